Background: an optimization exercise with open tools, aiming at small area. Do not read the settings as production practice.
At most, simulation tests tie the RTL to the original design; equivalence was not proved.
Runs are listed by start time; runs that overlapped did not see each other's results, and the first one shown may already differ from the original design.
The series may have gaps, and a smaller design here may also do less where the tests do not look.
No functional check of the RTL was part of runs 1 and 4.
No activity file was given, so power comes from the tool's default toggle rates. The flow treats the clock pin as an ideal source, which a real chip does not have.

## flow/run.sh

```bash
#!/bin/bash
# synth_recipe.tcl (not shown) runs the flow's synth.tcl, then flattens the netlist and writes it again
# the make line also repeats each setting of config.mk as NAME=value (left out here)
make -C /OpenROAD-flow-scripts/flow DESIGN_CONFIG=/design/flow/config.mk WORK_HOME=/design/flow/orfs CLKGATE_MAP_FILE= SYNTH_SCRIPT=/design/flow/synth_recipe.tcl finish
```

## flow/config.mk

```make
export PLATFORM = sky130hd
export DESIGN_NAME = mpu_core_p
export DESIGN_NICKNAME = mpu_core_p
export VERILOG_FILES = /design/flow/design.v
export SDC_FILE = /design/flow/constraint.sdc
export NUM_CORES = 4
export LEC_CHECK = 0
export CAP_MARGIN = 20
export CORE_MARGIN = 2
export CORE_UTILIZATION = 40
export PLACE_DENSITY = 0.6
export SLEW_MARGIN = 20
```

## flow/constraint.sdc

```tcl
create_clock -name core_clock -period 10.0 [get_ports {iClk}]
set_input_delay 2.0000 -clock core_clock [delete_from_list [all_inputs] [get_ports {iClk}]]
set_output_delay 2.0000 -clock core_clock [all_outputs]
set_load 0.01 [all_outputs]
```

## flow/design.v

```verilog
package mpu_pkg;
  typedef enum logic [2:0] {
    S_IDLE     = 3'd0,
    S_FETCH    = 3'd1,
    S_OPERAND  = 3'd2,
    S_EXEC     = 3'd3,
    S_WAIT_IN  = 3'd4,
    S_WAIT_OUT = 3'd5,
    S_HALT     = 3'd6
  } stateT;
  localparam logic [3:0] OP_NOP = 4'h0;
  localparam logic [3:0] OP_LDA = 4'h1;
  localparam logic [3:0] OP_STA = 4'h2;
  localparam logic [3:0] OP_ADD = 4'h3;
  localparam logic [3:0] OP_SUB = 4'h4;
  localparam logic [3:0] OP_AND = 4'h5;
  localparam logic [3:0] OP_OR  = 4'h6;
  localparam logic [3:0] OP_XOR = 4'h7;
  localparam logic [3:0] OP_INC = 4'h8;
  localparam logic [3:0] OP_DEC = 4'h9;
  localparam logic [3:0] OP_JMP = 4'hA;
  localparam logic [3:0] OP_JZ  = 4'hB;
  localparam logic [3:0] OP_JNZ = 4'hC;
  localparam logic [3:0] OP_IN  = 4'hD;
  localparam logic [3:0] OP_OUT = 4'hE;
  localparam logic [3:0] OP_HLT = 4'hF;
endpackage
import mpu_pkg::*;
module mpu_alu
#(
  parameter int DATA_W = 8
) (
  input  logic [3:0]        op,
  input  logic [DATA_W-1:0] a,
  input  logic [DATA_W-1:0] b,
  output logic [DATA_W-1:0] res,
  output logic              zero,
  output logic              sign,
  output logic              carry,
  output logic              writeAcc,
  output logic              writeCarry
);
  logic [DATA_W:0] wide;
  always_comb begin
    wide       = '0;
    res        = '0;
    carry      = 1'b0;
    writeAcc   = 1'b1;
    writeCarry = 1'b0;
    case (op)
      OP_LDA, OP_IN: res = b;
      OP_ADD: begin
        wide       = {1'b0, a} + {1'b0, b};
        res        = wide[DATA_W-1:0];
        carry      = wide[DATA_W];
        writeCarry = 1'b1;
      end
      OP_SUB: begin
        wide       = {1'b0, a} - {1'b0, b};
        res        = wide[DATA_W-1:0];
        carry      = wide[DATA_W];
        writeCarry = 1'b1;
      end
      OP_AND:  res = a & b;
      OP_OR:   res = a | b;
      OP_XOR:  res = a ^ b;
      OP_INC:  res = a + 1'b1;
      OP_DEC:  res = a - 1'b1;
      default: writeAcc = 1'b0;
    endcase
    zero = (res == '0);
    sign = res[DATA_W-1];
  end
endmodule
import mpu_pkg::*;
module mpu_core_p
#(
  parameter int DATA_W = 8,
  parameter int ADDR_W = 8
) (
  input  logic              iClk,
  input  logic              iRst,
  input  logic              iStart,
  input  logic              iLoadEn,
  input  logic [ADDR_W-1:0] iLoadAddr,
  input  logic [DATA_W-1:0] iLoadData,
  input  logic [DATA_W-1:0] iInData,
  input  logic              iInValid,
  output logic              oInReady,
  output logic [DATA_W-1:0] oOutData,
  output logic              oOutValid,
  input  logic              iOutReady,
  output logic [ADDR_W-1:0] oPC,
  output logic [DATA_W-1:0] oAcc,
  output logic [DATA_W-1:0] oIR,
  output logic [2:0]        oState,
  output logic              oZero,
  output logic              oSign,
  output logic              oCarry,
  output logic              oHalt,
  output logic              oBusy
);
  localparam int DEPTH = 2 ** ADDR_W;
  mpu_pkg::stateT    state;
  logic [ADDR_W-1:0] pc, arg;
  logic [DATA_W-1:0] acc, ir;
  logic [DATA_W-1:0] mem [0:DEPTH-1];
  logic [DATA_W-1:0] memAtPc, memAtArg, aluB, aluRes;
  logic [3:0]        op;
  logic              aluZero, aluSign, aluCarry, aluWriteAcc, aluWriteCarry;
  logic              loadOk;
  logic              fetchHasArg;
  assign memAtPc  = mem[pc];
  assign memAtArg = mem[arg];
  assign op       = ir[3:0];
  assign fetchHasArg = ((memAtPc[3:0] >= OP_LDA) && (memAtPc[3:0] <= OP_XOR)) ||
                       ((memAtPc[3:0] >= OP_JMP) && (memAtPc[3:0] <= OP_JNZ));
  assign loadOk   = (state == S_IDLE) || (state == S_HALT);
  assign aluB     = (state == S_WAIT_IN) ? iInData : memAtArg;
  mpu_alu #(.DATA_W(DATA_W)) uAlu (
    .op        (op),
    .a         (acc),
    .b         (aluB),
    .res       (aluRes),
    .zero      (aluZero),
    .sign      (aluSign),
    .carry     (aluCarry),
    .writeAcc  (aluWriteAcc),
    .writeCarry(aluWriteCarry)
  );
  always_ff @(posedge iClk) begin
    if (loadOk && iLoadEn)
      mem[iLoadAddr] <= iLoadData;
    else if ((state == S_EXEC) && (op == OP_STA))
      mem[arg] <= acc;
  end
  always_ff @(posedge iClk or negedge iRst) begin
    if (!iRst) begin
      state     <= S_IDLE;
      pc        <= '0;
      arg       <= '0;
      acc       <= '0;
      ir        <= '0;
      oOutData  <= '0;
      oZero     <= 1'b0;
      oSign     <= 1'b0;
      oCarry    <= 1'b0;
      oInReady  <= 1'b0;
      oOutValid <= 1'b0;
      oHalt     <= 1'b0;
      oBusy     <= 1'b0;
    end else begin
      case (state)
        S_IDLE, S_HALT: begin
          if (iStart) begin
            pc    <= '0;
            oHalt <= 1'b0;
            oBusy <= 1'b1;
            state <= S_FETCH;
          end
        end
        S_FETCH: begin
          ir    <= memAtPc;
          pc    <= pc + 1'b1;
          state <= fetchHasArg ? S_OPERAND : S_EXEC;
        end
        S_OPERAND: begin
          arg   <= memAtPc[ADDR_W-1:0];
          pc    <= pc + 1'b1;
          state <= S_EXEC;
        end
        S_EXEC: begin
          state <= S_FETCH;
          if (aluWriteAcc && (op != OP_IN)) begin
            acc   <= aluRes;
            oZero <= aluZero;
            oSign <= aluSign;
            if (aluWriteCarry) oCarry <= aluCarry;
          end
          case (op)
            OP_JMP: pc <= arg;
            OP_JZ:  if (oZero)  pc <= arg;
            OP_JNZ: if (!oZero) pc <= arg;
            OP_IN: begin
              oInReady <= 1'b1;
              state    <= S_WAIT_IN;
            end
            OP_OUT: begin
              oOutValid <= 1'b1;
              oOutData  <= acc;
              state     <= S_WAIT_OUT;
            end
            OP_HLT: begin
              oHalt <= 1'b1;
              oBusy <= 1'b0;
              state <= S_HALT;
            end
            default: ;
          endcase
        end
        S_WAIT_IN: begin
          if (iInValid && oInReady) begin
            acc      <= aluRes;
            oZero    <= aluZero;
            oSign    <= aluSign;
            oInReady <= 1'b0;
            state    <= S_FETCH;
          end
        end
        S_WAIT_OUT: begin
          if (iOutReady) begin
            oOutValid <= 1'b0;
            state     <= S_FETCH;
          end
        end
        default: state <= S_IDLE;
      endcase
    end
  end
  assign oPC    = pc;
  assign oAcc   = acc;
  assign oIR    = ir;
  assign oState = state;
endmodule
```

==> summary.txt, run 1 <==
status=timing/DRC/antenna clean; residual DRC count=0; # fillers=between 20000 and 25000; EDFF count, synth=approximately 2000; crit path DAT=roughly 8400 ps; GRT overflow=0; post-route antenna net violation count=0; crit path time final=about 7500 ps; final wirelength=368 mm; Post-Syn Area per Cell=16.8 um2; io pins=between 70 and 80; # setup viols final=0; Final TNS setup=0 ps; First-pass DRT Iterations=9; full die area=about 250000 um2; first-pass GRT wire length=a little over 500 mm; post-DP HPWL=~240 mm; total power=32.6 mW; # clock sinks=2097; Area growth, synth to finish=11.6%; Die Width=505 um; Power Density=291 nW/um2; HP Class=reg2reg; CORE AREA=249000 um2; clock latency on the worst-skew pair=slightly above 900 ps; Mapped Cells=roughly 6000; root buf cell=clkbuf_16; Cell Rows=183; ratio of final minimum period to clock period=75.4%; crit-path max FO=40; post-synthesis sequential area ratio=62.5%; P_leak=34.7 nW; dpl cell area=105000 um2; number of synthesized register bits=2097; Max-Cap Viols=0; clk buf depth=3; Worst Setup SP=arg[2]; number of global-route vias before repair=between 60000 and 70000; maximum vdd drop=0.236 mV; unrepaired setup endpoints after global routing=no; crit path launch type=register; setup repair bufs after CTS=0; Clock transition at path regs=70 ps; min-delay src=oBusy; H-tree levels=4; highest clock rate=between 0.1 and 0.15 GHz; Async S/R FF share, synth=2.34%; vias per cell=6.77; CP required=around 11000 ps; cts hold-fix bufs=0; CTS tree=done; crit path capture type=register; Slew @ Worst Pin=1300 ps; via count=64200; largest net degree at the start of global routing=169; initial antenna violation count=23; Hold Slack=488 ps; Slew Limit Fails=0; Slew headroom=between 10% and 20%; die height=505 um; area leader, netlist=edfxtp_1; Ys Warns=2; critical path class=reg2reg; GRT Resource Usage Total=between 20% and 30%; post-synth top area share=61.3%; final hold viol count=0; origin of the critical flop-to-flop path=arg[2]; Syn Nets=6027; placed insts=9073; Final nets=6030; fin area=approximately 110000 um2; main flop type after synthesis=edfxtp_1; Routed WL per cell=38.8 um; non-filler cells, final=9479; mapped cell area=100000 um2; Synth area leaders=edfxtp_1 61%, mux4_2 17%, mux2i_1 6.5%; share of layout cells above drive strength 1=~22%; unique cell type count in the Yosys netlist=77; Clock Skew=57.8 ps; Initial Utilization=40.3%; 1st-iter DRT viols=roughly 9600; IO buf count=71; cts bufs inserted=214; cts repair resizes=0; GPL Wtd Cong=1.00
## registers in the layout, indices dropped and copies added (netlist names)
signal / cells
acc: 7
state: 3
oSign: 1
pc: 8
oCarry: 1
oZero: 1
oBusy: 1
oOutValid: 1
oOutData: 8
ir: 8
oHalt: 1
oInReady: 1
arg: 8
mem: 2048
## worst max-delay path, stage by stage (launching register included)
cell and delay, ps:
dfrtp_4 920, buf_4 720, nor2b_4 640, buf_4 500, a22oi_1 170, a311oi_1 1040, nand3_1 230, and3_1 260
nand2_1 90, and2_1 170, inv_1 70, ha_1 240, a21o_1 200, a21oi_1 300, o21ai_0 170, nor2_1 180
xnor2_1 90, a221oi_1 340, o221ai_2 150, or4_1 570, o32ai_2 250
## power by group
group	internal [mW]	switching (mW)	total, mW
sequential	10.1	0.342	10.4
combinational	4.93	9.10	14.0
clock	4.57	3.59	8.17
total	19.6	13.0	32.6
## synth_stat cells, types with 8 or more instances
cell type	n
o21ai_0	85
mux2i_1	655
a22o_1	22
o211ai_1	8
and3_1	11
o221ai_1	207
nor3_1	32
buf_1	59
mux2_2	39
nor2b_1	20
nand2_1	308
a21oi_1	186
buf_4	75
a221oi_1	32
edfxtp_1	2048
dfrtp_1	49
a22oi_1	160
nand3b_1	8
nand4_1	16
nor2_1	327
nor4_1	14
a31oi_1	22
o22ai_1	143
a211oi_1	38
nand3_1	66
mux4_2	746
inv_1	35
ha_1	33
buf_2	74
and2_1	16
buf_6	23
nand2b_1	24
a21o_1	9
o31ai_1	8
clkbuf_1	237
## per-layer routing
metal | wire, um | track usage [%] | vias up
met1 | 136000 | 37.3 | 33600
met3 | 45100 | 8.31 | 959
met2 | 162000 | 41.7 | 4625
met5 | 204 | 0.244 | -
met4 | 24500 | 16.3 | 14
li1 | - | - | 25000
## area by class of cell
| cell class | instances | area [um2] | share of cell area (%) |
|---|---|---|---|
| Sequential cell | 2097 | 62800 | 56.0 |
| Multi-Input combinational cell | 3356 | 35500 | 31.7 |
| Clock buffer | 259 | 5570 | 4.97 |
| Tap cell | 3330 | 4170 | 3.72 |
| Timing Repair Buffer | 258 | 2400 | 2.14 |
| Clock inverter | 133 | 1460 | 1.30 |
| Inverter | 37 | 145 | 0.130 |
| Antenna cell | 9 | 22.5 | 0.0201 |
## through the flow
| stage | util (%) | setup WS (ps) |
|---|---|---|
| CTS | 44.9 | 2770 |
| finish | 45.0 | 2460 |
| global route | 44.9 | 2260 |
| floorplan | - | -3960 |
| global placement | 42.1 | 2810 |
| detailed placement | 42.1 | 2790 |
## cell families (layout without fill, tap and decap cells)
family	after synthesis	after routing	share of synthesized area, %
DFF	2097	2097	62.5
and+or+nand+nor	872	872	3.76
xor gates and xnor gates	10	10	0.0872
muxes	1440	1440	23.7
buffers and inverters	508	687	2.49
adders and majority gates	36	36	0.471
AOI/OAI and AO/OA	998	998	7.00
other	0	9	0
## path summary, 6_finish.rpt
| path | cells after the start | slack, ps | end |
|---|---|---|---|
| max | 20 | 2460 | oZero |
| min | 2 | 490 | oBusy |
| max reg2reg | 20 | 2460 | oZero |
| min reg2reg | 2 | 490 | oBusy |
| max in group asynchronous | 2 | 8090 | pc[3] |
| min in group asynchronous | 2 | 1240 | oSign |
## cells in the final DEF, fill, tap and decap left out, types with 23 or more instances in the layout
master | synthesis | layout
nand3_1 | 66 | 66
clkdlybuf4s50_1 | 0 | 70
ha_1 | 33 | 33
bufinv_16 | 0 | 23
nor3_1 | 32 | 32
clkinv_1 | 0 | 44
a211oi_1 | 38 | 37
a221oi_1 | 32 | 32
buf_4 | 75 | 162
a21oi_1 | 186 | 186
a22oi_1 | 160 | 160
edfxtp_1 | 2048 | 2048
nor2_1 | 327 | 305
nand2_1 | 308 | 291
clkinv_2 | 0 | 37
inv_1 | 35 | 33
clkbuf_16 | 0 | 216
mux2i_1 | 655 | 655
mux2_2 | 39 | 39
o221ai_1 | 207 | 207
dfrtp_1 | 49 | 40
mux4_2 | 746 | 746
o22ai_1 | 143 | 143
clkbuf_1 | 237 | 43
o21ai_0 | 85 | 72
==> inputs of run 2 (changes only) <==
==> flow/design.v (replaced) <==
package mpu_pkg;
  typedef enum logic [2:0] {
    S_IDLE     = 3'd0,
    S_FETCH    = 3'd1,
    S_OPERAND  = 3'd2,
    S_EXEC     = 3'd3,
    S_WAIT_IN  = 3'd4,
    S_WAIT_OUT = 3'd5,
    S_HALT     = 3'd6
  } stateT;
  localparam logic [3:0] OP_NOP = 4'h0;
  localparam logic [3:0] OP_LDA = 4'h1;
  localparam logic [3:0] OP_STA = 4'h2;
  localparam logic [3:0] OP_ADD = 4'h3;
  localparam logic [3:0] OP_SUB = 4'h4;
  localparam logic [3:0] OP_AND = 4'h5;
  localparam logic [3:0] OP_OR  = 4'h6;
  localparam logic [3:0] OP_XOR = 4'h7;
  localparam logic [3:0] OP_INC = 4'h8;
  localparam logic [3:0] OP_DEC = 4'h9;
  localparam logic [3:0] OP_JMP = 4'hA;
  localparam logic [3:0] OP_JZ  = 4'hB;
  localparam logic [3:0] OP_JNZ = 4'hC;
  localparam logic [3:0] OP_IN  = 4'hD;
  localparam logic [3:0] OP_OUT = 4'hE;
  localparam logic [3:0] OP_HLT = 4'hF;
endpackage
import mpu_pkg::*;
module mpu_alu
#(
  parameter int DATA_W = 8
) (
  input  logic [3:0]        op,
  input  logic [DATA_W-1:0] a,
  input  logic [DATA_W-1:0] b,
  output logic [DATA_W-1:0] res,
  output logic              carry
);
  logic [DATA_W-1:0] addB;
  logic              addCin;
  logic [DATA_W:0]   sum;
  always_comb begin
    case (op)
      OP_ADD:  begin addB = b;        addCin = 1'b0; end
      OP_SUB:  begin addB = ~b;       addCin = 1'b1; end
      OP_INC:  begin addB = '0;       addCin = 1'b1; end
      default: begin addB = '1;       addCin = 1'b0; end
    endcase
  end
  assign sum = {1'b0, a} + {1'b0, addB} + {{DATA_W{1'b0}}, addCin};
  assign carry = sum[DATA_W] ^ op[2];
  always_comb begin
    case (op)
      OP_AND:  res = a & b;
      OP_OR:   res = a | b;
      OP_XOR:  res = a ^ b;
      OP_LDA:  res = b;
      default: res = sum[DATA_W-1:0];
    endcase
  end
endmodule
import mpu_pkg::*;
module mpu_core_p
#(
  parameter int DATA_W = 8,
  parameter int ADDR_W = 8
) (
  input  logic              iClk,
  input  logic              iRst,
  input  logic              iStart,
  input  logic              iLoadEn,
  input  logic [ADDR_W-1:0] iLoadAddr,
  input  logic [DATA_W-1:0] iLoadData,
  input  logic [DATA_W-1:0] iInData,
  input  logic              iInValid,
  output logic              oInReady,
  output logic [DATA_W-1:0] oOutData,
  output logic              oOutValid,
  input  logic              iOutReady,
  output logic [ADDR_W-1:0] oPC,
  output logic [DATA_W-1:0] oAcc,
  output logic [DATA_W-1:0] oIR,
  output logic [2:0]        oState,
  output logic              oZero,
  output logic              oSign,
  output logic              oCarry,
  output logic              oHalt,
  output logic              oBusy
);
  localparam int DEPTH = 2 ** ADDR_W;
  mpu_pkg::stateT    state;
  logic [ADDR_W-1:0] pc, arg, addr;
  logic [DATA_W-1:0] acc, ir;
  logic [DATA_W-1:0] mem [0:DEPTH-1];
  logic [DATA_W-1:0] rdata, wdata, aluRes, accNext;
  logic [DEPTH-1:0]  wordSel;
  logic [3:0]        op;
  logic              aluCarry;
  logic              loadOk, inExec, memWe, fetchHasArg;
  assign op     = ir[3:0];
  assign loadOk = (state == S_IDLE) || (state == S_HALT);
  assign inExec = (state == S_EXEC);
  assign addr   = loadOk ? iLoadAddr : (inExec ? arg : pc);
  assign memWe  = loadOk ? iLoadEn : (inExec && (op == OP_STA));
  assign wdata  = memWe ? (loadOk ? iLoadData : acc) : rdata;
  logic [15:0] hiN, loN;
  always_comb begin
    for (int j = 0; j < 16; j++) begin
      hiN[j]   = (addr[7:4] != j[3:0]);
      loN[j]   = (addr[3:0] != j[3:0]);
    end
  end
  logic [DATA_W-1:0] rdPart [0:85];
  genvar w, b, k;
  generate
    for (w = 0; w < DEPTH; w++) begin : gWord
      mpu_nor2 uSel (.a(hiN[w / 16]),   .b(loN[w % 16]), .y(wordSel[w]));
      always_ff @(posedge iClk) begin
        if (wordSel[w])
          mem[w] <= wdata;
      end
    end
    for (b = 0; b < DATA_W; b++) begin : gBit
      for (k = 0; k < 85; k++) begin : gPart
        mpu_aoi222 uAoi (
          .a0(mem[3*k][b]),   .s0(wordSel[3*k]),
          .a1(mem[3*k+1][b]), .s1(wordSel[3*k+1]),
          .a2(mem[3*k+2][b]), .s2(wordSel[3*k+2]),
          .y (rdPart[k][b])
        );
      end
      mpu_nand2 uLast (.a(mem[255][b]), .b(wordSel[255]), .y(rdPart[85][b]));
    end
  endgenerate
  always_comb begin
    rdata = '1;
    for (int i = 0; i < 86; i++)
      rdata = rdata & rdPart[i];
    rdata = ~rdata;
  end
  assign fetchHasArg = ((rdata[3:0] >= OP_LDA) && (rdata[3:0] <= OP_XOR)) ||
                       ((rdata[3:0] >= OP_JMP) && (rdata[3:0] <= OP_JNZ));
  mpu_alu #(.DATA_W(DATA_W)) uAlu (
    .op   (op),
    .a    (acc),
    .b    (rdata),
    .res  (aluRes),
    .carry(aluCarry)
  );
  assign accNext = (state == S_WAIT_IN) ? iInData : aluRes;
  always_ff @(posedge iClk) begin
    arg <= rdata;
  end
  always_ff @(posedge iClk or negedge iRst) begin
    if (!iRst) begin
      state    <= S_IDLE;
      pc       <= '0;
      acc      <= '0;
      ir       <= '0;
      oOutData <= '0;
      oZero    <= 1'b0;
      oSign    <= 1'b0;
      oCarry   <= 1'b0;
    end else begin
      case (state)
        S_IDLE, S_HALT: begin
          if (iStart) begin
            pc    <= '0;
            state <= S_FETCH;
          end
        end
        S_FETCH: begin
          ir    <= rdata;
          pc    <= pc + 1'b1;
          state <= fetchHasArg ? S_OPERAND : S_EXEC;
        end
        S_OPERAND: begin
          pc    <= pc + 1'b1;
          state <= S_EXEC;
        end
        S_EXEC: begin
          state <= S_FETCH;
          case (op)
            OP_LDA, OP_ADD, OP_SUB, OP_AND, OP_OR, OP_XOR, OP_INC, OP_DEC: begin
              acc   <= accNext;
              oZero <= (accNext == '0);
              oSign <= accNext[DATA_W-1];
              if ((op == OP_ADD) || (op == OP_SUB)) oCarry <= aluCarry;
            end
            OP_JMP: pc <= arg;
            OP_JZ:  if (oZero)  pc <= arg;
            OP_JNZ: if (!oZero) pc <= arg;
            OP_IN:  state <= S_WAIT_IN;
            OP_OUT: begin
              oOutData <= acc;
              state    <= S_WAIT_OUT;
            end
            OP_HLT: state <= S_HALT;
            default: ;
          endcase
        end
        S_WAIT_IN: begin
          if (iInValid) begin
            acc   <= accNext;
            oZero <= (accNext == '0);
            oSign <= accNext[DATA_W-1];
            state <= S_FETCH;
          end
        end
        S_WAIT_OUT: begin
          if (iOutReady) state <= S_FETCH;
        end
        default: state <= S_IDLE;
      endcase
    end
  end
  assign oInReady  = (state == S_WAIT_IN);
  assign oOutValid = (state == S_WAIT_OUT);
  assign oHalt     = (state == S_HALT);
  assign oBusy     = (state == S_FETCH) || (state == S_OPERAND) || (state == S_EXEC) ||
                     (state == S_WAIT_IN) || (state == S_WAIT_OUT);
  assign oPC    = pc;
  assign oAcc   = acc;
  assign oIR    = ir;
  assign oState = state;
endmodule
module mpu_nor2 (
  input  logic a,
  input  logic b,
  output logic y
);
  assign y = ~(a | b);
endmodule
module mpu_nand2 (
  input  logic a,
  input  logic b,
  output logic y
);
  assign y = ~(a & b);
endmodule
module mpu_aoi222 (
  input  logic a0, s0,
  input  logic a1, s1,
  input  logic a2, s2,
  output logic y
);
  assign y = ~((a0 & s0) | (a1 & s1) | (a2 & s2));
endmodule
--- a/flow/config.mk
+++ b/flow/config.mk
@@ -9,4 +9,7 @@
 export CORE_MARGIN = 2
-export CORE_UTILIZATION = 40
-export PLACE_DENSITY = 0.6
+export CORE_UTILIZATION = 60
+export CTS_BUF_LIST = sky130_fd_sc_hd__clkbuf_8
+export PLACE_DENSITY = 0.72
 export SLEW_MARGIN = 20
+export SYNTH_HIERARCHICAL = 1
+export SYNTH_MINIMUM_KEEP_SIZE = 0
==> summary.txt, run 2 <==
status=timing/DRC/antenna clean; HP Class=reg2reg; io pins=approximately 70; commonest non-fill, non-tap cell in the layout=edfxtp_1; number of global-route vias before repair=41700; Routed WL per cell=29.3 um; Worst Setup Slack, final=1240 ps; critical path class=in2reg; Cell Rows=129; Async S/R FF share, synth=1.77%; Post-synth top cells=2048 x edfxtp_1, 680 x a222oi_1, 293 x nor2_1; mapped cell area=74800 um2; GRT overflow=0; register area=62600 um2; unrepaired setup endpoints after global routing=no; min-delay src=oOutData[3]; First-pass DRT Iterations=14; post-DP HPWL=114 mm; Largest Register=mem; EDFF count, synth=roughly 2000; Largest register FFs=2048; CP required=10940 ps; Slew Limit Fails=0; largest net degree at the start of global routing=248; H-tree levels=5; cts hold-fix bufs=0; Ys Warns=11; Final nets=4531; post-synthesis sequential area ratio=83.7%; post-synth top area share=82.3%; clk buf depth=4; area leader, netlist=edfxtp_1; root buf cell=clkbuf_8; die height=about 360 um; IO buf count=71; setup repair bufs after CTS=0; pre-CTS WS=704 ps; crit-path max FO=11; # setup viols final=0; Initial Utilization=60.5%; via count=roughly 44000; origin of the critical flop-to-flop path=state[2]; # fillers=7667; Clock Skew=75.1 ps; # clock sinks=2093; GRT Resource Usage Total=29.1%; crit path DAT=9690 ps; residual DRC count=0; unique cell type count in the Yosys netlist=71; Final TNS setup=0 ps; 1st-iter DRT viols=8656; final wirelength=about 190 mm; highest clock rate=0.114 GHz; initial antenna violation count=7; GPL Wtd Cong=~0.89; first-pass GRT wire length=around 270 mm; Clock transition at path regs=~60 ps; cts repair resizes=0; crit path launch type=input pin; ratio of final minimum period to clock period=87.6%; cts bufs inserted=330; share of layout cells above drive strength 1=17.0%; Area growth, synth to finish=15.4%; clock latency on the worst-skew pair=1020 ps; Syn Nets=3778; Multi-input gate area=12000 um2; CORE AREA=around 120000 um2; Synth area leaders=edfxtp_1 82%, a222oi_1 9.1%, nand4_1 1.6%; number of synthesized register bits=2093; Slew @ Worst Pin=1200 ps; r2r endpoint=oZero; main flop type after synthesis=edfxtp_1; most frequent cell after synthesis=edfxtp_1; Worst R2R Path Depth=26; full die area=about 130000 um2; crit path capture type=register; Max-Cap Viols=0; Mapped Cells=3722; hold path endpoint=oOutData[3]; r2r setup slk=about 1300 ps; crit path time final=8760 ps; final hold viol count=0; CTS tree=done; hold depth=1; Die Width=357 um; post-route antenna net violation count=0; vias per cell=6.89; Slew headroom=20.2%; Post-Syn Area per Cell=between 20 and 25 um2; most frequent cells in the layout=2048 x edfxtp_1, 680 x a222oi_1, 358 x buf_4
==> run 2: cell count changes after synthesis, sizes merged, moves of 206 or more <==
cell,before,now
mux4,746,0
a222oi,0,680
mux2i,655,27
nand2,308,71
clkbuf,237,8
buf,234,20
o221ai,208,2
==> run 2: per-module statistics from Yosys, one instance, submodules excluded, excerpt <==
module,flops+latches,cells,copies in the design
mpu_nand2,0,1,8
mpu_core_p,2093,2617,1
mpu_nor2,0,1,256
mpu_aoi222,0,1,680
==> run 2: routing by layer <==
metal	track usage (%)	wire, um
met4	9.82	5520
met5	0	51
met3	6.90	22500
met1	41.6	70500
met2	45.0	87600
==> run 2: layout make-up <==
class | instances | share of cell area [%]
tap | 1637 | 2.37
clock buffer | 341 | 5.44
timing repair buffer | 449 | 4.41
multi-input combinational | 1569 | 14.0
inverter | 32 | 0.139
sequential | 2093 | 72.6
antenna | 3 | 0.00870
clock inverter | 220 | 1.12
==> run 2: through the flow <==
step | cells | util [%] | cell area (um2) | hold WS (ps)
finish | 6344 | 69.8 | 86300 | 483
global route | 6342 | 69.8 | 86300 | 498
CTS | 6338 | 69.7 | 86200 | 489
detailed placement | 5777 | 65.1 | 80500 | 474
global placement | 5774 | 65.1 | 80500 | 467
floorplan | 3722 | - | 74800 | 492
==> run 2: kinds of logic (layout without fill, tap and decap cells) <==
group	after synthesis	after routing	share of synthesized area, %
other	0	3	0
adders and majority gates	26	26	0.455
and+or+nand+nor	665	665	4.39
buffers and inverters	60	1042	0.358
muxes	39	39	0.542
AOI/OAI and AO/OA	833	833	10.5
xor gates and xnor gates	6	6	0.0703
DFF	2093	2093	83.7
==> run 2: how the worst max path moves through the flow <==
stage	from	endpoint	slack, ps
after CTS	state[2]	oZero	1670
after global routing	state[2]	oZero	910
final	iLoadAddr[7]	oZero	1240
after global placement	iLoadAddr[2]	oZero	560
after detailed placement	iLoadAddr[7]	oZero	700
after floorplan	iLoadAddr[2]	mem[0][3]	-2870
==> run 2: worst max-delay path: stages <==
cell             delay [ps]
clkdlybuf4s50_1         520
a21oi_2                 360
nor2_1                  150
nand3_1                 640
nor2_1                  420
buf_4                   280
a222oi_1                510
nand4_1                 260
nor4_1                  760
nand4_1                 360
nor4_1                  940
inv_1                   320
a21oi_1                 210
o22a_1                  160
ha_1                    270
and3_1                  220
a221oi_1                330
xnor2_1                 110
o32a_1                  190
nor4_1                  260
nand2_1                  90
nor2_1                  110
a31oi_1                  50
o21ai_0                 150
Power of run 2 is not shown: default switching activity piles up to over one toggle a cycle in this logic, so the estimate is an artifact.
==> inputs of run 3 (changes only) <==
==> flow/flow/run.sh (new file) <==
#!/bin/bash
# Standard layout, with a leaner clock tree: larger sink clusters on
# clkbuf_16 and no dummy loads. Everything else is the standard flow.
set -euo pipefail
bash standard.sh \
  SYNTH_HIERARCHICAL=1 SYNTH_MINIMUM_KEEP_SIZE=0 \
  CORE_UTILIZATION=60 PLACE_DENSITY=0.72 \
  CTS_ARGS="-sink_clustering_enable -repair_clock_nets -dont_use_dummy_load -buf_list sky130_fd_sc_hd__clkbuf_16 -sink_clustering_size 30 -sink_clustering_max_diameter 80" \
  finish > flow_make.log 2>&1
==> flow/standard.sh (new file) <==
#!/bin/bash
# synth_recipe.tcl (not shown) runs the flow's synth.tcl, then flattens the netlist and writes it again
# the make line also repeats each setting of config.mk as NAME=value (left out here)
make -C /OpenROAD-flow-scripts/flow DESIGN_CONFIG=/design/flow/config.mk WORK_HOME=/design/flow/orfs CLKGATE_MAP_FILE= SYNTH_SCRIPT=/design/flow/synth_recipe.tcl "${@:-finish}"
--- a/flow/config.mk
+++ b/flow/config.mk
@@ -10,3 +10,2 @@
 export CORE_UTILIZATION = 60
-export CTS_BUF_LIST = sky130_fd_sc_hd__clkbuf_8
 export PLACE_DENSITY = 0.72
removed: flow/run.sh
==> summary.txt, run 3 <==
unique cell type count in the Yosys netlist=71; mapped cell area=~75000 um2; die height=357 um; largest net degree at the start of global routing=248; Initial Utilization=around 60%; 1st-iter DRT viols=8594; H-tree levels=3; Routed WL per cell=30.9 um; status=timing/DRC/antenna clean; Synth area leaders=edfxtp_1 82%, a222oi_1 9.1%, nand4_1 1.6%; Area growth, synth to finish=10.6%; GRT overflow=0; final hold viol count=0; Clock Skew=~53 ps; Async S/R FF share, synth=1.77%; Post-Syn Area per Cell=about 20 um2; area share of fa/ha/maj cells after synthesis=0.455%; Max-Cap Viols=0; area leader, netlist=edfxtp_1; commonest non-fill, non-tap cell in the layout=edfxtp_1; dpl cell area=80500 um2; Largest Register=mem; Diodes inserted=0; largest family of logic cells by synthesized area=compound AO/OA/AOI/OAI gates; Slew Limit Fails=0; GRT Resource Usage Total=28.1%; post-DP HPWL=114 mm; Slew headroom=16.0%; HP Class=reg2reg; Cell Rows=129; number of global-route vias before repair=39500; number of synthesized register bits=2093; most frequent cell after synthesis=edfxtp_1; post-synthesis mux area share=0.542%; first-pass GRT wire length=264 mm; root buf cell=clkbuf_16; CORE AREA=124000 um2; vias per cell=just over 7; io pins=72; ratio of final minimum period to clock period=about nine tenths; clk buf depth=3; cts hold-fix bufs=0; XOR/XNOR Fraction of Synth Area=0.0703%; CTS tree=done; Die Width=357 um; residual DRC count=0; # clock sinks=between 2000 and 2500; Slew @ Worst Pin=1260 ps; cts repair resizes=0; Ys Warns=11; unrepaired setup endpoints after global routing=no; post-route antenna net violation count=0; most frequent cells in the layout=2048 x edfxtp_1, 680 x a222oi_1, 358 x buf_4; final wirelength=roughly 180 mm; highest clock rate=around 0.11 GHz; IO buf count=between 70 and 80; cts bufs inserted=83; EDFF count, synth=2048; # setup viols final=0; Syn Nets=3778; post-synthesis sequential area ratio=83.7%; clock latency on the worst-skew pair=710 ps; crit path launch type=input pin; crit path time final=8980 ps; full die area=127000 um2; GPL Wtd Cong=roughly 0.89; post-synth top area share=about 82%; share of layout cells above drive strength 1=11.9%; via count=42000; fin area=82700 um2; critical path class=in2reg; # fillers=around 8000; Largest register FFs=2048; Final nets=around 4300; main flop type after synthesis=edfxtp_1; crit path DAT=9560 ps; Mapped Cells=roughly 3700; Post-synth top cells=2048 x edfxtp_1, 680 x a222oi_1, 293 x nor2_1; Compound-Gate Fraction of Synth Area=10.5%; initial antenna violation count=6; post-synthesis simple-gate area fraction=4.39%; setup repair bufs after CTS=0; First-pass DRT Iterations=12; non-filler cells, final=5863; crit-path max FO=11; CP required=10580 ps; Clock transition at path regs=60 ps; Final TNS setup=0 ps; placed insts=5777; crit path capture type=register
-- run 3: cell counts after synthesis --
No cell type changed its count.
-- run 3: modules after synthesis (local to each module, per instance), a selection --
module,cells inside,cell area (um2),times used,flip-flops and latches
mpu_core_p,2617,65800,1,2093
mpu_aoi222,1,10.0,680,0
mpu_nor2,1,3.75,256,0
mpu_nand2,1,3.75,8,0
-- run 3: critical path: stages --
cell and delay, ps:
clkdlybuf4s50_1 530, a21oi_2 370, nor2_1 150, nand3_1 630
nor2_1 410, buf_4 280, a222oi_1 450, nand4_1 250
nor4_1 740, nand4_1 360, nor4_1 930, inv_1 300
a21oi_1 200, o22a_1 160, ha_1 270, and3_1 220
a221oi_1 340, xnor2_1 110, o32a_1 190, nor4_1 260
nand2_1 80, nor2_1 110, a31oi_1 50, o21ai_0 150
-- run 3: cell type report --
class                           instances  area (um2)  share of cell area [%]
Multi-Input combinational cell       1569       12000                    14.6
Sequential cell                      2093       62600                    75.7
Clock buffer                           83        2080                    2.51
Tap cell                             1637        2050                    2.48
Inverter                               32         120                   0.145
Timing Repair Buffer                  449        3800                    4.60
-- run 3: path summary, 6_finish.rpt --
| kind | start | end | slack, ps | cells past startpoint |
|---|---|---|---|---|
| max | iLoadAddr[7] | oZero | 1020 | 24 |
| min | oOutData[4] | oOutData[4] | 480 | 1 |
| max reg2reg | state[1] | oZero | 1290 | 26 |
| min reg2reg | oOutData[4] | oOutData[4] | 480 | 1 |
| max in group asynchronous | iRst | pc[7] | 8020 | 1 |
| min in group asynchronous | iRst | state[1] | 1400 | 1 |
-- run 3: logic make-up after synthesis --
logic type,after synthesis
buf+inv,60
flops,2093
simple gates,665
xor+xnor,6
compound gates,833
mux,39
fa+ha+maj,26
-- run 3: metal layers --
layer | track usage (%) | routed length (um)
met5 | 0 | 55
met4 | 7.94 | 5240
met3 | 4.79 | 19700
met2 | 44.4 | 86300
met1 | 41.3 | 69700
-- run 3: through the flow --
step / util [%] / worst slack [ps] / hold WS, ps
floorplan: - / -2870 / 492
global placement: 65.1 / 560 / 467
detailed placement: 65.1 / 704 / 474
CTS: 66.8 / 1390 / 488
global route: 66.9 / 696 / 507
finish: 66.9 / 1020 / 485
Power of run 3 is left out for the same reason.
==> inputs of run 4 (changes only) <==
--- a/flow/design.v
+++ b/flow/design.v
@@ -38,22 +38,27 @@
 );
-  logic [DATA_W-1:0] addB;
-  logic              addCin;
-  logic [DATA_W:0]   sum;
+  logic              useB, invB, cin;
+  logic [DATA_W-1:0] y, x, g, p;
+  logic [DATA_W:0]   c;
+  assign useB = !op[3];
+  assign invB = op[2] | (op[3] & op[0]);
+  assign cin  = op[2] | (op[3] & !op[0]);
+  assign y    = ({DATA_W{useB}} & b) ^ {DATA_W{invB}};
+  assign c[0] = cin;
+  genvar i;
+  generate
+    for (i = 0; i < DATA_W; i++) begin : gAdd
+      assign c[i+1] = (a[i] & y[i]) | (c[i] & (a[i] ^ y[i]));
+    end
+  endgenerate
+  assign carry = c[DATA_W] ^ op[2];
+  assign g = a & b;
+  assign p = a | b;
+  assign x = a ^ b;
   always_comb begin
     case (op)
-      OP_ADD:  begin addB = b;        addCin = 1'b0; end
-      OP_SUB:  begin addB = ~b;       addCin = 1'b1; end
-      OP_INC:  begin addB = '0;       addCin = 1'b1; end
-      default: begin addB = '1;       addCin = 1'b0; end
-    endcase
-  end
-  assign sum = {1'b0, a} + {1'b0, addB} + {{DATA_W{1'b0}}, addCin};
-  assign carry = sum[DATA_W] ^ op[2];
-  always_comb begin
-    case (op)
-      OP_AND:  res = a & b;
-      OP_OR:   res = a | b;
-      OP_XOR:  res = a ^ b;
+      OP_AND:  res = g;
+      OP_OR:   res = p;
+      OP_XOR:  res = x;
       OP_LDA:  res = b;
-      default: res = sum[DATA_W-1:0];
+      default: res = a ^ y ^ c[DATA_W-1:0];
     endcase
@@ -95,3 +100,4 @@
   logic [DATA_W-1:0] rdata, wdata, aluRes, accNext;
-  logic [DEPTH-1:0]  wordSel;
+  logic [DEPTH-1:0]  wordSel, wordSelN;
+  logic [DATA_W-1:0] memD [0:DEPTH-1];
   logic [3:0]        op;
@@ -105,7 +111,7 @@
   assign wdata  = memWe ? (loadOk ? iLoadData : acc) : rdata;
-  logic [15:0] hiN, loN;
+  logic [15:0] hi, lo;
   always_comb begin
     for (int j = 0; j < 16; j++) begin
-      hiN[j]   = (addr[7:4] != j[3:0]);
-      loN[j]   = (addr[3:0] != j[3:0]);
+      hi[j] = (addr[7:4] == j[3:0]);
+      lo[j] = (addr[3:0] == j[3:0]);
     end
@@ -116,6 +122,10 @@
     for (w = 0; w < DEPTH; w++) begin : gWord
-      mpu_nor2 uSel (.a(hiN[w / 16]),   .b(loN[w % 16]), .y(wordSel[w]));
+      mpu_and2  uSel  (.a(hi[w / 16]), .b(lo[w % 16]), .y(wordSel[w]));
+      mpu_nand2 uSelN (.a(hi[w / 16]), .b(lo[w % 16]), .y(wordSelN[w]));
+      for (b = 0; b < DATA_W; b++) begin : gBitCell
+        mpu_ao22 uHold (.a1(mem[w][b]), .a2(wordSelN[w]), .b1(wdata[b]), .b2(wordSel[w]),
+                        .y(memD[w][b]));
+      end
       always_ff @(posedge iClk) begin
-        if (wordSel[w])
-          mem[w] <= wdata;
+        mem[w] <= memD[w];
       end
@@ -226,3 +236,3 @@
 endmodule
-module mpu_nor2 (
+module mpu_and2 (
   input  logic a,
@@ -231,3 +241,3 @@
 );
-  assign y = ~(a | b);
+  assign y = a & b;
 endmodule
@@ -248 +258,8 @@
 endmodule
+module mpu_ao22 (
+  input  logic a1, a2,
+  input  logic b1, b2,
+  output logic y
+);
+  assign y = (a1 & a2) | (b1 & b2);
+endmodule
==> flow/flow/run.sh (replaced) <==
#!/bin/bash
set -euo pipefail
bash standard.sh \
  BUFFER_PORTS_ARGS="-buffer_cell sky130_fd_sc_hd__buf_1" \
  CTS_ARGS="-sink_clustering_enable -repair_clock_nets -dont_use_dummy_load -buf_list sky130_fd_sc_hd__clkbuf_4" \
  finish > flow_make.log 2>&1
--- a/flow/config.mk
+++ b/flow/config.mk
@@ -7,3 +7,3 @@
 export LEC_CHECK = 0
-export CAP_MARGIN = 20
+export CAP_MARGIN = 0
 export CORE_MARGIN = 2
@@ -11,3 +11,3 @@
 export PLACE_DENSITY = 0.72
-export SLEW_MARGIN = 20
+export SLEW_MARGIN = 0
 export SYNTH_HIERARCHICAL = 1
==> summary.txt, run 4 <==
status=timing/DRC/antenna clean; crit path DAT=10860 ps; # clock sinks=2093; Power Density=244 nW/um2; Slew headroom=7.24%; Post-synth top cells=2056 x dfxtp_1, 2048 x a22o_1, 688 x a222oi_1; maximum vdd drop=0.592 mV; highest clock rate=0.103 GHz; crit-path max FO=32; Initial Utilization=60.6%; Worst Setup Slack, final=approximately 280 ps; Slew Limit Fails=0; commonest non-fill, non-tap cell in the layout=dfxtp_1; most frequent cells in the layout=2056 x dfxtp_1, 2048 x a22o_1, 688 x a222oi_1; first-pass GRT wire length=between 300 and 400 mm; Cell Rows=128; main flop type after synthesis=dfxtp_1; largest net degree at the start of global routing=185; most frequent cell after synthesis=dfxtp_1; placed insts=8185; Mapped Cells=~6000; Async S/R FF share, synth=1.77%; vias per cell=7.43; Die Width=about 360 um; root buf cell=clkbuf_4; Post-Syn Area per Cell=roughly 12 um2; share of layout cells above drive strength 1=15.0%; Area growth, synth to finish=14.0%; hold depth=1; post-synth top area share=55.5%; EDFF count, synth=0; # setup viols final=0; final wirelength=252 mm; HP Class=reg2reg; mapped cell area=around 74000 um2; clock latency on the worst-skew pair=about 1300 ps; crit path capture type=register; GRT overflow=0; post-synthesis sequential area ratio=56.8%; clk buf depth=4; Synth area leaders=dfxtp_1 56%, a22o_1 24%, a222oi_1 9.3%; IO buf count=71; initial antenna violation count=15; Slew @ Worst Pin=1380 ps; First-pass DRT Iterations=13; cts bufs inserted=542; non-filler cells, final=8745; Final TNS setup=0 ps; Clock Skew=102 ps; GRT Resource Usage Total=38.3%; via count=65000; Largest register FFs=2048; Worst R2R Path Depth=32; Syn Nets=~6000; die height=355 um; slowest CP cell=dfrtp_1; CP required=11140 ps; post-route antenna net violation count=0; number of synthesized register bits=2093; full die area=126000 um2; GPL Wtd Cong=0.965; unique cell type count in the Yosys netlist=59; Ys Warns=12; pre-CTS WS=-126 ps; cts hold-fix bufs=0; ratio of final minimum period to clock period=between 90% and 100%; H-tree levels=6; Max stage delay on crit path=650 ps; crit path time final=9720 ps; CTS tree=done; Largest Register=mem; number of global-route vias before repair=60300; most used cell, CP=fa_1; P_leak=32.7 nW; crit path launch type=register; area leader, netlist=dfxtp_1; 1st-iter DRT viols=roughly 11000; residual DRC count=0; Final nets=7165; CORE AREA=122000 um2; io pins=a little over 70; Max-Cap Viols=0; critical path class=reg2reg; Routed WL per cell=28.8 um; post-DP HPWL=169 mm; final hold viol count=0; Clock transition at path regs=around 60 ps
-- run 4: cell count changes in the layout (fill, tap and decap cells not counted), moves of 31 or more --
cell and change:
clkdlybuf4s50_1 -70, nand2_1 +239, buf_4 +77, nor4_2 +31, and2_1 +255, nand4_1 +64, buf_1 +70, dfxtp_1 +2048
a22o_1 +2048, clkbuf_4 +542, nor2_1 -273, edfxtp_1 -2048, clkbuf_16 -83
-- run 4: cells by family (layout without fill, tap and decap cells) --
logic type      Yosys count  count (layout)  synth area share (%)
simple gates            987             987                  7.29
buf+inv                  59            1105                 0.346
mux                      38              38                 0.530
other cells               0              12                     0
flops                  2093            2093                  56.8
xor+xnor                 10              10                 0.118
fa+ha+maj                25              25                 0.503
compound gates         2849            2850                  34.4
-- run 4: layer usage --
metal	vias to the layer above	GRT usage, %	share of wire (%)
met5	-	0	0.023
li1	28400	-	-
met2	4051	54.9	42
met3	580	10.0	12
met1	31900	53.3	41
met4	10	18.9	4.7
-- run 4: Yosys stat by module (local to each module, per instance), a selection --
module      area, um2  cells inside
mpu_core_p      45900          2709
mpu_and2         6.26             1
mpu_aoi222       10.0             1
mpu_nand2        3.75             1
mpu_ao22         8.76             1
-- run 4: final cells by class --
cell class / instances / area (um2)
timing repair buffer: 531 / 4030
tap: 1625 / 2030
antenna: 12 / 30.0
multi-input combinational: 3910 / 32100
fill: 9324 / 37700
sequential: 2093 / 42100
clock buffer: 542 / 4070
inverter: 32 / 120
-- run 4: per-stage QoR --
step,cell area (um2),power [mW],utilization [%],hold slack [ps]
floorplan,74200,12.5,-,455
global placement,80300,15.0,65.7,465
detailed placement,80300,15.1,65.7,470
CTS,84400,20.5,69.0,484
global route,84500,21.4,69.1,492
finish,84500,20.6,69.1,480
-- run 4: report_power, final --
part | internal (mW) | switching [mW]
clock | 2.47 | 2.99
sequential | 9.06 | 0.462
combinational | 1.40 | 4.24
-- run 4: final timing paths --
check                            start           to  slack (ps)
min in group asynchronous         iRst        ir[7]         910
max in group asynchronous         iRst        ir[4]        8480
setup reg to reg              state[2]        oZero         280
setup / recovery              state[2]        oZero         280
hold reg to reg            mem[166][7]  mem[166][7]         480
hold / removal             mem[166][7]  mem[166][7]         480
-- run 4: timing repair --
item	in CTS	in global routing
gates resized for setup	0	4
setup buffers	0	5
endpoints found under the setup margin	0	1
-- run 4: worst max-delay path, delay by kind of cell, from the launching register on --
kind,cells,cell delay (ps)
fa+ha+maj,8,3060
simple gates,9,2740
compound gates,8,2100
buf+inv,6,890
flops,1,650
xor+xnor,1,160
==> inputs of run 5 (changes only) <==
--- a/flow/design.v
+++ b/flow/design.v
@@ -36,2 +36,3 @@
   output logic [DATA_W-1:0] res,
+  output logic              zero,
   output logic              carry
@@ -45,9 +46,5 @@
   assign y    = ({DATA_W{useB}} & b) ^ {DATA_W{invB}};
-  assign c[0] = cin;
-  genvar i;
-  generate
-    for (i = 0; i < DATA_W; i++) begin : gAdd
-      assign c[i+1] = (a[i] & y[i]) | (c[i] & (a[i] ^ y[i]));
-    end
-  endgenerate
+  logic [DATA_W:0] sum;
+  assign sum = {1'b0, a} + {1'b0, y} + {{DATA_W{1'b0}}, cin};
+  assign c   = {sum[DATA_W], {DATA_W{1'b0}}};
   assign carry = c[DATA_W] ^ op[2];
@@ -56,2 +53,18 @@
   assign x = a ^ b;
+  logic [DATA_W-1:0] ay, need;
+  logic              zeroSum, zeroLogic, isLogic;
+  assign ay      = a ^ y;
+  assign need    = {a[DATA_W-2:0] | y[DATA_W-2:0], cin};
+  assign zeroSum = (ay == need);
+  assign isLogic = (op == OP_LDA) || (op == OP_AND) || (op == OP_OR) || (op == OP_XOR);
+  logic [DATA_W-1:0] logicRes;
+  always_comb begin
+    case (op[1:0])
+      2'b01:   logicRes = (op[2]) ? g : b;
+      2'b10:   logicRes = p;
+      default: logicRes = x;
+    endcase
+  end
+  assign zeroLogic = (logicRes == '0);
+  assign zero      = isLogic ? zeroLogic : zeroSum;
   always_comb begin
@@ -62,3 +75,3 @@
       OP_LDA:  res = b;
-      default: res = a ^ y ^ c[DATA_W-1:0];
+      default: res = sum[DATA_W-1:0];
     endcase
@@ -103,7 +116,8 @@
   logic [3:0]        op;
-  logic              aluCarry;
+  logic              aluCarry, aluZero, zeroNext;
   logic              loadOk, inExec, memWe, fetchHasArg;
   assign op     = ir[3:0];
-  assign loadOk = (state == S_IDLE) || (state == S_HALT);
-  assign inExec = (state == S_EXEC);
+  logic loadOkQ, inExecQ;
+  assign loadOk = loadOkQ;
+  assign inExec = inExecQ;
   assign addr   = loadOk ? iLoadAddr : (inExec ? arg : pc);
@@ -122,4 +136,4 @@
     for (w = 0; w < DEPTH; w++) begin : gWord
-      mpu_and2  uSel  (.a(hi[w / 16]), .b(lo[w % 16]), .y(wordSel[w]));
       mpu_nand2 uSelN (.a(hi[w / 16]), .b(lo[w % 16]), .y(wordSelN[w]));
+      mpu_inv   uSel  (.a(wordSelN[w]), .y(wordSel[w]));
       for (b = 0; b < DATA_W; b++) begin : gBitCell
@@ -157,5 +171,7 @@
     .res  (aluRes),
+    .zero (aluZero),
     .carry(aluCarry)
   );
-  assign accNext = (state == S_WAIT_IN) ? iInData : aluRes;
+  assign accNext  = (state == S_WAIT_IN) ? iInData : aluRes;
+  assign zeroNext = (state == S_WAIT_IN) ? (iInData == '0) : aluZero;
   always_ff @(posedge iClk) begin
@@ -163,5 +179,35 @@
   end
+  mpu_pkg::stateT stateNext;
+  always_comb begin
+    stateNext = state;
+    case (state)
+      S_IDLE, S_HALT: if (iStart) stateNext = S_FETCH;
+      S_FETCH:        stateNext = fetchHasArg ? S_OPERAND : S_EXEC;
+      S_OPERAND:      stateNext = S_EXEC;
+      S_EXEC: begin
+        case (op)
+          OP_IN:   stateNext = S_WAIT_IN;
+          OP_OUT:  stateNext = S_WAIT_OUT;
+          OP_HLT:  stateNext = S_HALT;
+          default: stateNext = S_FETCH;
+        endcase
+      end
+      S_WAIT_IN:  if (iInValid)  stateNext = S_FETCH;
+      S_WAIT_OUT: if (iOutReady) stateNext = S_FETCH;
+      default:    stateNext = S_IDLE;
+    endcase
+  end
   always_ff @(posedge iClk or negedge iRst) begin
     if (!iRst) begin
-      state    <= S_IDLE;
+      state   <= S_IDLE;
+      loadOkQ <= 1'b1;
+      inExecQ <= 1'b0;
+    end else begin
+      state   <= stateNext;
+      loadOkQ <= (stateNext == S_IDLE) || (stateNext == S_HALT);
+      inExecQ <= (stateNext == S_EXEC);
+    end
+  end
+  always_ff @(posedge iClk or negedge iRst) begin
+    if (!iRst) begin
       pc       <= '0;
@@ -176,18 +222,12 @@
         S_IDLE, S_HALT: begin
-          if (iStart) begin
-            pc    <= '0;
-            state <= S_FETCH;
-          end
+          if (iStart) pc <= '0;
         end
         S_FETCH: begin
-          ir    <= rdata;
-          pc    <= pc + 1'b1;
-          state <= fetchHasArg ? S_OPERAND : S_EXEC;
+          ir <= rdata;
+          pc <= pc + 1'b1;
         end
         S_OPERAND: begin
-          pc    <= pc + 1'b1;
-          state <= S_EXEC;
+          pc <= pc + 1'b1;
         end
         S_EXEC: begin
-          state <= S_FETCH;
           case (op)
@@ -195,3 +235,3 @@
               acc   <= accNext;
-              oZero <= (accNext == '0);
+              oZero <= zeroNext;
               oSign <= accNext[DATA_W-1];
@@ -202,8 +242,3 @@
             OP_JNZ: if (!oZero) pc <= arg;
-            OP_IN:  state <= S_WAIT_IN;
-            OP_OUT: begin
-              oOutData <= acc;
-              state    <= S_WAIT_OUT;
-            end
-            OP_HLT: state <= S_HALT;
+            OP_OUT: oOutData <= acc;
             default: ;
@@ -214,11 +249,7 @@
             acc   <= accNext;
-            oZero <= (accNext == '0);
+            oZero <= zeroNext;
             oSign <= accNext[DATA_W-1];
-            state <= S_FETCH;
           end
         end
-        S_WAIT_OUT: begin
-          if (iOutReady) state <= S_FETCH;
-        end
-        default: state <= S_IDLE;
+        default: ;
       endcase
@@ -236,8 +267,7 @@
 endmodule
-module mpu_and2 (
+module mpu_inv (
   input  logic a,
-  input  logic b,
-  output logic y
-);
-  assign y = a & b;
+  output logic y
+);
+  assign y = ~a;
 endmodule
==> flow/flow/run.sh (replaced) <==
#!/bin/bash
set -euo pipefail
bash standard.sh \
  BUFFER_PORTS_ARGS="-buffer_cell sky130_fd_sc_hd__buf_1" \
  CTS_ARGS="-sink_clustering_enable -repair_clock_nets -dont_use_dummy_load -buf_list sky130_fd_sc_hd__clkbuf_16 -sink_clustering_size 26 -sink_clustering_max_diameter 70" \
  finish > flow_make.log 2>&1
--- a/flow/config.mk
+++ b/flow/config.mk
@@ -7,7 +7,7 @@
 export LEC_CHECK = 0
-export CAP_MARGIN = 0
+export CAP_MARGIN = 20
 export CORE_MARGIN = 2
-export CORE_UTILIZATION = 60
-export PLACE_DENSITY = 0.72
-export SLEW_MARGIN = 0
+export CORE_UTILIZATION = 72
+export PLACE_DENSITY = 0.82
+export SLEW_MARGIN = 20
 export SYNTH_HIERARCHICAL = 1
==> summary.txt, run 5 <==
status=timing/DRC/antenna clean; min-delay src=oOutData[2]; clk buf depth=3; highest clock rate=0.113 GHz; P_leak=31.8 nW; Syn Nets=6233; slowest CP cell=nor4_1; area leader, netlist=dfxtp_1; Max-Cap Viols=0; Clock Power Share=a little under a quarter; Clock Skew=~63 ps; setup repair bufs after CTS=0; final hold viol count=0; Net Sw Frac=35.7%; cts repair resizes=0; post-DP HPWL=~160 mm; Worst R2R Path Depth=25; post-route antenna net violation count=0; crit path time final=between 8000 and 9000 ps; CORE AREA=102000 um2; Cell Rows=approximately 120; # clock sinks=around 2100; most frequent cell after synthesis=dfxtp_1; H-tree levels=3; cts bufs inserted=99; CTS tree=done; Slew headroom=8.10%; Worst path depth=26; internal power=11.6 mW; final wirelength=242 mm; largest net degree at the start of global routing=just under 200; Initial Utilization=72.6%; GRT overflow=0; r2r setup slk=about 1400 ps; post-synthesis sequential area ratio=56.9%; initial antenna violation count=13; Max stage delay on crit path=1160 ps; share of layout cells above drive strength 1=4.29%; utilization after layout=78.3%; first-pass GRT wire length=approximately 360 mm; HP Class=reg2reg; Area growth, synth to finish=7.74%; register area=approximately 42000 um2; post-synth top area share=55.6%; cts hold-fix bufs=0; r2r endpoint=oCarry; Mapped Cells=6167; # setup viols final=0; commonest non-fill, non-tap cell in the layout=dfxtp_1; sequential power share=roughly half; Post-synth top cells=2056 x dfxtp_1, 2048 x a22o_1, 683 x a222oi_1; residual DRC count=0; maximum vdd drop=0.289 mV; Worst Setup SP=iLoadAddr[0]; Final nets=6497; unique cell type count in the Yosys netlist=63; pre-CTS WS=830 ps; CP required=between 10000 and 15000 ps; Ys Warns=12; via count=62400; combinational share of power=25.7%; Hold Slack=490 ps; most frequent cells in the layout=2056 x dfxtp_1, 2048 x a22o_1, 683 x a222oi_1; # fillers=6604; crit path capture type=register; crit-path max FO=16; clock latency on the worst-skew pair=~750 ps; Top Family by Delay on Critical Path=simple AND/OR/NAND/NOR gates; Multi-input gate area=30900 um2; full die area=105000 um2; First-pass DRT Iterations=15; io pins=between 70 and 80; Sw Pwr=6.45 mW; Slew @ Worst Pin=about 1400 ps; unrepaired setup endpoints after global routing=no; origin of the critical flop-to-flop path=loadOkQ; Synth area leaders=dfxtp_1 56%, a22o_1 24%, a222oi_1 9.2%; vias per cell=8.00; Worst Setup Slack, final=1140 ps; IO buf count=a little over 70; Post-Syn Area per Cell=12.0 um2; GRT Resource Usage Total=43.5%; Largest Register=mem; number of synthesized register bits=2095; Die Width=325 um; critical path class=in2reg; number of global-route vias before repair=around 56000; Largest register FFs=2048; Async S/R FF share, synth=approximately 1.9%; root buf cell=clkbuf_16; main flop type after synthesis=dfxtp_1; die height=325 um; Slew Limit Fails=0; 1st-iter DRT viols=11700; Clock transition at path regs=~70 ps; ratio of final minimum period to clock period=between 80% and 90%; EDFF count, synth=0; Routed WL per cell=about 31 um; crit path launch type=input pin; Power Density=227 nW/um2; mapped cell area=between 70000 and 80000 um2; Critical Path End=oCarry; worst path buffer plus inverter count=6; crit path DAT=9440 ps; GPL Wtd Cong=1.04
run 5: cell types whose count changed after synthesis, sizes merged, moves of 11 or more:
cell / before / now
nand2: 310 / 339
nor4: 93 / 65
ha: 17 / 34
nor2: 16 / 67
and2: 256 / 0
inv: 32 / 299
o21ai: 50 / 63
o21a: 1 / 12
run 5: how the worst min path moves through the flow:
| stage | end | slack, ps | cells after the start |
|---|---|---|---|
| 2_1_floorplan | mem[0][0] | 460 | 1 |
| 3_3_place_gp | mem[9][4] | 470 | 1 |
| 3_5_place_dp | mem[150][3] | 470 | 1 |
| 4_1_cts | mem[223][4] | 490 | 1 |
| 5_1_grt | mem[223][4] | 500 | 1 |
| 6_report | oOutData[2] | 490 | 1 |
run 5: metrics by stage:
stage	cells	instance area [um2]	total power, mW	setup TNS [ps]
detailed placement	7692	77100	13.7	0
CTS	7791	79600	17.8	0
global placement	7683	77000	13.6	0
global route	7799	79700	18.5	0
finish	7808	79700	18.1	0
floorplan	6167	74000	11.7	-2291620
run 5: Yosys stat by module (local to each module, per instance), excerpt:
| module | cell area (um2) | cells inside | times used |
|---|---|---|---|
| mpu_nand2 | 3.75 | 1 | 264 |
| mpu_ao22 | 8.76 | 1 | 2048 |
| mpu_inv | 3.75 | 1 | 256 |
| mpu_core_p | 45900 | 2729 | 1 |
| mpu_aoi222 | 10.0 | 1 | 680 |
run 5: routing by layer:
layer	track usage (%)	vias to the layer above	wire, um
li1	-	26700	-
met1	61.1	30600	93100
met2	61.3	4380	101000
met3	10.3	761	31400
met4	25.3	14	16400
met5	0	-	238
run 5: kinds of logic after synthesis:
family	after synthesis	share of synthesized area, %
adders and majority gates	37	0.643
buffers and inverters	323	1.66
DFF	2095	56.9
and+or+nand+nor	794	5.40
muxes	41	0.583
AOI/OAI and AO/OA	2856	34.5
xor gates and xnor gates	21	0.249
run 5: power groups by stage:
stage	clock network [mW]	logic, mW	registers (mW)
floorplan	0	2.50	9.21
global placement	0	4.30	9.30
detailed placement	0	4.39	9.31
CTS	4.29	4.40	9.13
global route	4.58	4.76	9.19
finish	4.31	4.64	9.15
run 5: cell type report:
| class | count | share of cell area [%] |
|---|---|---|
| timing repair buffer | 187 | 1.67 |
| inverter | 299 | 1.41 |
| multi-input combinational | 3749 | 38.8 |
| tap | 1368 | 2.15 |
| antenna | 11 | 0.0345 |
| sequential | 2095 | 52.8 |
| clock buffer | 99 | 3.11 |
==> inputs of run 6 (changes only) <==
--- a/flow/config.mk
+++ b/flow/config.mk
@@ -9,4 +9,4 @@
 export CORE_MARGIN = 2
-export CORE_UTILIZATION = 72
-export PLACE_DENSITY = 0.82
+export CORE_UTILIZATION = 60
+export PLACE_DENSITY = 0.72
 export SLEW_MARGIN = 20
==> summary.txt, run 6 <==
largest net degree at the start of global routing=176; post-DP HPWL=164 mm; Net Sw Frac=35.7%; area leader, netlist=dfxtp_1; main flop type after synthesis=dfxtp_1; unrepaired setup endpoints after global routing=no; crit path launch type=input pin; Top Family by Delay on Critical Path=simple AND/OR/NAND/NOR gates; Mapped Cells=6167; non-filler cells, final=just over 8000; Area growth, synth to finish=8.54%; Ys Warns=12; critical path class=in2reg; most frequent cells in the layout=2056 x dfxtp_1, 2048 x a22o_1, 683 x a222oi_1; register area=about 42000 um2; setup repair bufs after CTS=0; mapped cell area=74000 um2; Synth area leaders=dfxtp_1 56%, a22o_1 24%, a222oi_1 9.2%; final wirelength=249 mm; Largest register FFs=just over 2000; commonest non-fill, non-tap cell in the layout=dfxtp_1; full die area=~130000 um2; crit-path max FO=16; Post-Syn Area per Cell=12.0 um2; via count=60900; post-synth top area share=55.6%; Initial Utilization=60.6%; Sw Pwr=6.57 mW; status=timing/DRC/antenna clean; Final nets=6523; H-tree levels=3; highest clock rate=0.112 GHz; crit path DAT=9530 ps; P_leak=32.0 nW; cts bufs inserted=109; number of synthesized register bits=2095; # clock sinks=2095; Max stage delay on crit path=slightly below 900 ps; io pins=a little over 70; final hold viol count=0; # fillers=9663; GRT overflow=0; GPL Wtd Cong=0.953; die height=~360 um; crit path capture type=register; Routed WL per cell=30.8 um; CP required=10590 ps; residual DRC count=0; most frequent cell after synthesis=dfxtp_1; IO buf count=between 70 and 80; Slew Limit Fails=0; First-pass DRT Iterations=15; maximum vdd drop=0.504 mV; total power=18.4 mW; # setup viols final=0; placed insts=7968; Power Density=229 nW/um2; Clock Power Share=24.8%; unique cell type count in the Yosys netlist=63; Cell Rows=128; Clock transition at path regs=approximately 70 ps; Clock Skew=84.5 ps; Multi-input gate area=30900 um2; Slew headroom=11.0%; cts hold-fix bufs=0; Max-Cap Viols=0; GRT Resource Usage Total=37.7%; clk buf depth=3; root buf cell=clkbuf_16; internal power=11.8 mW; HP Class=reg2reg; post-synthesis sequential area ratio=56.9%; number of global-route vias before repair=54800; EDFF count, synth=0; clock latency on the worst-skew pair=770 ps; initial antenna violation count=9; Async S/R FF share, synth=under 10%; Syn Nets=roughly 6200; 1st-iter DRT viols=around 10000; cts repair resizes=0; first-pass GRT wire length=367 mm; sequential power share=49.7%; post-route antenna net violation count=0; CORE AREA=~120000 um2; slowest CP cell=nor4_2; pre-CTS WS=between 400 and 500 ps; Post-synth top cells=2056 x dfxtp_1, 2048 x a22o_1, 683 x a222oi_1; Die Width=355 um; Hold Slack=slightly below 500 ps; crit path time final=between 8000 and 9000 ps; Slew @ Worst Pin=between 1000 and 1500 ps; CTS tree=done; utilization after layout=roughly two thirds; Worst Setup Slack, final=roughly 1100 ps; share of layout cells above drive strength 1=approximately 4.6%; vias per cell=between 7 and 8; worst path buffer plus inverter count=6; Largest Register=mem; combinational share of power=roughly a quarter; ratio of final minimum period to clock period=between 80% and 90%
## run 6: metrics by stage
stage	TNS (ps)	instance area [um2]
after floorplan	-2291620	74000
after global placement	0	77500
after detailed placement	0	77600
after CTS	0	80300
after global routing	0	80300
final	0	80300
## run 6: layout make-up
| cell class | count | area share (%) |
|---|---|---|
| Antenna cell | 4 | 0.0125 |
| Clock buffer | 109 | 3.40 |
| Inverter | 299 | 1.40 |
| Multi-Input combinational cell | 3749 | 38.5 |
| Sequential cell | 2095 | 52.5 |
| Tap cell | 1625 | 2.53 |
| Timing Repair Buffer | 203 | 1.72 |
## run 6: path summary, 6_finish.rpt
kind | slack, ps | cells after the start | start | to
hold / removal | 490 | 1 | mem[246][0] | mem[246][0]
min in group asynchronous | 1410 | 1 | iRst | oOutData[7]
max in group asynchronous | 7990 | 1 | iRst | ir[4]
setup reg to reg | 1300 | 25 | loadOkQ | oCarry
setup / recovery | 1070 | 26 | iLoadAddr[0] | oCarry
hold reg to reg | 490 | 1 | mem[246][0] | mem[246][0]
## run 6: cells by family after synthesis
logic type	synth area share, %
DFF	56.9
xor gates and xnor gates	0.249
muxes	0.583
adders and majority gates	0.643
and+or+nand+nor	5.40
buffers and inverters	1.66
AOI/OAI and AO/OA	34.5
## run 6: worst register-to-register path: stages, from the launching register on
cell	delay, ps
dfstp_2	960
nand2_1	310
o21a_1	200
nand2_1	260
nor2_4	150
buf_4	320
nand2_1	350
inv_1	330
a222oi_1	530
nand4_1	630
nor4_2	880
nand4_1	480
nor4_2	420
buf_4	240
inv_1	140
xor2_1	180
o21ai_0	310
fa_1	250
inv_1	60
fa_1	420
a21oi_2	170
nor2_1	90
a2111oi_4	330
a21oi_1	140
xor2_1	160
mux2_1	300
## run 6: power by group through the flow
stage	combinational [mW]	sequential, mW	clock (mW)
2_1_floorplan	2.50	9.21	0
3_3_place_gp	4.47	9.30	0
3_5_place_dp	4.54	9.31	0
4_1_cts	4.55	9.12	4.58
5_1_grt	4.86	9.19	4.87
6_report	4.69	9.14	4.55
## run 6: Yosys stat by module (local to each module, per instance), excerpt
module      times used  cells
mpu_inv            256      1
mpu_nand2          264      1
mpu_aoi222         680      1
mpu_ao22          2048      1
mpu_core_p           1   2729
## run 6: metal layers
layer | global-route usage, % | part of all wire [%] | wire length (um) | vias to the layer above
li1 | - | - | - | 26700
met5 | 0 | 0.031 | 77 | -
met3 | 8.63 | 11 | 28500 | 549
met2 | 53.8 | 42 | 104000 | 3385
met4 | 18.1 | 5.5 | 13800 | 12
met1 | 53.9 | 41 | 103000 | 30200
==> inputs of run 7 (changes only) <==
--- a/flow/design.v
+++ b/flow/design.v
@@ -36,3 +36,2 @@
   output logic [DATA_W-1:0] res,
-  output logic              zero,
   output logic              carry
@@ -53,18 +52,2 @@
   assign x = a ^ b;
-  logic [DATA_W-1:0] ay, need;
-  logic              zeroSum, zeroLogic, isLogic;
-  assign ay      = a ^ y;
-  assign need    = {a[DATA_W-2:0] | y[DATA_W-2:0], cin};
-  assign zeroSum = (ay == need);
-  assign isLogic = (op == OP_LDA) || (op == OP_AND) || (op == OP_OR) || (op == OP_XOR);
-  logic [DATA_W-1:0] logicRes;
-  always_comb begin
-    case (op[1:0])
-      2'b01:   logicRes = (op[2]) ? g : b;
-      2'b10:   logicRes = p;
-      default: logicRes = x;
-    endcase
-  end
-  assign zeroLogic = (logicRes == '0);
-  assign zero      = isLogic ? zeroLogic : zeroSum;
   always_comb begin
@@ -116,3 +99,3 @@
   logic [3:0]        op;
-  logic              aluCarry, aluZero, zeroNext;
+  logic              aluCarry, zeroNext;
   logic              loadOk, inExec, memWe, fetchHasArg;
@@ -171,3 +154,2 @@
     .res  (aluRes),
-    .zero (aluZero),
     .carry(aluCarry)
@@ -175,3 +157,3 @@
   assign accNext  = (state == S_WAIT_IN) ? iInData : aluRes;
-  assign zeroNext = (state == S_WAIT_IN) ? (iInData == '0) : aluZero;
+  assign zeroNext = (accNext == '0);
   always_ff @(posedge iClk) begin
==> flow/flow/run.sh (replaced) <==
#!/bin/bash
set -euo pipefail
bash standard.sh \
  BUFFER_PORTS_ARGS="-buffer_cell sky130_fd_sc_hd__buf_1" \
  CTS_ARGS="-sink_clustering_enable -repair_clock_nets -dont_use_dummy_load -buf_list sky130_fd_sc_hd__clkbuf_16 -sink_clustering_size 30 -sink_clustering_max_diameter 80" \
  finish > flow_make.log 2>&1
==> summary.txt, run 7 <==
status=timing/DRC/antenna clean; first-pass GRT wire length=362 mm; met3 GRT Util=8.72%; Initial Utilization=60.5%; crit path launch type=input pin; Mapped Cells=6133; Post-Syn Area per Cell=12.0 um2; Multi-input gate area=~31000 um2; 1st-iter DRT viols=11700; Routed WL per cell=a little over 30 um; pre-CTS WS=just under 600 ps; H-tree levels=3; unique cell type count in the Yosys netlist=72; Largest Register=mem; maximum vdd drop=0.315 mV; clock latency on the worst-skew pair=730 ps; M1 GR Usage=between 50% and 60%; Ys Warns=12; cts hold-fix bufs=0; post-route antenna net violation count=0; highest clock rate=0.111 GHz; number of global-route vias before repair=54800; full die area=between 100000 and 150000 um2; total power=~17 mW; most frequent cells in the layout=2056 x dfxtp_1, 2049 x a22o_1, 683 x a222oi_1; GRT overflow=0; clk buf depth=3; Clock Skew=just under 80 ps; post-synthesis sequential area ratio=between 50 and 60%; Synth area leaders=dfxtp_1 56%, a22o_1 24%, a222oi_1 9.3%; initial antenna violation count=8; via count=61000; most used cell, CP=nand2_1; EDFF count, synth=0; critical path class=in2reg; cts repair resizes=0; register area=~42000 um2; Slew @ Worst Pin=1380 ps; area leader, netlist=dfxtp_1; mapped cell area=73700 um2; Async S/R FF share, synth=1.86%; crit path DAT=around 9600 ps; final hold viol count=0; Max-Cap Viols=0; final wirelength=~250 mm; Largest register FFs=2048; Syn Nets=6189; Post-synth top cells=2056 x dfxtp_1, 2049 x a22o_1, 683 x a222oi_1; main flop type after synthesis=dfxtp_1; crit path capture type=register; largest net degree at the start of global routing=169; commonest non-fill, non-tap cell in the layout=dfxtp_1; ratio of final minimum period to clock period=90.0%; Area growth, synth to finish=8.62%; # fillers=9490; GRT Resource Usage Total=37.2%; Final nets=6531; CORE AREA=~120000 um2; crit path time final=9000 ps; Worst Setup Slack, final=1000 ps; Cell Rows=128; CP required=10620 ps; First-pass DRT Iterations=15; Power Density=215 nW/um2; unrepaired setup endpoints after global routing=no; P_leak=32.0 nW; # setup viols final=0; Slew headroom=between 7 and 8%; post-DP HPWL=164 mm; io pins=72; Clock transition at path regs=80 ps; IO buf count=71; Slew Limit Fails=0; residual DRC count=0; met2 Use GR=~54%; most frequent cell after synthesis=dfxtp_1; setup repair bufs after CTS=0; number of synthesized register bits=2095; busiest grt layer=met2; Die Width=355 um; CTS tree=done; slowest CP cell=a222oi_1; die height=355 um; crit-path max FO=16; GPL Wtd Cong=1.03; HP Class=reg2reg; vias per cell=7.53; post-synth top area share=between 50% and 60%; # clock sinks=2095; cts bufs inserted=87; root buf cell=clkbuf_16; Max stage delay on crit path=between 900 and 1000 ps; share of layout cells above drive strength 1=5.47%; Hold Slack=481 ps
-- run 7: report_power, final --
part,leakage (nW),internal [mW],switching [mW]
registers,17.1,8.79,0.325
clock network,1.07,1.57,2.53
logic,13.8,0.934,3.08
-- run 7: metal layers --
layer  up-vias  share of wire (%)
met5         -              0.028
met4         6                5.6
met3       577                 12
met2      3565                 42
met1     30100                 40
li1      26700                  -
-- run 7: worst paths after layout --
check                        startpoint           to  slack, ps  cells past startpoint
max in group asynchronous          iRst  oOutData[7]       7910                      1
min                               ir[6]        ir[6]        480                      2
max reg2reg                     loadOkQ        oZero       1240                     28
min in group asynchronous          iRst        pc[3]       1450                      1
max                        iLoadAddr[0]        oZero       1000                     29
min reg2reg                       ir[6]        ir[6]        480                      2
-- run 7: per-module statistics from Yosys, one instance, submodules excluded, a selection --
module,flip-flops and latches,copies in the design
mpu_ao22,0,2048
mpu_aoi222,0,680
mpu_core_p,2095,1
mpu_inv,0,256
mpu_nand2,0,264
-- run 7: per-stage QoR --
step | TNS (ps) | utilization [%] | cells | instance area [um2]
final | 0 | 65.7 | 8101 | 80100
after global routing | 0 | 65.7 | 8098 | 80100
after CTS | 0 | 65.7 | 8096 | 80000
after detailed placement | 0 | 63.9 | 8009 | 77900
after global placement | 0 | 63.9 | 8009 | 77800
after floorplan | -2312840 | - | 6133 | 73700
-- run 7: critical path, delay by kind of cell --
kind	cells	cell delay (ps)
simple gates	14	3440
compound gates	7	1970
buf+inv	5	1090
fa+ha+maj	2	930
xor+xnor	1	160
-- run 7: cell type report --
class | instances | area share, %
timing repair buffer | 275 | 2.45
sequential | 2095 | 52.6
antenna | 3 | 0.00938
clock buffer | 87 | 2.72
tap | 1625 | 2.54
inverter | 295 | 1.38
multi-input combinational | 3721 | 38.3
-- run 7: cells by family after synthesis --
group / after synthesis / synth area share [%]
compound gates: 2859 / 34.7
flops: 2095 / 57.2
simple gates: 785 / 5.33
buf+inv: 317 / 1.65
mux: 37 / 0.531
fa+ha+maj: 27 / 0.475
xor+xnor: 13 / 0.154
==> inputs of run 8 (changes only) <==
--- a/flow/config.mk
+++ b/flow/config.mk
@@ -9,4 +9,4 @@
 export CORE_MARGIN = 2
-export CORE_UTILIZATION = 60
-export PLACE_DENSITY = 0.72
+export CORE_UTILIZATION = 72
+export PLACE_DENSITY = 0.82
 export SLEW_MARGIN = 20
==> summary.txt, run 8 <==
Hold Slack=491 ps; placed insts=~7800; EDFF count, synth=0; post-DP HPWL=around 160 mm; io pins=72; via count=62600; Largest register FFs=2048; non-filler cells, final=7845; vias per cell=between 7 and 8; initial antenna violation count=8; share of layout cells above drive strength 1=5.39%; crit path DAT=slightly above 10000 ps; Max-Cap Viols=0; Initial Utilization=72.6%; Top Family by Delay on Critical Path=simple AND/OR/NAND/NOR gates; number of global-route vias before repair=55300; final hold viol count=0; root buf cell=clkbuf_16; pre-CTS WS=415 ps; CTS tree=done; Area growth, synth to finish=7.93%; highest clock rate=0.104 GHz; Async S/R FF share, synth=1.86%; cts hold-fix bufs=0; 1st-iter DRT viols=11700; residual DRC count=0; Slew headroom=between 4 and 5%; First-pass DRT Iterations=15; Critical Path End=oZero; most frequent cell after synthesis=dfxtp_1; Clock transition at path regs=80 ps; P_leak=between 30 and 40 nW; Worst Setup SP=iLoadAddr[3]; post-synthesis sequential area ratio=57.2%; clock latency on the worst-skew pair=720 ps; crit-path max FO=16; slowest CP cell=nor4_1; crit path capture type=register; Largest Register=mem; status=timing/DRC/antenna clean; r2r endpoint=oZero; first-pass GRT wire length=357 mm; Final TNS setup=0 ps; most frequent cells in the layout=2056 x dfxtp_1, 2049 x a22o_1, 683 x a222oi_1; crit path time final=9590 ps; Post-synth top cells=2056 x dfxtp_1, 2049 x a22o_1, 683 x a222oi_1; Worst R2R Path Depth=28; largest net degree at the start of global routing=197; origin of the critical flop-to-flop path=loadOkQ; unrepaired setup endpoints after global routing=no; # setup viols final=0; Ys Warns=12; post-route antenna net violation count=0; Clock Skew=61.6 ps; critical path class=in2reg; H-tree levels=3; CP required=10600 ps; Die Width=roughly 320 um; main flop type after synthesis=dfxtp_1; full die area=105000 um2; HP Class=reg2reg; most used cell, CP=nand2_1; area leader, netlist=dfxtp_1; Syn Nets=6189; IO buf count=71; maximum vdd drop=0.419 mV; Max stage delay on crit path=840 ps; worst path buffer plus inverter count=5; commonest non-fill, non-tap cell in the layout=dfxtp_1; Power Density=214 nW/um2; Worst path depth=29; mapped cell area=~74000 um2; crit path launch type=input pin; GRT overflow=0; die height=324 um; Synth area leaders=dfxtp_1 56%, a22o_1 24%, a222oi_1 9.3%; Mapped Cells=6133; Routed WL per cell=31.1 um; Slew @ Worst Pin=1430 ps; number of synthesized register bits=2095; Cell Rows=117; cts repair resizes=0; GRT Resource Usage Total=between 40% and 50%; Post-Syn Area per Cell=12.0 um2; ratio of final minimum period to clock period=95.9%; setup repair bufs after CTS=0; unique cell type count in the Yosys netlist=72; post-synth top area share=55.8%; Final nets=around 6500; GPL Wtd Cong=between 1 and 1.5; clk buf depth=3; final wirelength=244 mm; Slew Limit Fails=0; r2r setup slk=690 ps; # clock sinks=2095; cts bufs inserted=80; Worst Setup Slack, final=between 400 and 500 ps; CORE AREA=102000 um2
## run 8: cell counts after synthesis
No cell type changed its count.
## run 8: worst register-to-register path: cells and delay by family, from the launching register on
kind                       cells  cell delay, ps
AOI/OAI and AO/OA              7            1450
DFF                            1             990
buffers and inverters          4             990
and+or+nand+nor               14            4700
adders and majority gates      2             910
xor gates and xnor gates       1             180
## run 8: Yosys stat by module (local to each module, per instance), a selection
| module | area (um2) | cells inside | times used | flops+latches |
|---|---|---|---|---|
| mpu_ao22 | 8.76 | 1 | 2048 | 0 |
| mpu_aoi222 | 10.0 | 1 | 680 | 0 |
| mpu_core_p | 45900 | 2728 | 1 | 2095 |
| mpu_inv | 3.75 | 1 | 256 | 0 |
| mpu_nand2 | 3.75 | 1 | 264 | 0 |
## run 8: power breakdown
group	internal [mW]	switching (mW)
combinational	0.892	3.12
clock	1.45	2.46
sequential	8.79	0.331
total	11.1	5.90
## run 8: layer usage
layer | vias up | GRT usage [%] | routed length, um
met4 | 12 | 23.2 | 15700
met5 | - | 0 | 114
met1 | 30700 | 61.5 | 93700
met3 | 726 | 13.4 | 34500
met2 | 4445 | 62.2 | 99900
li1 | 26700 | - | -
## run 8: cell families after synthesis
logic type	after synthesis	share of synthesized area [%]
compound gates	2859	34.7
fa+ha+maj	27	0.475
simple gates	785	5.33
buf+inv	317	1.65
xor+xnor	13	0.154
flops	2095	57.2
mux	37	0.531
## run 8: area by class of cell
cell class,instances,area (um2)
sequential,2095,42100
tap,1368,1710
antenna,6,15.0
timing repair buffer,280,1980
inverter,295,1110
multi-input combinational,3721,30600
fill,6533,22000
clock buffer,80,2000
## run 8: worst min-delay path by stage
stage | slack [ps] | from | cells past startpoint | endpoint
after floorplan | 460 | mem[0][0] | 1 | mem[0][0]
after global placement | 460 | mem[96][0] | 1 | mem[96][0]
after detailed placement | 470 | mem[0][6] | 1 | mem[0][6]
after CTS | 490 | oOutData[7] | 1 | oOutData[7]
after global routing | 500 | mem[58][5] | 1 | mem[58][5]
final | 490 | oOutData[5] | 1 | oOutData[5]
## run 8: through the flow
step | util, % | cell area, um2 | power (mW)
3_3_place_gp | 76.2 | 77500 | 13.0
6_report | 78.3 | 79600 | 17.0
2_1_floorplan | - | 73700 | 11.2
5_1_grt | 78.3 | 79600 | 17.4
3_5_place_dp | 76.3 | 77500 | 13.0
4_1_cts | 78.2 | 79500 | 16.8

[afterwards: timing with drivers on the ports]
How much do the figures lean on ideal ports? The routed layouts below were timed once more, with nothing changed but the port constraints. Step 1 (the two cells are an assumption about what drives the block):
set clk [get_ports {iClk}]
set_driving_cell -lib_cell sky130_fd_sc_hd__clkbuf_16 $clk
set_driving_cell -lib_cell sky130_fd_sc_hd__buf_2 [delete_from_list [all_inputs] $clk]
Step 2, shift: input delay + t, output delay - t, t = (earliest + latest rising clock arrival at the registers) / 2. This alone moves slack from input paths to output paths. a / b / c = ideal ports / drivers / drivers and shift; a / b = the first two.
| run | shift t [ns] | setup slack, ns | hold WS [ns] | slew at the worst register clock pin (ns) | worst data-port slew with drivers (ns) |
|---|---|---|---|---|---|
| run 1 | 0.988 | 2.458 / 2.458 / 2.458 | 0.488 / 0.488 / 0.488 | 0.07 / 0.07 | 0.05 |
| run 2 | 1.065 | 1.244 / 1.284 / 0.231 | 0.483 / 0.483 / 0.483 | 0.07 / 0.07 | 0.09 |
| run 3 | 0.756 | 1.024 / 1.076 / 0.320 | 0.485 / 0.485 / 0.485 | 0.12 / 0.12 | 0.09 |
| run 4 | 1.323 | 0.284 / 0.284 / -0.362 | 0.480 / 0.480 / 0.480 | 0.08 / 0.08 | 0.09 |
| run 5 | 0.794 | 1.139 / 1.183 / 0.388 | 0.490 / 0.490 / 0.490 | 0.10 / 0.10 | 0.05 |
| run 6 | 0.818 | 1.066 / 1.123 / 0.305 | 0.488 / 0.488 / 0.488 | 0.11 / 0.11 | 0.04 |
| run 7 | 0.770 | 1.000 / 1.045 / 0.276 | 0.481 / 0.481 / 0.481 | 0.12 / 0.12 | 0.04 |
| run 8 | 0.775 | 0.407 / 0.466 / -0.309 | 0.491 / 0.491 / 0.491 | 0.12 / 0.12 | 0.04 |
Met with ideal ports but missed after step 2: setup timing in run 4 and run 8. For run 2, which loses most, drivers alone change the setup slack by +0.040 ns; drivers and shift together by -1.013 ns.
